This is an optimization exercise on Yosys and OpenROAD, whose aim is small area, a short achievable clock period and few clock cycles per item, not a production implementation.
RTL that was checked went through simulation tests only; none was proved equivalent to the original.
Order is by start time. A run may have started before the one above it ended, and the first run may already hold edits.
Not every run is shown, and edits may drop behaviour that the tests do not exercise.
No functional check of the RTL was part of runs 3 and 4.

--- flow/config.mk ---
export PLATFORM = sky130hd
export DESIGN_NAME = inv_top
export DESIGN_NICKNAME = inv_top
export VERILOG_FILES = /design/flow/design.v
export SDC_FILE = /design/flow/constraint.sdc
export NUM_CORES = 4
export LEC_CHECK = 0
export CAP_MARGIN = 20
export CORE_MARGIN = 2
export CORE_UTILIZATION = 40
export SLEW_MARGIN = 20
--- flow/constraint.sdc ---
create_clock -name core_clock -period 4.5 [get_ports {clk}]
set_input_delay 0.9000 -clock core_clock [delete_from_list [all_inputs] [get_ports {clk}]]
set_output_delay 0.9000 -clock core_clock [all_outputs]
set_load 0.01 [all_outputs]
--- flow/design.v ---
package inv_pkg;
  typedef logic [32-1:0] modulus_t;
  typedef logic [32:0]   operand_t;    
  typedef logic [7-1:0]   count_t;
  typedef struct packed {
    operand_t u;
    operand_t v;
    operand_t r;
    operand_t s;
  } operands_t;
  typedef struct packed {
    operand_t x;
    operand_t y;
  } addsub_in_t;
  typedef enum logic [1:0] {
    SUB_U_V, SUB_V_U, SUB_R_P, SUB_P_R
  } sub_op_e;
  typedef enum logic [2:0] {
    UPD_HOLD, UPD_U_EVEN, UPD_V_EVEN, UPD_U_GT, UPD_V_GE, UPD_R_DIFF
  } upd_e;
  typedef enum logic [2:0] {
    IDLE, LOAD, STEP, WAIT_UNITS, RELEASE, REDUCE, FINAL, DONE
  } ctrl_state_e;
endpackage
`timescale 1ns/1ps
module serial_addsub #(
  parameter bit SUBTRACT = 1'b0
) (
  input  logic                clk,
  input  logic                reset_n,
  input  logic                req,
  input  inv_pkg::addsub_in_t opnds,
  output logic                ack,
  output inv_pkg::operand_t   result
);
  localparam int LANE_W = 5 * 8;
  localparam int CNT_W  = $clog2(5);
  logic [LANE_W-1:0]       x_sh;
  logic [LANE_W-1:0]       y_sh;
  logic [LANE_W-1:0]       acc;
  logic [CNT_W-1:0]        digit_cnt;
  logic                    busy;
  logic                    carry;    
  logic [8-1:0] y_dig;
  logic [8:0]   dig_sum;
  assign y_dig   = SUBTRACT ? ~y_sh[8-1:0] : y_sh[8-1:0];
  assign dig_sum = {1'b0, x_sh[8-1:0]} + {1'b0, y_dig}
                 + {{8{1'b0}}, carry};
  assign result  = acc[32:0];
  always_ff @(posedge clk or negedge reset_n) begin
    if (!reset_n) begin
      busy      <= 1'b0;
      ack       <= 1'b0;
      carry     <= 1'b0;
      digit_cnt <= '0;
    end else if (busy) begin
      carry     <= dig_sum[8];
      digit_cnt <= digit_cnt + 1'b1;
      if (digit_cnt == CNT_W'(5 - 1)) begin
        busy <= 1'b0;
        ack  <= 1'b1;    
      end
    end else if (ack) begin
      if (!req) ack <= 1'b0;
    end else if (req) begin
      busy      <= 1'b1;
      carry     <= SUBTRACT;    
      digit_cnt <= '0;
    end
  end
  always_ff @(posedge clk) begin
    if (!busy && !ack && req) begin
      x_sh <= LANE_W'(opnds.x);
      y_sh <= LANE_W'(opnds.y);
    end else if (busy) begin
      x_sh <= x_sh >> 8;
      y_sh <= y_sh >> 8;
      acc  <= {dig_sum[8-1:0], acc[LANE_W-1:8]};
    end
  end
endmodule
`timescale 1ns/1ps
module operand_bank (
  input  logic                clk,
  input  logic                reset_n,
  input  logic                load,
  input  inv_pkg::modulus_t   p,
  input  inv_pkg::modulus_t   a,
  input  inv_pkg::upd_e       upd,
  input  inv_pkg::sub_op_e    sub_op,
  input  inv_pkg::operand_t   diff,
  input  inv_pkg::operand_t   sum,
  output inv_pkg::operands_t  ops,
  output inv_pkg::addsub_in_t sub_in,
  output inv_pkg::addsub_in_t add_in
);
  inv_pkg::operands_t st;
  inv_pkg::operand_t  p_ext;
  assign p_ext    = {1'b0, p};
  assign ops      = st;
  assign add_in.x = st.r;    
  assign add_in.y = st.s;
  always_ff @(posedge clk or negedge reset_n) begin
    if (!reset_n) begin
      st <= '0;
    end else if (load) begin
      st.u <= p_ext;
      st.v <= {1'b0, a};
      st.r <= '0;
      st.s <= inv_pkg::operand_t'(1);
    end else begin
      case (upd)
        inv_pkg::UPD_U_EVEN: begin
          st.u <= st.u >> 1;
          st.s <= st.s << 1;
        end
        inv_pkg::UPD_V_EVEN: begin
          st.v <= st.v >> 1;
          st.r <= st.r << 1;
        end
        inv_pkg::UPD_U_GT: begin
          st.u <= diff >> 1;    
          st.r <= sum;
          st.s <= st.s << 1;
        end
        inv_pkg::UPD_V_GE: begin
          st.v <= diff >> 1;    
          st.s <= sum;
          st.r <= st.r << 1;
        end
        inv_pkg::UPD_R_DIFF: st.r <= diff;
        default: st <= st;
      endcase
    end
  end
  always_comb begin
    case (sub_op)
      inv_pkg::SUB_U_V: begin sub_in.x = st.u;  sub_in.y = st.v;  end
      inv_pkg::SUB_V_U: begin sub_in.x = st.v;  sub_in.y = st.u;  end
      inv_pkg::SUB_R_P: begin sub_in.x = st.r;  sub_in.y = p_ext; end
      default: begin sub_in.x = p_ext; sub_in.y = st.r;  end
    endcase
  end
endmodule
`timescale 1ns/1ps
module inv_control (
  input  logic               clk,
  input  logic               reset_n,
  input  logic               req,
  input  inv_pkg::modulus_t  p,
  input  inv_pkg::operands_t ops,
  input  logic               sub_ack,
  input  logic               add_ack,
  output logic               ack,
  output logic               load,
  output logic               sub_req,
  output logic               add_req,
  output inv_pkg::sub_op_e   sub_op,
  output inv_pkg::upd_e      upd,
  output inv_pkg::count_t    k
);
  inv_pkg::ctrl_state_e state;
  inv_pkg::ctrl_state_e state_nx;
  inv_pkg::sub_op_e     sub_op_nx;
  logic        sub_req_nx;
  logic        add_req_nx;
  logic        ack_nx;
  logic        k_inc;
  logic        v_zero;
  logic        u_gt_v;
  logic        r_ge_p;
  logic        units_ack;
  logic        units_idle;
  assign v_zero     = (ops.v == '0);
  assign u_gt_v     = (ops.u > ops.v);
  assign r_ge_p     = (ops.r >= {1'b0, p});
  assign units_ack  = sub_ack & add_ack;
  assign units_idle = !sub_ack && !add_ack;
  always_comb begin
    state_nx   = state;
    sub_op_nx  = sub_op;
    sub_req_nx = sub_req;
    add_req_nx = add_req;
    ack_nx     = ack;
    load       = 1'b0;
    upd        = inv_pkg::UPD_HOLD;
    k_inc      = 1'b0;
    case (state)
      inv_pkg::IDLE: if (req) state_nx = inv_pkg::LOAD;
      inv_pkg::LOAD: begin
        load     = 1'b1;
        state_nx = inv_pkg::STEP;
      end
      inv_pkg::STEP: begin
        if (v_zero) begin
          sub_req_nx = 1'b1;
          sub_op_nx  = r_ge_p ? inv_pkg::SUB_R_P : inv_pkg::SUB_P_R;
          state_nx   = r_ge_p ? inv_pkg::REDUCE : inv_pkg::FINAL;
        end else if (!ops.u[0]) begin
          upd   = inv_pkg::UPD_U_EVEN;
          k_inc = 1'b1;
        end else if (!ops.v[0]) begin
          upd   = inv_pkg::UPD_V_EVEN;
          k_inc = 1'b1;
        end else begin
          sub_op_nx  = u_gt_v ? inv_pkg::SUB_U_V : inv_pkg::SUB_V_U;
          sub_req_nx = 1'b1;
          add_req_nx = 1'b1;
          state_nx   = inv_pkg::WAIT_UNITS;
        end
      end
      inv_pkg::WAIT_UNITS: if (units_ack) begin
        upd        = (sub_op == inv_pkg::SUB_U_V) ? inv_pkg::UPD_U_GT : inv_pkg::UPD_V_GE;
        k_inc      = 1'b1;
        sub_req_nx = 1'b0;
        add_req_nx = 1'b0;
        state_nx   = inv_pkg::RELEASE;
      end
      inv_pkg::REDUCE, inv_pkg::FINAL: if (sub_ack) begin
        upd        = inv_pkg::UPD_R_DIFF;
        sub_req_nx = 1'b0;
        state_nx   = inv_pkg::RELEASE;
      end
      inv_pkg::RELEASE: if (units_idle) begin
        case (sub_op)    
          inv_pkg::SUB_R_P: begin
            sub_op_nx  = inv_pkg::SUB_P_R;
            sub_req_nx = 1'b1;
            state_nx   = inv_pkg::FINAL;
          end
          inv_pkg::SUB_P_R: begin
            ack_nx   = 1'b1;
            state_nx = inv_pkg::DONE;
          end
          default: state_nx = inv_pkg::STEP;
        endcase
      end
      inv_pkg::DONE: if (!req) begin
        ack_nx   = 1'b0;
        state_nx = inv_pkg::IDLE;
      end
      default: state_nx = inv_pkg::IDLE;
    endcase
  end
  always_ff @(posedge clk or negedge reset_n) begin
    if (!reset_n) begin
      state   <= inv_pkg::IDLE;
      sub_op  <= inv_pkg::SUB_U_V;
      sub_req <= 1'b0;
      add_req <= 1'b0;
      ack     <= 1'b0;
      k       <= '0;
    end else begin
      state   <= state_nx;
      sub_op  <= sub_op_nx;
      sub_req <= sub_req_nx;
      add_req <= add_req_nx;
      ack     <= ack_nx;
      if (state == inv_pkg::LOAD) k <= '0;
      else if (k_inc) k <= k + 1'b1;
    end
  end
endmodule
`timescale 1ns/1ps
module inv_top (
  input  logic              clk,
  input  logic              reset_n,
  input  logic              req,
  input  inv_pkg::modulus_t p,
  input  inv_pkg::modulus_t a,
  output logic              ack,
  output inv_pkg::modulus_t inv,
  output inv_pkg::count_t   k
);
  inv_pkg::operands_t  ops;
  inv_pkg::addsub_in_t sub_in;
  inv_pkg::addsub_in_t add_in;
  inv_pkg::operand_t   diff;
  inv_pkg::operand_t   sum;
  inv_pkg::sub_op_e    sub_op;
  inv_pkg::upd_e       upd;
  logic       load;
  logic       sub_req;
  logic       add_req;
  logic       sub_ack;
  logic       add_ack;
  assign inv = ops.r[32-1:0];    
  inv_control u_control (
    .clk     (clk),     .reset_n (reset_n), .req     (req),
    .p       (p),       .ops     (ops),
    .sub_ack (sub_ack), .add_ack (add_ack),
    .ack     (ack),     .load    (load),
    .sub_req (sub_req), .add_req (add_req),
    .sub_op  (sub_op),  .upd     (upd),     .k       (k)
  );
  operand_bank u_bank (
    .clk     (clk),     .reset_n (reset_n), .load    (load),
    .p       (p),       .a       (a),
    .upd     (upd),     .sub_op  (sub_op),
    .diff    (diff),    .sum     (sum),
    .ops     (ops),     .sub_in  (sub_in),  .add_in  (add_in)
  );
  serial_addsub #(.SUBTRACT(1'b1)) u_delta (
    .clk     (clk),     .reset_n (reset_n), .req     (sub_req),
    .opnds   (sub_in),  .ack     (sub_ack), .result  (diff)
  );
  serial_addsub #(.SUBTRACT(1'b0)) u_sigma (
    .clk     (clk),     .reset_n (reset_n), .req     (add_req),
    .opnds   (add_in),  .ack     (add_ack), .result  (sum)
  );
endmodule
--- flow/run.sh ---
#!/bin/bash
# synth_recipe.tcl (not shown) runs the flow's synth.tcl, then flattens the netlist and writes it again
# the make line also repeats each setting of config.mk as NAME=value (left out here)
make -C /OpenROAD-flow-scripts/flow DESIGN_CONFIG=/design/flow/config.mk WORK_HOME=/design/flow/orfs CLKGATE_MAP_FILE= SYNTH_SCRIPT=/design/flow/synth_recipe.tcl finish
==> flow_summary.toml, run 1 <==
[run_status]
status = "finished clean"

[layout]
fillers = 4548
area_growth_pct = 13.88
final_nets = 1901
drive_gt1_frac = 0.1698
final_cells = 2451
multi_input_area_mm2 = 0.008821
n_antenna_cell = 0
seq_area_mm2 = 0.01030

[detailed_routing]
wl_per_cell_um = 25.05
totalWireLength_um = 61410
ant_nets = 0
drtPass1Iterations = 5
drtIter0Drc = 1577
vias_per_cell = 5.830
dr_total_vias = 14290
post-route-drc-count = 0

[grt]
overflow = 0
first_global_vias = 13950
grt_max_degree = 96
grt_pass1_wl_um = 91780
grtUsageMet2 = 0.3566
grt_util_met3 = 0.04678
antenna_found_initial = 1
grt_most_used_layer = "met2"
grtUsageTotal = 0.2339
use_met1 = 0.3264

[die]
io_pins = 107
fp.dieH_um = 228.4
start_util = 0.4030
rows = 82
die_w_um = 228.4
die_area_mm2 = 0.05215
core_mm2 = 0.04997

[clocking]
ctsResizeCount = 0
clk_path_buf_depth = 3
clock_sinks = 369
clk_latency_ns = 0.58
cts_tree = "built"
cts-root-buf = "clkbuf_16"
cts_buffers = 42
htreeDepth = 2
postCtsSetupBuffers = 0
clk_pin_slew_ns = 0.06
cts_hold_buf = 0

[sta]
finalHoldViolCount = 0
setup_viol = 0
slew_headroom = 0.2332
grt_setup_unrepaired = "no"
tightest_slew_ns = 1.150
slew_viol_final = 0
finalCriticalPeriod_ns = 3.461
clock.fmax_mhz = 288.9
setup_tns_ns = 0
post-route-period-util = 0.7691
clock_skew_ns = 0.02092

[synthesis]
ys_types = 60
synth_cells = 1713
synth_top_area_cell = "edfxtp_1"
ys.flop_type = "edfxtp_1"
synth_nets = 1869
synth_area_mm2 = 0.02014
synth-async-reset-ratio = 0.4255
synth_seq_area_share = 0.5113
yosysWarningCount = 4
synth.avg_cell_area_um2 = 11.75
synth_edf_count = 212
synth.ff_latch_count = 369
synth.area.top_cells = "edfxtp_1, dfrtp_1, mux4_2, mux2_2, ha_1"
yosysTopAreaCellShare = 0.3162

[critical_path]
arrival_ns = 3.88
reg2regPathDepth = 7
critical_path_class = "flip-flop to flip-flop"
cp_max_fo = 34
cp-start-kind = "flip-flop"
regToRegSetupSlack_ns = 1.04
cp.required_ns = 4.92
end_kind = "flip-flop"

[run]
max_cap_violations = 0

[placement]
place_inst = 2373
portBuffers = 106
place_congestion = 0.9268
hpwl_um = 43000

[min_path]
hold_class = "input port to asynchronous set/reset pin"
## final timing paths
check | to | start
max in group asynchronous | u_bank.st[32]$_DFFE_PN0P_ | reset_n
min in group core_clock | u_sigma.acc[29]$_DFFE_PP_ | u_sigma.acc[37]$_DFFE_PP_
worst max-delay path | u_bank.st[33]$_DFFE_PN0P_ | u_bank.st[71]$_DFFE_PN0P_
worst min register to register | u_sigma.acc[29]$_DFFE_PP_ | u_sigma.acc[37]$_DFFE_PP_
worst max register to register | u_bank.st[33]$_DFFE_PN0P_ | u_bank.st[71]$_DFFE_PN0P_
worst min-delay path | u_control.k[1]$_DFFE_PN0P_ | reset_n
## area by class of cell
| cell class | count | area share |
|---|---|---|
| clock inverters | 13 | 0.003656 |
| flip-flops and latches | 369 | 0.4493 |
| repair buffers | 133 | 0.05735 |
| multi-input cells | 1103 | 0.3847 |
| well taps | 672 | 0.03667 |
| clock buffers | 65 | 0.05265 |
| inverters | 96 | 0.01571 |
## cell usage after synthesis (33+ instances only)
| cell type | count |
|---|---|
| o21ai_0 | 57 |
| nor2_1 | 95 |
| mux2i_1 | 65 |
| edfxtp_1 | 212 |
| and3_1 | 33 |
| dfrtp_1 | 157 |
| nand2_1 | 132 |
| clkbuf_1 | 68 |
| mux4_2 | 64 |
| inv_1 | 96 |
| nor3_1 | 98 |
| buf_4 | 37 |
| ha_1 | 85 |
| a221oi_1 | 35 |
| mux2_2 | 101 |
| a211oi_1 | 37 |
| a21oi_1 | 108 |
## registers in the layout, indices dropped and copies added, names as in the netlist, 2 cells and up
register	cells
u_sigma.y_sh	33
u_delta.acc	40
u_delta.x_sh	33
u_sigma.acc	40
u_sigma.digit_cnt	3
u_control.k	7
u_sigma.x_sh	33
u_delta.digit_cnt	3
u_bank.st	130
u_delta.y_sh	33
u_control.state	3
u_control.sub_op	2
## critical path, stage by stage, from the launching register on
cell and delay, ns:
dfrtp_1 0.49, nor4_1 0.62, nand4_1 0.39, o21ai_4 0.45
nor2_2 0.11, or3_2 0.89, a21oi_1 0.27, a21oi_1 0.06
## per-stage QoR
stage          setup slack [ns]  hold WS (ns)  utilization  cell area (µm²)
2_1_floorplan             1.793        0.4003            -            20140
3_3_place_gp              1.050        0.4024       0.4331            21640
3_5_place_dp              1.008        0.4045       0.4331            21640
4_1_cts                   1.057        0.3676       0.4589            22930
5_1_grt                  0.8424        0.3944       0.4589            22930
6_report                  1.039        0.3423       0.4589            22930
## routing by layer
metal / share of wire / wire [µm]
met5: 0 / 0
met4: 0.044 / 2703
met3: 0.074 / 4547
met2: 0.45 / 27600
met1: 0.43 / 26560
## cells in the final DEF (no fill, tap or decap), types with 57 or more instances in the layout
master and instances:
a21oi_1 108, clkdlybuf4s50_1 105, dfrtp_1 153, edfxtp_1 212
ha_1 85, inv_1 95, mux2_2 101, mux2i_1 65
mux4_2 64, nand2_1 132, nor2_1 91, nor3_1 98
o21ai_0 57
## cells by family after synthesis
group	synth area share
flip-flops	0.5113
AND/OR/NAND/NOR	0.1061
buffers and inverters	0.05450
multiplexers	0.1604
AO/OA/AOI/OAI	0.1035
adder cells (fa/ha/maj)	0.05680
XOR/XNOR	0.007395
Testbench counts, summed over its fixed seeds: cycles 103,350, items 384.
Power of run 1 is not shown: the default activity estimate is doubtful for this run.
==> inputs of run 2 (changes only) <==
==> flow/design.v (replaced) <==
package inv_pkg;
  typedef logic [32-1:0] modulus_t;
  typedef logic [32:0]   operand_t;    
  typedef logic [7-1:0]   count_t;
  typedef struct packed {
    operand_t u;
    operand_t v;
    operand_t r;
    operand_t s;
  } operands_t;
  typedef struct packed {
    operand_t x;
    operand_t y;
  } addsub_in_t;
  typedef enum logic [1:0] {
    SUB_U_V, SUB_V_U, SUB_R_P, SUB_P_R
  } sub_op_e;
  typedef enum logic [2:0] {
    UPD_HOLD, UPD_U_EVEN, UPD_V_EVEN, UPD_U_GT, UPD_V_GE, UPD_R_DIFF
  } upd_e;
  typedef enum logic [2:0] {
    IDLE, LOAD, STEP, WAIT_UNITS, RELEASE, REDUCE, FINAL, DONE
  } ctrl_state_e;
endpackage
`timescale 1ns/1ps
module inv_prefix #(
  parameter int W = 32
) (
  input  logic [W-1:0] g,
  input  logic [W-1:0] p,
  output logic [W-1:0] G,
  output logic [W-1:0] P
);
  always_comb begin
    G = g;
    P = p;
    for (int l = 0; (1 << l) < W; l++) begin
      for (int i = W - 1; i >= 0; i--) begin
        if (i[l]) begin
          int j;
          j = ((i >> l) << l) - 1;
          G[i] = G[i] | (P[i] & G[j]);
          P[i] = P[i] & P[j];
        end
      end
    end
  end
endmodule
module inv_top (
  input  logic        clk,
  input  logic        reset_n,
  input  logic        req,
  input  logic [31:0] p,
  input  logic [31:0] a,
  output logic        ack,
  output logic [31:0] inv,
  output logic [6:0]  k
);
  localparam int M  = 2;            
  localparam int TW = 3;            
  logic [31:0] u, v, r, s;
  logic        busy, fin, ack_q;
  logic [30:0] x, y, dg, dp, dG, dP, dc, D;
  logic        gt;
  assign x  = u[31:1];
  assign y  = v[31:1];
  assign dg = x & ~y;
  assign dp = ~(x ^ y);
  inv_prefix #(.W(31)) u_dpfx (.g(dg), .p(dp), .G(dG), .P(dP));
  assign gt = dG[30];
  assign dc = {dG[29:0] | (dP[29:0] & {30{gt}}), gt};
  assign D  = dp ^ dc ^ {31{~gt}};
  wire   term = dP[30] & (u[0] == v[0]);       
  logic [31:0] ra, sg, sp, sG, sP, sum;
  logic        sco;
  assign ra  = r ^ {32{fin}};
  assign sg  = ra & s;
  assign sp  = ra ^ s;
  inv_prefix #(.W(32)) u_spfx (.g(sg), .p(sp), .G(sG), .P(sP));
  wire [31:0] sc = {sG[30:0] | (sP[30:0] & {31{fin}}), fin};
  assign sum = sp ^ sc;
  assign sco = sG[31] | (sP[31] & fin);
  function automatic logic [M:0] tz1h(input logic [M:0] z);
    tz1h = '0;
    tz1h[M] = 1'b1;
    for (int i = M - 1; i >= 0; i--)
      if (z[i + 1]) tz1h = (M + 1)'(1) << i;
  endfunction
  wire          run = busy & ~fin;
  wire          eu  = run & ~u[0];
  wire          ev  = run & u[0] & ~v[0];
  wire          bo  = run & u[0] & v[0] & ~term;
  wire [M:0]    hu  = tz1h(u[M:0]) & {(M+1){eu}};     
  wire [M:0]    hv  = tz1h(v[M:0]) & {(M+1){ev}};     
  wire [M:0]    hd  = tz1h({D[M-1:0], 1'b0}) & {(M+1){bo}};   
  logic [31:0] Ds;
  always_comb begin
    Ds = '0;
    for (int j = 0; j <= M; j++)
      if (hd[j]) Ds = Ds | ({1'b0, D} >> j);
  end
  logic [31:0] u_n, v_n, r_n, s_n;
  logic [6:0]  k_inc;
  wire ugt = bo & gt;
  wire vgt = bo & ~gt;
  always_comb begin
    u_n = (eu | ugt) ? '0 : u;
    v_n = (ev | vgt) ? '0 : v;
    s_n = (eu | bo) ? '0 : s;
    r_n = (ev | bo | fin) ? '0 : r;
    k_inc = '0;
    for (int j = 0; j <= M; j++) begin
      if (hu[j]) begin
        u_n = u_n | (u >> (j + 1));
        s_n = s_n | (s << (j + 1));
      end
      if (hv[j]) begin
        v_n = v_n | (v >> (j + 1));
        r_n = r_n | (r << (j + 1));
      end
      if (hd[j] & gt) s_n = s_n | (s << (j + 1));
      if (hd[j] & ~gt) r_n = r_n | (r << (j + 1));
      if (hu[j] | hv[j] | hd[j]) k_inc = k_inc | 7'(j + 1);
    end
    if (ugt) u_n = u_n | Ds;
    if (vgt) v_n = v_n | Ds;
    if (ugt | (fin & sco)) r_n = r_n | sum;
    if (vgt) s_n = s_n | sum;
    if (fin & ~sco) r_n = r_n | (s << 1);
    if (run & term) k_inc = 7'd1;
  end
  always_ff @(posedge clk or negedge reset_n) begin
    if (!reset_n) begin
      busy  <= 1'b0;
      fin   <= 1'b0;
      ack_q <= 1'b0;
    end else begin
      if (ack_q && !req) ack_q <= 1'b0;
      if (!busy && !ack_q && req) busy <= 1'b1;
      if (run && term) fin <= 1'b1;
      if (fin) begin
        fin   <= 1'b0;
        busy  <= 1'b0;
        ack_q <= 1'b1;
      end
    end
  end
  always_ff @(posedge clk) begin
    if (!busy) begin
      u <= p;
      v <= a;
      s <= 32'd1;
      if (!ack_q) begin
        r <= '0;
        k <= '0;
      end
    end else begin
      u <= u_n;
      v <= v_n;
      s <= s_n;
      r <= r_n;
      k <= k + k_inc;
    end
  end
  assign ack = ack_q;
  assign inv = r;
endmodule
==> run 2 against run 1 <==
  * Still clean
  * Sequential cell count is 231 lower
  * Via count is 12% lower
  * Non-clock buffer count is 28 higher
  * Worst hold slack better by 0.17 ns
  * Area after synthesis is 41% lower
  * Wire length is 31% lower
  * Core utilization is 1.8 points higher
  * First-iteration DRC count is 5.1% higher
  * Count of clock-buffer cells in the layout is 47 lower
  * Design area is 39% lower
  * Global-route usage is 3.4 points higher
==> flow_summary.toml, run 2 <==
[synthesis]
yosysWarningCount = 3
synth_cells = 1447
yosysTopAreaCellShare = 0.1579
synth.area.mux_share = 0.009551
synth_comb_area_leader = "compound AO/OA/AOI/OAI gates"
ys.flop_type = "dfxtp_1"
synth_seq_area_share = 0.2674
synth-simple-area-share = 0.1286
synth.avg_cell_area_um2 = 8.239
synth-async-reset-ratio = 0.02174
synth.area.top_cells = "dfxtp_1, edfxtp_1, ha_1, a21oi_1, a222oi_1"
synth_nets = 1580
ys_types = 89
synth_top_area_cell = "dfxtp_1"
synth_compound_area_frac = 0.3841
synth_adder_area_share = 0.06990
yosys.cell_count.top_type = "a21oi_1"
synthTopCellsByCount = "a21oi_1, nand2_1, nor2_1, dfxtp_1, clkbuf_1"
synth_area_mm2 = 0.01192
synth-xor-area-share = 0.08449
synth.ff_latch_count = 138
synth_edf_count = 41

[critical_path]
end_kind = "flip-flop"
cp-start-kind = "flip-flop"
critical_path_class = "flip-flop to flip-flop"
cp.required_ns = 4.67
cp_max_fo = 6
arrival_ns = 4.32

[clocking]
clk_latency_ns = 0.45
clock_sinks = 138
cts_hold_buf = 0
cts_buffers = 17
cts_tree = "built"
htreeDepth = 4
clk_pin_slew_ns = 0.07
cts-root-buf = "clkbuf_16"
clk_path_buf_depth = 2

[layout]
final_cell_mix = "a21oi_1, nand2_1, clkdlybuf4s50_1"
final_nets = 1648
area_growth_pct = 17.89
final_common_cell = "a21oi_1"
n_antenna_cell = 0
drive_gt1_frac = 0.09359

[sta]
slew_headroom = 0.3553
setup_tns_ns = 0
slew_viol_final = 0
clock.fmax_mhz = 241.1
finalCriticalPeriod_ns = 4.149
setup_viol = 0
grt_setup_unrepaired = "no"
post-route-period-util = 0.9219
tightest_slew_ns = 0.9613
finalHoldViolCount = 0
clock_skew_ns = 0.01516

[placement]
place_congestion = 0.8969
hpwl_um = 28480
portBuffers = 106

[grt]
overflow = 0
grtUsageTotal = 0.2683
grt_max_degree = 71
first_global_vias = 12260
antenna_found_initial = 0
grt_pass1_wl_um = 66780

[die]
fp.dieH_um = 176.6
die_w_um = 176.6
die_area_mm2 = 0.03120
io_pins = 107
start_util = 0.4044
core_mm2 = 0.02948
rows = 63

[detailed_routing]
post-route-drc-count = 0
drtPass1Iterations = 10
drtIter0Drc = 1657
vias_per_cell = 6.590
wl_per_cell_um = 21.99
totalWireLength_um = 42180
dr_total_vias = 12640
ant_nets = 0

[run_status]
status = "finished clean"

[run]
max_cap_violations = 0

[min_path]
hold_class = "flip-flop to flip-flop"
-- run 2: worst paths after layout --
path | to | slack [ns] | from | depth (start not counted)
max | k[6]$_SDFFCE_PN0P_ | 0.35 | v[10]$_DFF_P_ | 16
min | s[31]$_SDFF_PN0_ | 0.51 | s[29]$_SDFF_PN0_ | 2
max reg2reg | k[6]$_SDFFCE_PN0P_ | 0.35 | v[10]$_DFF_P_ | 16
min reg2reg | s[31]$_SDFF_PN0_ | 0.51 | s[29]$_SDFF_PN0_ | 2
max in group asynchronous | fin$_DFF_PN0_ | 3.68 | reset_n | 1
min in group asynchronous | busy$_DFFE_PN0P_ | 0.64 | reset_n | 1
-- run 2: metal layers --
layer / wire length, µm / GRT usage
met5: 0 / 0
met4: 1123 / 0.09435
met3: 3139 / 0.04188
met2: 20240 / 0.4564
met1: 17680 / 0.3447
-- run 2: stage by stage --
step / hold WS (ns) / std cells / cell area, µm² / setup WS, ns / utilization
2_1_floorplan: 0.4733 / 1447 / 11920 / 0.3603 / -
3_5_place_dp: 0.5028 / 1886 / 13510 / 0.2866 / 0.4582
6_report: 0.5140 / 1918 / 14050 / 0.3515 / 0.4767
4_1_cts: 0.5190 / 1918 / 14040 / 0.2839 / 0.4762
5_1_grt: 0.5553 / 1918 / 14050 / 0.05127 / 0.4767
3_3_place_gp: 0.5146 / 1886 / 13510 / 0.3733 / 0.4582
-- run 2: repair_timing --
| item | 4_1_cts | 5_1_grt |
|---|---|---|
| setup endpoints to repair | 0 | 1 |
| setup buffers | 0 | 0 |
| resized for setup | 0 | 3 |
-- run 2: kinds of logic (layout without fill, tap and decap cells) --
| family | Yosys count | after routing |
|---|---|---|
| XOR/XNOR | 115 | 115 |
| AND/OR/NAND/NOR | 336 | 336 |
| multiplexers | 9 | 9 |
| flip-flops | 138 | 138 |
| buffers and inverters | 162 | 243 |
| adder cells (fa/ha/maj) | 66 | 66 |
| AO/OA/AOI/OAI | 621 | 621 |
-- run 2: worst max-delay path: stages (launching register included) --
cell and delay (ns):
dfxtp_1 0.41, inv_1 0.07, ha_1 0.37, a211oi_2 0.27, o211ai_1 0.16, a221o_1 0.40, o21ai_4 0.30, nand3_4 0.17
mux2i_4 0.23, nor3_2 0.23, nand3_1 0.11, ha_1 0.24, fa_1 0.43, and3_1 0.19, nand3_1 0.10, xor2_1 0.15
nor2_1 0.05
-- run 2: layout make-up --
cell class | instances | area (µm²)
clock buffers | 18 | 429.2
clock inverters | 14 | 100.1
fillers | 2864 | 15430
inverters | 50 | 190.2
multi-input cells | 1147 | 8132
flip-flops and latches | 138 | 3192
well taps | 390 | 488.0
repair buffers | 161 | 1524
Testbench counts for the RTL of run 2, summed over its fixed seeds: cycles 11,310, items 384.
Power of run 2 is not shown: the default activity estimate is doubtful for this run.
==> inputs of run 3 (changes only) <==
--- a/flow/design.v
+++ b/flow/design.v
@@ -90,8 +90,8 @@
   wire          eu  = run & ~u[0];
   wire          ev  = run & u[0] & ~v[0];
-  wire          bo  = run & u[0] & v[0] & ~term;
+  wire          bo  = run & u[0] & v[0];             
   wire [M:0]    hu  = tz1h(u[M:0]) & {(M+1){eu}};     
   wire [M:0]    hv  = tz1h(v[M:0]) & {(M+1){ev}};     
-  wire [M:0]    hd  = tz1h({D[M-1:0], 1'b0}) & {(M+1){bo}};   
+  wire [M:0]    hd  = tz1h({~dp[M-1:0], 1'b0}) & {(M+1){bo}};   
   logic [31:0] Ds;
   always_comb begin
@@ -107,6 +107,6 @@
     u_n = (eu | ugt) ? '0 : u;
     v_n = (ev | vgt) ? '0 : v;
-    s_n = (eu | bo) ? '0 : s;
-    r_n = (ev | bo | fin) ? '0 : r;
+    s_n = (eu | (bo & ~term)) ? '0 : s;
+    r_n = (ev | (bo & ~term) | fin) ? '0 : r;
     k_inc = '0;
     for (int j = 0; j <= M; j++) begin
@@ -120,5 +120,5 @@
       end
       if (hd[j] & gt) s_n = s_n | (s << (j + 1));
-      if (hd[j] & ~gt) r_n = r_n | (r << (j + 1));
+      if (hd[j] & ~gt & ~term) r_n = r_n | (r << (j + 1));
       if (hu[j] | hv[j] | hd[j]) k_inc = k_inc | 7'(j + 1);
     end
@@ -126,7 +126,6 @@
     if (vgt) v_n = v_n | Ds;
     if (ugt | (fin & sco)) r_n = r_n | sum;
-    if (vgt) s_n = s_n | sum;
+    if (vgt & ~term) s_n = s_n | sum;
     if (fin & ~sco) r_n = r_n | (s << 1);
-    if (run & term) k_inc = 7'd1;
   end
   always_ff @(posedge clk or negedge reset_n) begin
@@ -160,5 +159,5 @@
       s <= s_n;
       r <= r_n;
-      k <= k + k_inc;
+      k <= (run & term) ? k + 1'b1 : k + k_inc;
     end
   end
--- a/flow/config.mk
+++ b/flow/config.mk
@@ -9,3 +9,4 @@
 export CORE_MARGIN = 2
 export CORE_UTILIZATION = 40
+export SETUP_SLACK_MARGIN = 1.0
 export SLEW_MARGIN = 20
==> run 3 against run 2 <==
  * Critical path type unchanged
  * First-iteration DRC count increased by 31%
  * Maximum frequency increased by 13%
  * Worst setup slack improved by 0.48 ns
  * Still clean on timing, DRC and antenna
  * Sequential share of layout area decreased by 3.3 points
  * Wire length increased by 28%
  * Worst hold slack improved by 0.022 ns
  * Die area increased by 6.6%
  * Critical endpoint is now r[14]$_SDFFCE_PN0P_
  * Design area increased by 19%
  * Register-to-register slack improved by 0.48 ns
==> flow_summary.toml, run 3 <==
[clocking]
cts_buffers = 17
clock_sinks = 138
clk_pin_slew_ns = 0.07
cts_hold_buf = 0
htreeDepth = 4
clk_latency_ns = 0.46
clk_path_buf_depth = 2
cts_tree = "built"
cts-root-buf = "clkbuf_16"

[placement]
portBuffers = 106
hpwl_um = 34860
place_congestion = 0.9418
dp_slack_ns = 0.2935

[detailed_routing]
totalWireLength_um = 54190
drtPass1Iterations = 9
dr_total_vias = 15000
vias_per_cell = 6.939
post-route-drc-count = 0
drtIter0Drc = 2178
ant_nets = 0
wl_per_cell_um = 25.07

[grt]
grt_pass1_wl_um = 81690
overflow = 0
grtUsageTotal = 0.3129
grt_max_degree = 72
first_global_vias = 13990
antenna_found_initial = 0

[sta]
slew_headroom = 0.4006
finalCriticalPeriod_ns = 3.666
slew_viol_final = 0
clock_skew_ns = 0.01547
post-route-period-util = 0.8147
setup_tns_ns = 0
grt_setup_unrepaired = "yes"
setup_viol = 0
finalHoldViolCount = 0
clock.fmax_mhz = 272.8
final.setup.worst_slack_ns = 0.8337
tightest_slew_ns = 0.8992

[layout]
final_nets = 1878
fillers = 2904
final_cell_mix = "nand2_1, buf_4, a21oi_1"
area_growth_pct = 31.02
drive_gt1_frac = 0.2150
final_util = 0.5300
multi_input_area_mm2 = 0.009651
seq_area_mm2 = 0.003237
final_common_cell = "nand2_1"

[synthesis]
synth.ff_latch_count = 138
synth_nets = 1716
synthTopCellsByCount = "nand2_1, a21oi_1, nor2_1, dfxtp_1, clkbuf_1"
yosys.cell_count.top_type = "nand2_1"
synth.avg_cell_area_um2 = 8.042
synth_seq_area_share = 0.2504
synth.area.top_cells = "dfxtp_1, edfxtp_1, ha_1, a221o_1, a21oi_1"
synth_cells = 1583
synth_edf_count = 41
synth-async-reset-ratio = 0.02174
yosysTopAreaCellShare = 0.1478
synth_area_mm2 = 0.01273
ys.flop_type = "dfxtp_1"
synth_top_area_cell = "dfxtp_1"
yosysWarningCount = 3
ys_types = 92

[critical_path]
cp-start-kind = "flip-flop"
end_kind = "flip-flop"
critical_path_class = "flip-flop to flip-flop"
cp_max_fo = 6
arrival_ns = 3.97
cp.required_ns = 4.81

[die]
die_w_um = 182.4
start_util = 0.4045
fp.dieH_um = 182.4
core_mm2 = 0.03147
rows = 65
io_pins = 107
die_area_mm2 = 0.03327

[min_path]
hold_class = "flip-flop to flip-flop"

[run]
max_cap_violations = 0

[run_status]
status = "finished clean"
-- run 3: changes by cell type in the layout (fill, tap and decap cells not counted), sizes merged, moves of 10 or more --
cell,previous run,this run
buf,55,151
nand2,132,165
xnor2,70,38
a41oi,3,27
a221o,56,76
a31oi,47,30
inv,52,67
nor3,14,27
or3,4,16
a21oi,139,128
o22ai,25,36
a222oi,66,56
-- run 3: repair_timing --
action                                 CTS  global route
gates resized for setup                 88           135
pin swaps                               20            42
setup buffers                           43            41
cloned                                   5             3
endpoints found under the hold margin    0             0
setup endpoints to repair              130           127
-- run 3: cell families after synthesis --
| family | share of synthesized area |
|---|---|
| compound gates | 0.3958 |
| xor+xnor | 0.06536 |
| fa+ha+maj | 0.06545 |
| buf+inv | 0.05789 |
| flops | 0.2504 |
| mux | 0.006290 |
| simple gates | 0.1588 |
-- run 3: metal layers --
layer	track usage	vias to the layer above	wire length [µm]
met5	0	-	0
met4	0.1206	0	1882
met3	0.07424	146	6502
met2	0.4566	1039	23200
met1	0.4441	7175	22600
li1	-	6636	-
-- run 3: worst max-delay path, cell delays in order, from the launching register on --
cell and delay, ns:
dfrtp_2 0.51, buf_6 0.16, xor2_1 0.16, ha_1 0.31, a211oi_2 0.08, o21bai_2 0.25
nand3_2 0.18, a21bo_4 0.24, o31a_1 0.34, a211oi_4 0.39, buf_4 0.18, o211ai_1 0.08
buf_4 0.19, a211o_1 0.27, a41oi_2 0.18
-- run 3: area by class of cell --
type | count | share of cell area
clock buffers | 19 | 0.02595
clock inverters | 13 | 0.01005
repair buffers | 261 | 0.1467
diodes | 1 | 0.0001500
well taps | 402 | 0.03016
multi-input cells | 1264 | 0.5786
inverters | 63 | 0.01433
flip-flops and latches | 138 | 0.1941
-- run 3: worst paths after layout --
| kind | from | endpoint | slack, ns | cells past startpoint |
|---|---|---|---|---|
| min in group asynchronous | reset_n | fin$_DFF_PN0_ | 0.63 | 1 |
| setup reg to reg | fin$_DFF_PN0_ | r[14]$_SDFFCE_PN0P_ | 0.83 | 14 |
| setup / recovery | fin$_DFF_PN0_ | r[14]$_SDFFCE_PN0P_ | 0.83 | 14 |
| max in group asynchronous | reset_n | busy$_DFFE_PN0P_ | 3.68 | 1 |
| hold reg to reg | v[30]$_DFF_P_ | v[30]$_DFF_P_ | 0.54 | 2 |
| hold / removal | v[30]$_DFF_P_ | v[30]$_DFF_P_ | 0.54 | 2 |
-- run 3: through the flow --
step                      cells  area, µm²  hold WS (ns)
after floorplan            1583      12770        0.4894
after detailed placement   2036      14370        0.5356
after global routing       2160      16680        0.5541
after CTS                  2116      15760        0.5430
final                      2161      16680        0.5359
after global placement     2036      14370        0.5286
Power of run 3 is not shown: the default activity estimate is doubtful for this run.
==> inputs of run 4 (changes only) <==
--- a/flow/config.mk
+++ b/flow/config.mk
@@ -9,4 +9,3 @@
 export CORE_MARGIN = 2
 export CORE_UTILIZATION = 40
-export SETUP_SLACK_MARGIN = 1.0
 export SLEW_MARGIN = 20
==> run 4 against run 3 <==
  * Core utilization is 5.5 points lower
  * Maximum frequency is 12% lower
  * Via count is 5.4% lower
  * Area after synthesis stayed put
  * Non-clock buffer count is 90 lower
  * Worst setup slack worse by 0.52 ns
  * Sequential share of layout area is 1.9 points higher
  * Largest cell class unchanged
  * Sequential cell count stayed put
  * Critical path depth is 2 lower
  * Still clean
  * Clock skew is 0.0050 ns lower
  * Highest routed layer unchanged
  * Wire length is 7.5% lower
==> flow_summary.toml, run 4 <==
[run_status]
status = "finished clean"

[layout]
seq_area_mm2 = 0.003191
n_antenna_cell = 0
area_growth_pct = 17.40
drive_gt1_frac = 0.08764
final_common_cell = "nand2_1"
multi_input_area_mm2 = 0.008861
final_cell_mix = "nand2_1, a21oi_1, clkdlybuf4s50_1"
final_nets = 1786
fillers = 3032

[sta]
grt_setup_unrepaired = "no"
setup_tns_ns = 0
setup_viol = 0
clock.fmax_mhz = 238.7
post-route-period-util = 0.9310
finalHoldViolCount = 0
tightest_slew_ns = 1.075
finalCriticalPeriod_ns = 4.190
clock_skew_ns = 0.01051
slew_viol_final = 0
slew_headroom = 0.2832

[synthesis]
yosysTopAreaCellShare = 0.1478
synth.avg_cell_area_um2 = 8.042
synthTopCellsByCount = "nand2_1, a21oi_1, nor2_1, dfxtp_1, clkbuf_1"
synth_nets = 1716
synth_area_mm2 = 0.01273
ys_types = 92
synth_seq_area_share = 0.2504
synth.area.top_cells = "dfxtp_1, edfxtp_1, ha_1, a221o_1, a21oi_1"
synth_edf_count = 41
yosys.cell_count.top_type = "nand2_1"
synth-async-reset-ratio = 0.02174
yosysWarningCount = 3
ys.flop_type = "dfxtp_1"
synth.ff_latch_count = 138
synth_top_area_cell = "dfxtp_1"
synth_cells = 1583

[detailed_routing]
wl_per_cell_um = 24.24
drtPass1Iterations = 9
totalWireLength_um = 50120
post-route-drc-count = 0
vias_per_cell = 6.857
drtIter0Drc = 2067
dr_total_vias = 14180
ant_nets = 0

[grt]
overflow = 0
first_global_vias = 13450
grt_max_degree = 56
antenna_found_initial = 1
grt_pass1_wl_um = 77660
grtUsageTotal = 0.2963

[critical_path]
regToRegSetupSlack_ns = 0.31
end_kind = "flip-flop"
cp.required_ns = 4.78
arrival_ns = 4.47
cp-start-kind = "flip-flop"
cp_max_fo = 22
critical_path_class = "flip-flop to flip-flop"

[die]
io_pins = 107
core_mm2 = 0.03147
rows = 65
fp.dieH_um = 182.4
start_util = 0.4045
die_area_mm2 = 0.03327
die_w_um = 182.4

[clocking]
cts_buffers = 17
cts_tree = "built"
clk_pin_slew_ns = 0.06
cts-root-buf = "clkbuf_16"
htreeDepth = 4
clk_path_buf_depth = 2
clk_latency_ns = 0.45
clock_sinks = 138

[placement]
portBuffers = 106
hpwl_um = 34180
place_congestion = 0.9312

[run]
max_cap_violations = 0

[min_path]
hold_class = "flip-flop to flip-flop"
==> run 4: cell counts after synthesis <==
No cell type changed its count.
==> run 4: worst paths after layout <==
check | start | end | depth (start not counted)
max | v[2]$_DFF_P_ | r[18]$_SDFFCE_PN0P_ | 12
min | v[0]$_DFF_P_ | v[0]$_DFF_P_ | 2
max reg2reg | v[2]$_DFF_P_ | r[18]$_SDFFCE_PN0P_ | 12
min reg2reg | v[0]$_DFF_P_ | v[0]$_DFF_P_ | 2
max in group asynchronous | reset_n | fin$_DFF_PN0_ | 1
min in group asynchronous | reset_n | busy$_DFFE_PN0P_ | 1
==> run 4: area by class of cell <==
type,count,share of cell area
Inverter,63,0.01599
Tap cell,402,0.03365
Multi-Input combinational cell,1262,0.5929
Timing Repair Buffer,171,0.1036
Clock inverter,13,0.009962
Sequential cell,138,0.2135
Clock buffer,19,0.03039
==> run 4: logic make-up after synthesis <==
kind of cell	after synthesis	synth area share
AO/OA/AOI/OAI	669	0.3958
XOR/XNOR	87	0.06536
adder cells (fa/ha/maj)	66	0.06545
buffers and inverters	183	0.05789
flip-flops	138	0.2504
multiplexers	8	0.006290
AND/OR/NAND/NOR	432	0.1588
==> run 4: metal layers <==
metal  GRT usage  part of all wire
met1      0.4212              0.44
met2      0.4461              0.43
met3     0.06146              0.11
met4     0.09806             0.023
met5           0                 0
==> run 4: worst max-delay path: stages, from the launching register on <==
cell and delay [ns]:
dfxtp_1 0.50, inv_1 0.12, ha_1 0.33, a21oi_2 0.30
o22ai_1 0.25, o211a_1 0.30, o21ai_1 0.41, buf_4 0.22
and3_1 0.19, a21o_1 0.84, a222oi_1 0.20, a31o_2 0.29
o21ai_0 0.07
==> run 4: repair_timing <==
item                                    4_1_cts  5_1_grt
hold buffers                                  0        0
setup buffers                                 0        0
endpoints found under the setup margin        0        1
gates resized for setup                       0        1
==> run 4: per-stage QoR <==
stage | setup slack (ns) | instance area [µm²] | hold WS [ns] | utilization | instances
2_1_floorplan | 0.3376 | 12730 | 0.4894 | - | 1583
3_3_place_gp | 0.4278 | 14330 | 0.5298 | 0.4554 | 2036
3_5_place_dp | 0.3750 | 14330 | 0.5377 | 0.4554 | 2036
4_1_cts | 0.3405 | 14940 | 0.5464 | 0.4745 | 2068
5_1_grt | 0.1394 | 14950 | 0.5867 | 0.4749 | 2068
6_report | 0.3104 | 14950 | 0.5479 | 0.4749 | 2068
Power of run 4 is not shown: the default activity estimate is doubtful for this run.
==> inputs of run 5 (changes only) <==
--- a/flow/design.v
+++ b/flow/design.v
@@ -72,9 +72,8 @@
   assign D  = dp ^ dc ^ {31{~gt}};
   wire   term = dP[30] & (u[0] == v[0]);       
-  logic [31:0] ra, sg, sp, sG, sP, sum;
+  logic [31:0] sg, sp, sG, sP, sum;
   logic        sco;
-  assign ra  = r ^ {32{fin}};
-  assign sg  = ra & s;
-  assign sp  = ra ^ s;
+  assign sg  = r & s;
+  assign sp  = r ^ s;
   inv_prefix #(.W(32)) u_spfx (.g(sg), .p(sp), .G(sG), .P(sP));
   wire [31:0] sc = {sG[30:0] | (sP[30:0] & {31{fin}}), fin};
@@ -108,5 +107,5 @@
     v_n = (ev | vgt) ? '0 : v;
     s_n = (eu | (bo & ~term)) ? '0 : s;
-    r_n = (ev | (bo & ~term) | fin) ? '0 : r;
+    r_n = (ev | (bo & ~term) | fin) ? '0 : (r ^ {32{run & term}});
     k_inc = '0;
     for (int j = 0; j <= M; j++) begin
--- a/flow/config.mk
+++ b/flow/config.mk
@@ -9,3 +9,4 @@
 export CORE_MARGIN = 2
 export CORE_UTILIZATION = 40
+export SETUP_SLACK_MARGIN = 1.0
 export SLEW_MARGIN = 20
==> run 5 against run 4 <==
  * Still clean
  * Count of clock-buffer cells in the layout decreased by 2
  * Die area decreased by 4.1%
  * Sequential cell count unchanged
  * Sequential share of layout area decreased by 0.46 points
==> flow_summary.toml, run 5 <==
[synthesis]
synth.ff_latch_count = 138
synth_seq_area_share = 0.2615
yosysWarningCount = 3
synth_area_mm2 = 0.01219
ys.flop_type = "dfxtp_1"
synth_cells = 1488
synthTopCellsByCount = "nand2_1, nor2_1, a21oi_1, dfxtp_1, o21ai_0"
ys_types = 92
synth_top_area_cell = "dfxtp_1"
yosys.cell_count.top_type = "nand2_1"
synth-async-reset-ratio = 0.02174
synth.avg_cell_area_um2 = 8.193
synth_edf_count = 41
synth.area.top_cells = "dfxtp_1, edfxtp_1, ha_1, xnor2_1, a221o_1"
yosysTopAreaCellShare = 0.1544
synth_nets = 1622

[clocking]
cts_buffers = 17
cts_tree = "built"
clk_path_buf_depth = 2
cts_hold_buf = 0
clock_sinks = 138
cts-root-buf = "clkbuf_16"
clk_pin_slew_ns = 0.07
htreeDepth = 4
clk_latency_ns = 0.44

[sta]
tightest_slew_ns = 0.7431
setup_viol = 0
slew_headroom = 0.5046
grt_setup_unrepaired = "yes"
post-route-period-util = 0.7636
setup_tns_ns = 0
finalCriticalPeriod_ns = 3.436
clock_skew_ns = 0.01259
clock.fmax_mhz = 291.0
finalHoldViolCount = 0
slew_viol_final = 0

[die]
rows = 63
die_w_um = 178.6
start_util = 0.4092
fp.dieH_um = 178.6
io_pins = 107
die_area_mm2 = 0.03189
core_mm2 = 0.02980

[grt]
overflow = 0
grtUsageTotal = 0.2911
grt_pass1_wl_um = 72590
grt_max_degree = 70
antenna_found_initial = 0
first_global_vias = 12680

[min_path]
hold_end = "s[24]$_SDFF_PN0_"
worstHoldPathCells = 2
hold_path_startpoint = "s[22]$_SDFF_PN0_"
hold_class = "flip-flop to flip-flop"

[detailed_routing]
drtIter0Drc = 1859
dr_total_vias = 13470
vias_per_cell = 6.607
highest_layer = "met4"
ant_nets = 0
drtPass1Iterations = 6
totalWireLength_um = 47770
wl_met3_um = 4392
post-route-drc-count = 0
met2_length_um = 22210
wl_per_cell_um = 23.43
wl_met1_um = 19530

[run]
max_cap_violations = 0

[critical_path]
end_kind = "flip-flop"
cp-start-kind = "flip-flop"
arrival_ns = 3.81
r2r_start = "u[2]$_DFF_P_"
regToRegSetupSlack_ns = 1.06
worstReg2RegEnd = "u[19]$_DFF_P_"
critical_path_class = "flip-flop to flip-flop"
cp_max_fo = 18
cp.required_ns = 4.87
reg2regPathDepth = 14

[layout]
area_growth_pct = 26.95
final_common_cell = "nand2_1"
final_cell_mix = "nand2_1, nor2_1, buf_4"
final_nets = 1770
n_antenna_cell = 0
drive_gt1_frac = 0.1977

[run_status]
status = "finished clean"

[placement]
hpwl_um = 31450
portBuffers = 106
place_congestion = 0.9683
[run 5: cell types whose count changed in the layout (fill, tap and decap cells not counted), sizes merged, moves of 12 or more]
cell,before,now
nor2,103,136
a41oi,27,2
a21oi,128,99
o21ai,71,96
a222oi,56,44
xnor2,38,89
o221ai,6,23
nor3,27,15
xor2,45,19
o22ai,36,15
buf,65,125
[run 5: layer usage]
metal / vias up / GRT usage
li1: 6062 / -
met4: 0 / 0.1091
met2: 785 / 0.4662
met1: 6504 / 0.3925
met5: - / 0
met3: 121 / 0.04753
[run 5: area by class of cell]
| type | count | area (µm²) |
|---|---|---|
| Clock buffer | 17 | 425.4 |
| Clock inverter | 15 | 155.1 |
| Tap cell | 390 | 488.0 |
| Multi-Input combinational cell | 1195 | 8797 |
| Inverter | 51 | 198.9 |
| Fill cell | 2825 | 14320 |
| Sequential cell | 138 | 3233 |
| Timing Repair Buffer | 233 | 2180 |
[run 5: cells by family (layout without fill, tap and decap cells)]
logic type      count (synthesis)  count (layout)  synth area share
compound gates                586             586            0.3585
simple gates                  424             426            0.1562
buf+inv                       157             316           0.06568
flops                         138             138            0.2615
xor+xnor                      109             109           0.08220
fa+ha+maj                      67              67           0.06999
mux                             7               7          0.005952
[run 5: timing repair]
item,4_1_cts,5_1_grt
endpoints found under the setup margin,126,103
resized for setup,50,98
gates cloned,2,3
setup buffers,20,33
pin swaps,10,31
[run 5: critical path: stages (launching register included)]
cell and delay (ns):
dfxtp_1 0.42, ha_1 0.42, buf_12 0.19, nand4_1 0.20
buf_4 0.20, nor4_2 0.27, buf_4 0.16, or3_1 0.10
o22ai_1 0.06, a21o_1 0.23, o21bai_2 0.21, o21ai_0 0.11
a221o_1 0.37, or3_1 0.32, a21oi_1 0.12
[run 5: metrics by stage]
step	hold slack [ns]	std cells	util	instance area (µm²)	setup slack (ns)
after floorplan	0.4850	1488	-	12200	1.012
after global placement	0.5273	1948	0.4624	13780	0.5568
after detailed placement	0.5289	1948	0.4624	13780	0.4815
after CTS	0.5402	2002	0.4939	14720	1.003
after global routing	0.6007	2039	0.5194	15480	0.9041
final	0.5434	2039	0.5194	15480	1.064
[run 5: how the worst max path moves through the flow]
stage | endpoint | cells after the start | slack (ns) | start
global route | k[6]$_SDFFCE_PN0P_ | 16 | 0.90 | v[2]$_DFF_P_
global placement | r[19]$_SDFFCE_PN0P_ | 15 | 0.56 | v[22]$_DFF_P_
finish | u[19]$_DFF_P_ | 14 | 1.06 | u[2]$_DFF_P_
CTS | v[1]$_DFF_P_ | 14 | 1.00 | v[23]$_DFF_P_
floorplan | k[6]$_SDFFCE_PN0P_ | 18 | 1.01 | busy$_DFFE_PN0P_
detailed placement | r[19]$_SDFFCE_PN0P_ | 15 | 0.48 | v[22]$_DFF_P_
Testbench counts for the RTL of run 5, summed over its fixed seeds: cycles 11,310, items 384.
Power of run 5 is not shown: the default activity estimate is doubtful for this run.
==> inputs of run 6 (changes only) <==
==> flow/design.v (replaced) <==
package inv_pkg;
  typedef logic [32-1:0] modulus_t;
  typedef logic [32:0]   operand_t;    
  typedef logic [7-1:0]   count_t;
  typedef struct packed {
    operand_t u;
    operand_t v;
    operand_t r;
    operand_t s;
  } operands_t;
  typedef struct packed {
    operand_t x;
    operand_t y;
  } addsub_in_t;
  typedef enum logic [1:0] {
    SUB_U_V, SUB_V_U, SUB_R_P, SUB_P_R
  } sub_op_e;
  typedef enum logic [2:0] {
    UPD_HOLD, UPD_U_EVEN, UPD_V_EVEN, UPD_U_GT, UPD_V_GE, UPD_R_DIFF
  } upd_e;
  typedef enum logic [2:0] {
    IDLE, LOAD, STEP, WAIT_UNITS, RELEASE, REDUCE, FINAL, DONE
  } ctrl_state_e;
endpackage
`timescale 1ns/1ps
module inv_prefix #(
  parameter int W = 32
) (
  input  logic [W-1:0] g,
  input  logic [W-1:0] p,
  output logic [W-1:0] G,
  output logic [W-1:0] P
);
  always_comb begin
    G = g;
    P = p;
    for (int l = 0; (1 << l) < W; l++) begin
      for (int i = W - 1; i >= 0; i--) begin
        if (i[l]) begin
          int j;
          j = ((i >> l) << l) - 1;
          G[i] = G[i] | (P[i] & G[j]);
          P[i] = P[i] & P[j];
        end
      end
    end
  end
endmodule
module inv_top (
  input  logic        clk,
  input  logic        reset_n,
  input  logic        req,
  input  logic [31:0] p,
  input  logic [31:0] a,
  output logic        ack,
  output logic [31:0] inv,
  output logic [6:0]  k
);
  localparam int M = 2;             
  logic [31:0] uu, v, r, s;
  logic        busy, fin, ack_q;
  logic [30:0] x, y, dg, dp, dG, dP, d;
  logic        gt;
  assign x  = uu[31:1];
  assign y  = v[31:1];
  assign dg = x & ~y;
  assign dp = ~(x ^ y);
  inv_prefix #(.W(31)) u_dpfx (.g(dg), .p(dp), .G(dG), .P(dP));
  assign gt = dG[30];
  assign d  = dp ^ {dG[29:0], 1'b0};                      
  wire   term = dP[30];                                   
  logic [31:0] sg, sp, sG, sP, sum;
  logic        sco;
  assign sg  = r & s;
  assign sp  = r ^ s;
  inv_prefix #(.W(32)) u_spfx (.g(sg), .p(sp), .G(sG), .P(sP));
  assign sum = sp ^ {sG[30:0] | (sP[30:0] & {31{fin}}), fin};
  assign sco = sG[31] | (sP[31] & fin);
  function automatic logic [M:0] tz1h(input logic [M:0] z);
    tz1h = '0;
    tz1h[M] = 1'b1;
    for (int i = M - 1; i >= 0; i--)
      if (z[i + 1]) tz1h = (M + 1)'(1) << i;
  endfunction
  wire       run = busy & ~fin;
  wire       eu  = run & uu[0];                           
  wire       ev  = run & ~uu[0] & ~v[0];
  wire       bo  = run & ~uu[0] & v[0];                   
  wire [M:0] hu  = tz1h(~uu[M:0]) & {(M+1){eu}};
  wire [M:0] hv  = tz1h(v[M:0]) & {(M+1){ev}};
  wire [M:0] hd  = tz1h({~dp[M-1:0], 1'b0}) & {(M+1){bo}};  
  wire       ugt = bo & gt;
  wire       vgt = bo & ~gt;
  wire       last = bo & term;
  logic [31:0] uu_n, v_n, r_n, s_n;
  logic [6:0]  k_inc;
  always_comb begin
    uu_n = (eu | ugt) ? '0 : uu;
    v_n  = (ev | vgt) ? '0 : v;
    s_n  = (eu | (bo & ~term)) ? '0 : s;
    r_n  = (ev | (bo & ~term) | fin) ? '0 : (r ^ {32{last}});
    k_inc = '0;
    for (int j = 0; j <= M; j++) begin
      if (hu[j]) begin
        uu_n = uu_n | (uu >> (j + 1));
        s_n  = s_n | (s << (j + 1));
      end
      if (hv[j]) begin
        v_n = v_n | (v >> (j + 1));
        r_n = r_n | (r << (j + 1));
      end
      if (hd[j] & gt) begin
        uu_n = uu_n | ({1'b0, d} >> j);
        s_n  = s_n | (s << (j + 1));
      end
      if (hd[j] & ~gt) v_n = v_n | ({1'b0, ~d} >> j);
      if (hd[j] & ~gt & ~term) r_n = r_n | (r << (j + 1));
      if (hu[j] | hv[j] | hd[j]) k_inc = k_inc | 7'(j + 1);
    end
    if (ugt | (fin & sco)) r_n = r_n | sum;
    if (vgt & ~term) s_n = s_n | sum;
    if (fin & ~sco) r_n = r_n | (s << 1);
  end
  always_ff @(posedge clk or negedge reset_n) begin
    if (!reset_n) begin
      busy  <= 1'b0;
      fin   <= 1'b0;
      ack_q <= 1'b0;
    end else begin
      if (ack_q && !req) ack_q <= 1'b0;
      if (!busy && !ack_q && req) busy <= 1'b1;
      if (last) fin <= 1'b1;
      if (fin) begin
        fin   <= 1'b0;
        busy  <= 1'b0;
        ack_q <= 1'b1;
      end
    end
  end
  always_ff @(posedge clk) begin
    if (!busy) begin
      uu <= {p[31:1], 1'b0};                              
      v  <= a;
      s  <= 32'd1;
      if (!ack_q) begin
        r <= '0;
        k <= '0;
      end
    end else begin
      uu <= uu_n;
      v  <= v_n;
      s  <= s_n;
      r  <= r_n;
      k  <= last ? k + 1'b1 : k + k_inc;
    end
  end
  assign ack = ack_q;
  assign inv = r;
endmodule
==> run 6 against run 5 <==
  * Still clean
  * Non-clock buffer count is 59 lower
  * Design area is 8.3% lower
  * Wire length is 13% lower
  * Critical path type unchanged
  * Critical endpoint is now r[31]$_SDFFCE_PN0P_
==> flow_summary.toml, run 6 <==
[run_status]
status = "finished clean"

[synthesis]
synth_area_mm2 = 0.01158
yosysTopAreaCellShare = 0.1625
synth_top_area_cell = "dfxtp_1"
synth.area.top_cells = "dfxtp_1, edfxtp_1, a22oi_1, ha_1, nand2_1"
ys_types = 73
synth_edf_count = 41
synth_seq_area_share = 0.2753
synth.ff_latch_count = 138
yosys.cell_count.top_type = "nand2_1"
synth-async-reset-ratio = 0.02174
synth_nets = 1583
synth.avg_cell_area_um2 = 8.021
yosysWarningCount = 3
synthTopCellsByCount = "nand2_1, nor2_1, a22oi_1, a21oi_1, dfxtp_1"
synth_cells = 1444
ys.flop_type = "dfxtp_1"

[grt]
first_global_vias = 12130
grtUsageTotal = 0.2655
grt_max_degree = 85
grt_pass1_wl_um = 65760
antenna_found_initial = 0
overflow = 0

[die]
die_w_um = 174.2
io_pins = 107
core_mm2 = 0.02863
fp.dieH_um = 174.2
start_util = 0.4046
rows = 62
die_area_mm2 = 0.03033

[sta]
clock.fmax_mhz = 286.1
finalHoldViolCount = 0
whs_ns = 0.4991
grt_setup_unrepaired = "yes"
post-route-period-util = 0.7768
tightest_slew_ns = 0.9344
setup_tns_ns = 0
clock_skew_ns = 0.01497
finalCriticalPeriod_ns = 3.496
setup_viol = 0
slew_viol_final = 0
slew_headroom = 0.3770

[detailed_routing]
post-route-drc-count = 0
dr_total_vias = 12500
totalWireLength_um = 41470
drtIter0Drc = 1395
drtPass1Iterations = 6
wl_per_cell_um = 21.47
ant_nets = 0
vias_per_cell = 6.475

[min_path]
hold_class = "flip-flop to flip-flop"

[run]
max_cap_violations = 0

[layout]
final_common_cell = "nand2_1"
final_nets = 1673
final_cell_mix = "nand2_1, a22oi_1, nor2_1"
n_antenna_cell = 0
drive_gt1_frac = 0.1092
fillers = 2752
area_growth_pct = 22.53
design_area_mm2 = 0.01419

[critical_path]
cp_max_fo = 15
end_kind = "flip-flop"
critical_path_class = "flip-flop to flip-flop"
cp.required_ns = 4.69
cp-start-kind = "flip-flop"
arrival_ns = 3.69

[clocking]
cts_hold_buf = 0
cts_tree = "built"
htreeDepth = 4
clk_pin_slew_ns = 0.08
cts_buffers = 17
cts-root-buf = "clkbuf_16"
clk_latency_ns = 0.44
clock_sinks = 138
clk_path_buf_depth = 2

[placement]
hpwl_um = 26510
postPlaceCellArea_mm2 = 0.01311
place_congestion = 0.8489
portBuffers = 105
==> run 6: cell count changes in the layout (fill, tap and decap cells not counted), moves of 15 or more <==
cell	change
a222oi_1	-26
o21ai_0	-45
a221o_1	-52
o211ai_1	-29
a21oi_1	+22
xnor2_1	-26
o2bb2ai_1	+15
buf_4	-47
nand3_1	+20
a31oi_1	+18
a22oi_1	+89
==> run 6: worst paths after layout <==
| kind | slack (ns) | startpoint | to | cells past startpoint |
|---|---|---|---|---|
| max | 1.00 | r[6]$_SDFFCE_PN0P_ | r[31]$_SDFFCE_PN0P_ | 12 |
| min | 0.50 | v[8]$_DFF_P_ | v[8]$_DFF_P_ | 2 |
| max reg2reg | 1.00 | r[6]$_SDFFCE_PN0P_ | r[31]$_SDFFCE_PN0P_ | 12 |
| min reg2reg | 0.50 | v[8]$_DFF_P_ | v[8]$_DFF_P_ | 2 |
| max in group asynchronous | 3.70 | reset_n | busy$_DFFE_PN0P_ | 1 |
| min in group asynchronous | 0.65 | reset_n | ack_q$_DFFE_PN0P_ | 1 |
==> run 6: layer usage <==
layer / share of wire / track usage / vias to the layer above
met2: 0.48 / 0.4416 / 547
met5: 0 / 0 / -
li1: - / - / 5777
met4: 0.024 / 0.09909 / 0
met3: 0.065 / 0.04156 / 75
met1: 0.43 / 0.3475 / 6104
==> run 6: what timing repair did <==
item                       4_1_cts  5_1_grt
setup endpoints to repair       63       57
setup buffers                   11       12
cloned                           1        2
gates resized for setup         17       35
pin swaps                        4       11
==> run 6: area by class of cell <==
cell class                      instances  area (µm²)  share of cell area
Clock buffer                           17       425.4             0.02997
Clock inverter                         15       178.9             0.01261
Inverter                               53       198.9             0.01402
Multi-Input combinational cell       1150        8054              0.5675
Sequential cell                       138        3208              0.2260
Tap cell                              384       480.5             0.03385
Timing Repair Buffer                  174        1647              0.1160
==> run 6: stage by stage <==
step	setup slack, ns	util	cells
after floorplan	1.103	-	1444
after global placement	0.5934	0.4580	1872
after detailed placement	0.5740	0.4580	1872
after CTS	1.005	0.4852	1916
after global routing	0.9571	0.4958	1931
final	1.004	0.4958	1931
==> run 6: cells by family (layout without fill, tap and decap cells) <==
family,count (synthesis),count (layout),synth area share
AOI/OAI and AO/OA,586,588,0.3684
xor gates and xnor gates,84,84,0.06352
adders and majority gates,72,72,0.08232
buffers and inverters,158,259,0.05369
DFF,138,138,0.2753
muxes,4,4,0.003457
and+or+nand+nor,402,402,0.1534
==> run 6: critical path, cell delays in order, from the launching register on <==
cell       delay (ns)
edfxtp_1         0.45
ha_4             0.32
and4_4           0.25
a221o_1          0.21
a31oi_4          0.07
o31a_1           0.39
o31a_1           0.37
o31ai_4          0.25
buf_6            0.16
a211oi_4         0.08
clkbuf_16        0.21
a221o_1          0.30
o21a_1           0.16
Testbench counts for the RTL of run 6, summed over its fixed seeds: cycles 11,310, items 384.
Power of run 6 is not shown: default switching activity piles up to over one toggle a cycle in this logic, so the estimate is an artifact.
==> inputs of run 7 (changes only) <==
--- a/flow/design.v
+++ b/flow/design.v
@@ -25,5 +25,6 @@
 `timescale 1ns/1ps
 module inv_prefix #(
-  parameter int W = 32
+  parameter int W    = 32,
+  parameter int KIND = 0
 ) (
   input  logic [W-1:0] g,
@@ -33,13 +34,37 @@
 );
   always_comb begin
+    logic [W-1:0] Gq, Pq;
     G = g;
     P = p;
-    for (int l = 0; (1 << l) < W; l++) begin
-      for (int i = W - 1; i >= 0; i--) begin
-        if (i[l]) begin
-          int j;
-          j = ((i >> l) << l) - 1;
-          G[i] = G[i] | (P[i] & G[j]);
-          P[i] = P[i] & P[j];
+    if (KIND == 1) begin
+      for (int l = 0; (1 << l) < W; l++) begin
+        Gq = G;
+        Pq = P;
+        for (int i = W - 1; i >= (1 << l); i--) begin
+          G[i] = Gq[i] | (Pq[i] & Gq[i - (1 << l)]);
+          P[i] = Pq[i] & Pq[i - (1 << l)];
+        end
+      end
+    end else if (KIND == 2) begin
+      for (int l = 0; (1 << l) < W; l++)
+        for (int i = (2 << l) - 1; i < W; i += (2 << l)) begin
+          G[i] = G[i] | (P[i] & G[i - (1 << l)]);
+          P[i] = P[i] & P[i - (1 << l)];
+        end
+      for (int l = 8; l >= 0; l--)
+        if ((1 << l) < W)
+          for (int i = 3 * (1 << l) - 1; i < W; i += (2 << l)) begin
+            G[i] = G[i] | (P[i] & G[i - (1 << l)]);
+            P[i] = P[i] & P[i - (1 << l)];
+          end
+    end else begin
+      for (int l = 0; (1 << l) < W; l++) begin
+        for (int i = W - 1; i >= 0; i--) begin
+          if (i[l]) begin
+            int j;
+            j = ((i >> l) << l) - 1;
+            G[i] = G[i] | (P[i] & G[j]);
+            P[i] = P[i] & P[j];
+          end
         end
       end
@@ -57,5 +82,8 @@
   output logic [6:0]  k
 );
-  localparam int M = 2;             
+  localparam int ME = 2;            
+  localparam int MS = 2;            
+  localparam int DK = 0;            
+  localparam int SK = 0;            
   logic [31:0] uu, v, r, s;
   logic        busy, fin, ack_q;
@@ -66,5 +94,5 @@
   assign dg = x & ~y;
   assign dp = ~(x ^ y);
-  inv_prefix #(.W(31)) u_dpfx (.g(dg), .p(dp), .G(dG), .P(dP));
+  inv_prefix #(.W(31), .KIND(DK)) u_dpfx (.g(dg), .p(dp), .G(dG), .P(dP));
   assign gt = dG[30];
   assign d  = dp ^ {dG[29:0], 1'b0};                      
@@ -74,12 +102,18 @@
   assign sg  = r & s;
   assign sp  = r ^ s;
-  inv_prefix #(.W(32)) u_spfx (.g(sg), .p(sp), .G(sG), .P(sP));
+  inv_prefix #(.W(32), .KIND(SK)) u_spfx (.g(sg), .p(sp), .G(sG), .P(sP));
   assign sum = sp ^ {sG[30:0] | (sP[30:0] & {31{fin}}), fin};
   assign sco = sG[31] | (sP[31] & fin);
-  function automatic logic [M:0] tz1h(input logic [M:0] z);
-    tz1h = '0;
-    tz1h[M] = 1'b1;
-    for (int i = M - 1; i >= 0; i--)
-      if (z[i + 1]) tz1h = (M + 1)'(1) << i;
+  function automatic logic [ME:0] tz1e(input logic [ME:0] z);
+    tz1e = '0;
+    tz1e[ME] = 1'b1;
+    for (int i = ME - 1; i >= 0; i--)
+      if (z[i + 1]) tz1e = (ME + 1)'(1) << i;
+  endfunction
+  function automatic logic [MS:0] tz1s(input logic [MS:0] z);
+    tz1s = '0;
+    tz1s[MS] = 1'b1;
+    for (int i = MS - 1; i >= 0; i--)
+      if (z[i + 1]) tz1s = (MS + 1)'(1) << i;
   endfunction
   wire       run = busy & ~fin;
@@ -87,7 +121,7 @@
   wire       ev  = run & ~uu[0] & ~v[0];
   wire       bo  = run & ~uu[0] & v[0];                   
-  wire [M:0] hu  = tz1h(~uu[M:0]) & {(M+1){eu}};
-  wire [M:0] hv  = tz1h(v[M:0]) & {(M+1){ev}};
-  wire [M:0] hd  = tz1h({~dp[M-1:0], 1'b0}) & {(M+1){bo}};  
+  wire [ME:0] hu = tz1e(~uu[ME:0]) & {(ME+1){eu}};
+  wire [ME:0] hv = tz1e(v[ME:0]) & {(ME+1){ev}};
+  wire [MS:0] hd = tz1s({~dp[MS-1:0], 1'b0}) & {(MS+1){bo}};  
   wire       ugt = bo & gt;
   wire       vgt = bo & ~gt;
@@ -101,5 +135,5 @@
     r_n  = (ev | (bo & ~term) | fin) ? '0 : (r ^ {32{last}});
     k_inc = '0;
-    for (int j = 0; j <= M; j++) begin
+    for (int j = 0; j <= ME; j++) begin
       if (hu[j]) begin
         uu_n = uu_n | (uu >> (j + 1));
@@ -110,4 +144,7 @@
         r_n = r_n | (r << (j + 1));
       end
+      if (hu[j] | hv[j]) k_inc = k_inc | 7'(j + 1);
+    end
+    for (int j = 0; j <= MS; j++) begin
       if (hd[j] & gt) begin
         uu_n = uu_n | ({1'b0, d} >> j);
@@ -116,5 +153,5 @@
       if (hd[j] & ~gt) v_n = v_n | ({1'b0, ~d} >> j);
       if (hd[j] & ~gt & ~term) r_n = r_n | (r << (j + 1));
-      if (hu[j] | hv[j] | hd[j]) k_inc = k_inc | 7'(j + 1);
+      if (hd[j]) k_inc = k_inc | 7'(j + 1);
     end
     if (ugt | (fin & sco)) r_n = r_n | sum;
==> flow/flow/run.sh (new file) <==
#!/bin/bash
# The standard layout (standard.sh, all ORFS steps), except that the
# input and output port buffers are made from the smallest buffer cell.
# The full output of the run goes to standard.log; ORFS's own per-step logs
# are under orfs/logs.
set -euo pipefail
export BUFFER_PORTS_ARGS="-buffer_cell sky130_fd_sc_hd__buf_1"
bash standard.sh finish > standard.log 2>&1
==> flow/standard.sh (new file) <==
#!/bin/bash
# synth_recipe.tcl (not shown) runs the flow's synth.tcl, then flattens the netlist and writes it again
# the make line also repeats each setting of config.mk as NAME=value (left out here)
make -C /OpenROAD-flow-scripts/flow DESIGN_CONFIG=/design/flow/config.mk WORK_HOME=/design/flow/orfs CLKGATE_MAP_FILE= SYNTH_SCRIPT=/design/flow/synth_recipe.tcl "${@:-finish}"
--- a/flow/config.mk
+++ b/flow/config.mk
@@ -8,5 +8,7 @@
 export CAP_MARGIN = 20
 export CORE_MARGIN = 2
-export CORE_UTILIZATION = 40
+export CORE_UTILIZATION = 60
+export CTS_BUF_LIST = sky130_fd_sc_hd__clkbuf_4 sky130_fd_sc_hd__clkbuf_8
+export PLACE_DENSITY = 0.75
 export SETUP_SLACK_MARGIN = 1.0
 export SLEW_MARGIN = 20
removed: flow/run.sh
==> run 7 against run 6 <==
  * Wire length fell by 8.0%
  * Largest cell class unchanged
  * Critical endpoint is now v[19]$_DFF_P_
  * Critical path depth fell by 1
  * Worst hold slack got worse by 0.22 ns
  * Non-clock buffer count fell by 10
  * Still clean
  * Worst setup slack improved by 0.094 ns
==> flow_summary.toml, run 7 <==
[die]
core_mm2 = 0.01877
rows = 50
io_pins = 107
fp.dieH_um = 142.7
die_w_um = 142.7
die_area_mm2 = 0.02036
start_util = 0.6150

[critical_path]
end_kind = "flip-flop"
arrival_ns = 3.79
slowest_stage = "a221oi_4"
cp-start-kind = "flip-flop"
cp.required_ns = 4.88
cp_cell_sequence = "inv_1, ha_1, a21oi_1, o21ai_2, a221oi_4, a21boi_4, or2_4, a211o_4, a221o_1, a221o_1, o22a_1"
critPathMaxStageDelay_ns = 0.45
crit_family = "compound AO/OA/AOI/OAI gates"
critPathBufInv = 1
path_common_cell = "a221o_1"
critical_path_class = "flip-flop to flip-flop"
cp_max_fo = 10

[synthesis]
synth_area_mm2 = 0.01154
synth_cells = 1422
synth_edf_count = 41
ys_types = 76
yosys.cell_count.top_type = "nand2_1"
yosysTopAreaCellShare = 0.1630
yosysWarningCount = 3
synth.avg_cell_area_um2 = 8.117
synth_seq_area_share = 0.2762
synth_nets = 1561
ys.flop_type = "dfxtp_1"
synth.ff_latch_count = 138
synthTopCellsByCount = "nand2_1, nor2_1, a21oi_1, dfxtp_1, a221oi_1"
synth.area.top_cells = "dfxtp_1, edfxtp_1, ha_1, nand2_1, a221oi_1"
synth_top_area_cell = "dfxtp_1"
synth-async-reset-ratio = 0.02174

[layout]
final_common_cell = "nand2_1"
final_cell_mix = "nand2_1, nor2_1, a21oi_1"
final_nets = 1643
final_util = 0.6861
area_growth_pct = 11.56
n_antenna_cell = 0
drive_gt1_frac = 0.1042

[grt]
grtUsageTotal = 0.3624
grt_max_degree = 60
first_global_vias = 11790
antenna_found_initial = 0
overflow = 0
grt_pass1_wl_um = 59490

[placement]
place_congestion = 0.9381
hpwl_um = 24290
portBuffers = 105

[detailed_routing]
dr_total_vias = 12540
drtIter0Drc = 1493
totalWireLength_um = 38140
post-route-drc-count = 0
drtPass1Iterations = 10
wl_per_cell_um = 21.78
ant_nets = 0
vias_per_cell = 7.162

[run_status]
status = "finished clean"

[sta]
setup_viol = 0
finalHoldViolCount = 0
slew_viol_final = 0
grt_setup_unrepaired = "yes"
finalCriticalPeriod_ns = 3.402
slew_headroom = 0.3488
tightest_slew_ns = 0.9732
clock_skew_ns = 0.01811
setup_tns_ns = 0
post-route-period-util = 0.7560
clock.fmax_mhz = 293.9

[clocking]
cts_buffers = 17
cts_tree = "built"
htreeDepth = 4
clk_latency_ns = 0.48
clk_path_buf_depth = 2
cts-root-buf = "clkbuf_8"
clk_pin_slew_ns = 0.09
clock_sinks = 138

[min_path]
hold_class = "input port to asynchronous set/reset pin"

[run]
max_cap_violations = 0
## run 7: worst paths after layout
kind / cells after the start / end / from / slack, ns
setup / recovery: 11 / v[19]$_DFF_P_ / v[12]$_DFF_P_ / 1.10
hold / removal: 1 / fin$_DFF_PN0_ / reset_n / 0.28
setup reg to reg: 11 / v[19]$_DFF_P_ / v[12]$_DFF_P_ / 1.10
hold reg to reg: 2 / v[1]$_DFF_P_ / v[1]$_DFF_P_ / 0.55
max in group asynchronous: 1 / busy$_DFFE_PN0P_ / reset_n / 3.96
min in group core_clock: 2 / v[1]$_DFF_P_ / v[1]$_DFF_P_ / 0.55
## run 7: cells by family (layout without fill, tap and decap cells)
group                    Yosys count  count (layout)  synth area share
multiplexers                      12              12           0.01084
AO/OA/AOI/OAI                    543             545            0.3576
flip-flops                       138             138            0.2762
buffers and inverters            159             250           0.05713
adder cells (fa/ha/maj)           72              72           0.08260
AND/OR/NAND/NOR                  422             424            0.1579
XOR/XNOR                          76              76           0.05767
## run 7: what timing repair did
item | 4_1_cts | 5_1_grt
pin swaps | 5 | 3
setup buffers | 14 | 9
gates resized for setup | 9 | 25
gates cloned | 2 | 2
hold buffers | 0 | 0
setup endpoints to repair | 63 | 70
## run 7: per-layer routing
metal,global-route usage,routed length [µm],up-vias
li1,-,-,5687
met1,0.4434,14810,5892
met2,0.6123,18150,818
met3,0.07411,3643,144
met4,0.1699,1530,0
met5,0,0,-
## run 7: stage by stage
stage	worst slack (ns)	hold slack (ns)	cells	cell area [µm²]
after floorplan	1.028	0.4794	1422	11540
final	1.098	0.2823	1751	12880
after global placement	0.6128	0.5208	1692	12110
after detailed placement	0.5845	0.5332	1692	12110
after CTS	1.008	0.2497	1740	12660
after global routing	0.9692	0.2625	1751	12880
## run 7: area by class of cell
type | instances | area [µm²]
multi-input cells | 1129 | 7938
fillers | 1627 | 5892
flip-flops and latches | 138 | 3192
repair buffers | 164 | 849.6
well taps | 234 | 292.8
clock buffers | 22 | 284.0
inverters | 54 | 205.2
clock inverters | 10 | 115.1
Testbench counts for the RTL of run 7, summed over its fixed seeds: cycles 11,310, items 384.
Power of run 7 is not shown: the default activity estimate is doubtful for this run.
==> inputs of run 8 (changes only) <==
--- a/flow/config.mk
+++ b/flow/config.mk
@@ -8,7 +8,5 @@
 export CAP_MARGIN = 20
 export CORE_MARGIN = 2
-export CORE_UTILIZATION = 60
-export CTS_BUF_LIST = sky130_fd_sc_hd__clkbuf_4 sky130_fd_sc_hd__clkbuf_8
-export PLACE_DENSITY = 0.75
+export CORE_UTILIZATION = 40
 export SETUP_SLACK_MARGIN = 1.0
 export SLEW_MARGIN = 20
==> run 8 against run 7 <==
  * Maximum frequency is 0.65% higher
  * Synthesized cell count stayed put
  * Worst setup slack gained 0.022 ns
  * Critical path type unchanged
  * Clock skew shrank 0.0054 ns
==> flow_summary.toml, run 8 <==
[run_status]
status = "finished clean"

[layout]
area_growth_pct = 15.30
fillers = 2899
drive_gt1_frac = 0.1168
n_antenna_cell = 0
final_nets = 1650
final_cell_mix = "nand2_1, nor2_1, a21oi_1"
final_common_cell = "nand2_1"

[sta]
post-route-period-util = 0.7511
final.setup.worst_slack_ns = 1.120
slew_headroom = 0.3347
tightest_slew_ns = 0.9943
setup_tns_ns = 0
finalHoldViolCount = 0
grt_setup_unrepaired = "yes"
clock_skew_ns = 0.01275
setup_viol = 0
clock.fmax_mhz = 295.8
finalCriticalPeriod_ns = 3.380
slew_viol_final = 0

[run]
max_cap_violations = 0

[critical_path]
cp-start-kind = "flip-flop"
arrival_ns = 3.52
worstReg2RegEnd = "r[30]$_SDFFCE_PN0P_"
end_kind = "flip-flop"
worstSetupStartpoint = "r[2]$_SDFFCE_PN0P_"
r2r_start = "r[2]$_SDFFCE_PN0P_"
reg2regPathDepth = 13
regToRegSetupSlack_ns = 1.12
crit_end = "r[30]$_SDFFCE_PN0P_"
critical_path_class = "flip-flop to flip-flop"
cp.required_ns = 4.64
cp_max_fo = 8

[synthesis]
synth_cells = 1422
synth_seq_area_share = 0.2762
synth_area_mm2 = 0.01154
yosysWarningCount = 3
ys_types = 76
synth.area.top_cells = "dfxtp_1, edfxtp_1, ha_1, nand2_1, a221oi_1"
synth.ff_latch_count = 138
synth-async-reset-ratio = 0.02174
yosysTopAreaCellShare = 0.1630
ys.flop_type = "dfxtp_1"
synth_edf_count = 41
synth_nets = 1561
yosys.cell_count.top_type = "nand2_1"
synth_top_area_cell = "dfxtp_1"
synthTopCellsByCount = "nand2_1, nor2_1, a21oi_1, dfxtp_1, a221oi_1"
synth.avg_cell_area_um2 = 8.117

[detailed_routing]
wl_per_cell_um = 20.53
drtIter0Drc = 1286
ant_nets = 0
vias_per_cell = 6.411
post-route-drc-count = 0
drtPass1Iterations = 10
totalWireLength_um = 39180
dr_total_vias = 12230

[placement]
place_congestion = 0.8678
portBuffers = 105
hpwl_um = 25700
dp_slack_ns = 0.5927

[clocking]
cts_buffers = 17
clk_latency_ns = 0.44
clk_path_buf_depth = 2
cts_tree = "built"
htreeDepth = 4
clock_sinks = 138
clk_pin_slew_ns = 0.07
cts-root-buf = "clkbuf_16"

[min_path]
hold_class = "input port to asynchronous set/reset pin"

[die]
core_mm2 = 0.02855
fp.dieH_um = 173.9
rows = 62
die_area_mm2 = 0.03023
io_pins = 107
die_w_um = 173.9
start_util = 0.4043

[grt]
overflow = 0
grt_max_degree = 78
first_global_vias = 11500
antenna_found_initial = 0
grt_pass1_wl_um = 62400
grtUsageTotal = 0.2544
run 8: changes by cell type in the layout (fill, tap and decap cells not counted), sizes merged:
cell and change:
clkbuf -1, clkinvlp -1, clkinv +2, bufinv -1, a211o -2, inv +1, buf +9
run 8: how the worst min path moves through the flow:
stage | slack [ns] | cells after the start | start | to
final | 0.31 | 1 | reset_n | fin$_DFF_PN0_
after global routing | 0.30 | 1 | reset_n | fin$_DFF_PN0_
after CTS | 0.29 | 1 | reset_n | ack_q$_DFFE_PN0P_
after detailed placement | 0.53 | 2 | v[12]$_DFF_P_ | v[12]$_DFF_P_
after global placement | 0.53 | 2 | v[12]$_DFF_P_ | v[12]$_DFF_P_
after floorplan | 0.48 | 2 | v[2]$_DFF_P_ | v[2]$_DFF_P_
run 8: timing repair:
action	CTS	global route
setup buffers	6	27
hold buffers	0	0
gates cloned	2	0
endpoints found under the setup margin	61	64
gates resized for setup	15	39
pin swaps	4	7
run 8: through the flow:
stage	util	cell area (µm²)	hold slack, ns	std cells
5_1_grt	0.4662	13310	0.2955	1908
2_1_floorplan	-	11540	0.4794	1422
3_3_place_gp	0.4299	12270	0.5270	1841
3_5_place_dp	0.4299	12270	0.5304	1841
4_1_cts	0.4544	12970	0.2888	1881
6_report	0.4662	13310	0.3099	1908
run 8: kinds of logic after synthesis:
group | Yosys count | share of synthesized area
AOI/OAI and AO/OA | 543 | 0.3576
and+or+nand+nor | 422 | 0.1579
buffers and inverters | 159 | 0.05713
DFF | 138 | 0.2762
xor gates and xnor gates | 76 | 0.05767
adders and majority gates | 72 | 0.08260
muxes | 12 | 0.01084
run 8: critical path: stages (launching register included):
cell and delay [ns]:
edfxtp_1 0.43, ha_1 0.37, nand3_1 0.12, o22a_1 0.27, o21ai_4 0.24, a211oi_2 0.09
buf_4 0.16, o211ai_4 0.30, a311o_1 0.29, buf_6 0.21, nor2_4 0.06, buf_4 0.16
a211oi_1 0.25, o22ai_1 0.12
run 8: layer usage:
metal | routed length (µm) | vias to the layer above | global-route usage
met1 | 16960 | 5896 | 0.3366
met5 | 0 | - | 0
met3 | 2688 | 81 | 0.03882
met4 | 1198 | 0 | 0.1071
li1 | - | 5706 | -
met2 | 18340 | 550 | 0.4137
run 8: area by class of cell:
cell class | count | area, µm² | area share
multi-input cells | 1127 | 7936 | 0.5964
flip-flops and latches | 138 | 3203 | 0.2407
well taps | 384 | 480.5 | 0.03610
inverters | 54 | 206.4 | 0.01551
repair buffers | 173 | 912.1 | 0.06854
clock buffers | 21 | 460.4 | 0.03460
clock inverters | 11 | 108.9 | 0.008180
Power of run 8 is not shown: the default activity estimate is doubtful for this run.

[separate check: timing with driven ports]
Ports are ideal in the flow. The routed layouts listed here were re-timed in OpenROAD. Step 1, drivers: a clkbuf_16 drives clk and a buf_2 each remaining input, both assumed. Step 2 also shifts input and output timing later by t, the mid clock arrival at the registers, as if the neighbouring blocks saw the same clock. Slacks: ideal ports / drivers / drivers and shift; pairs: ideal ports / drivers.
| run | t, ns | slack for setup (ns) | hold slack, ns | worst setup path after step 2 |
|---|---|---|---|---|
| run 1 | 0.631 | 1.039 / 1.039 / 0.966 | 0.342 / 0.338 / 0.416 | input to register |
| run 2 | 0.489 | 0.351 / 0.351 / 0.351 | 0.514 / 0.514 / 0.514 | register to register |
| run 3 | 0.512 | 0.834 / 0.834 / 0.834 | 0.536 / 0.536 / 0.536 | register to register |
| run 4 | 0.496 | 0.310 / 0.310 / 0.310 | 0.548 / 0.548 / 0.548 | register to register |
| run 5 | 0.489 | 1.064 / 1.064 / 1.064 | 0.543 / 0.543 / 0.543 | register to register |
| run 6 | 0.486 | 1.004 / 1.004 / 1.004 | 0.499 / 0.499 / 0.499 | register to register |
| run 7 | 0.519 | 1.098 / 1.098 / 1.098 | 0.282 / 0.260 / 0.547 | register to register |
| run 8 | 0.481 | 1.120 / 1.120 / 1.120 | 0.310 / 0.281 / 0.526 | register to register |
After both steps setup and hold are still met in every run listed. For run 1, which loses most, drivers alone change the setup slack by 0.000 ns; drivers and shift together by -0.073 ns.
